This design comes from an exercise in tuning for small area, a short achievable clock period and few clock cycles on the open sky130 flow, not from production work. Where RTL was checked, it was by simulation tests only, not by an equivalence proof against the original. The runs stand in the order in which they began. Some may have run side by side, so a run need not build on the results above it, and the first need not be the original design. Some runs may be left out. An edit can pass the tests and still lose a function that they never use. Only the layout flow was run in run 2; the RTL was not checked for function there. No activity file was given, so power comes from the tool's default toggle rates.

### flow/config.mk
export PLATFORM = sky130hd
export DESIGN_NAME = buddy_memory_allocator
export DESIGN_NICKNAME = buddy_memory_allocator
export VERILOG_FILES = /design/flow/design.v
export SDC_FILE = /design/flow/constraint.sdc
export NUM_CORES = 4
export LEC_CHECK = 0
export CAP_MARGIN = 20
export CORE_MARGIN = 2
export CORE_UTILIZATION = 40
export SLEW_MARGIN = 20
### flow/constraint.sdc
create_clock -name core_clock -period 6.5 [get_ports {clk}]
set_input_delay 1.3000 -clock core_clock [delete_from_list [all_inputs] [get_ports {clk}]]
set_output_delay 1.3000 -clock core_clock [all_outputs]
set_load 0.01 [all_outputs]
### flow/design.v
package bma_pkg;
	localparam int WORD_W = 32;
	localparam int BIT_W = 5;
	localparam int DEF_MAX_ORDER = 10;
	localparam logic [1:0] ST_OK = 2'd0;
	localparam logic [1:0] ST_NOSPACE = 2'd1;
	localparam logic [1:0] ST_BADSIZE = 2'd2;
	typedef logic [1:0] status_t;
	function automatic int rows_of(input int o, input int mo);
		int c;
		c = 1 << (mo - o);
		rows_of = (c > WORD_W) ? (c >> BIT_W) : 1;
	endfunction
	function automatic int row_base(input int o, input int mo);
		int s;
		s = 0;
		for (int q = 0; q < o; q++) begin
			s += rows_of(q, mo);
		end
		row_base = s;
	endfunction
	function automatic int map_rows(input int mo);
		map_rows = row_base(mo, mo) + 1;
	endfunction
endpackage
module bma_map_ram #(
	parameter int DEPTH = 63,
	parameter int AW = 6
) (
	input  logic              clk,
	input  logic              rd_en,
	input  logic [AW-1:0]     rd_addr,
	output logic [bma_pkg::WORD_W-1:0] rd_data,
	input  logic              wr_en,
	input  logic [AW-1:0]     wr_addr,
	input  logic [bma_pkg::WORD_W-1:0] wr_data
);
	logic [bma_pkg::WORD_W-1:0] mem [DEPTH];
	always_ff @(posedge clk) begin
		if (wr_en) begin
			mem[wr_addr] <= wr_data;
		end
	end
	always_ff @(posedge clk) begin
		if (rd_en) begin
			rd_data <= mem[rd_addr];
		end
	end
endmodule
module bma_ctrl #(
	parameter int MAX_ORDER = bma_pkg::DEF_MAX_ORDER,
	parameter int ROWS = bma_pkg::map_rows(bma_pkg::DEF_MAX_ORDER),
	parameter int ROW_W = $clog2(bma_pkg::map_rows(bma_pkg::DEF_MAX_ORDER))
) (
	input  logic                 clk,
	input  logic                 arst_n,
	input  logic                 req_valid,
	output logic                 req_ready,
	input  logic                 req_type,
	input  logic [MAX_ORDER:0]   req_size,
	input  logic [MAX_ORDER-1:0] free_address,
	output logic                 res_valid,
	input  logic                 res_ready,
	output bma_pkg::status_t              res_status,
	output logic [MAX_ORDER-1:0] res_start,
	output logic [MAX_ORDER-1:0] res_end,
	output logic                 rd_en,
	output logic [ROW_W-1:0]     rd_addr,
	input  logic [bma_pkg::WORD_W-1:0]    rd_data,
	output logic                 wr_en,
	output logic [ROW_W-1:0]     wr_addr,
	output logic [bma_pkg::WORD_W-1:0]    wr_data
);
	localparam int AW = MAX_ORDER;
	localparam int ORD_W = $clog2(MAX_ORDER + 1);
	localparam int IDX_W = (MAX_ORDER > bma_pkg::BIT_W) ? MAX_ORDER : bma_pkg::BIT_W;
	localparam logic [ORD_W-1:0] ORD_MAX = ORD_W'(MAX_ORDER);
	localparam logic [ROW_W-1:0] ROW_LAST = ROW_W'(ROWS - 1);
	localparam logic [3:0] S_CLEAR = 4'd0;
	localparam logic [3:0] S_IDLE  = 4'd1;
	localparam logic [3:0] S_ARD   = 4'd2;
	localparam logic [3:0] S_ACHK  = 4'd3;
	localparam logic [3:0] S_SRD   = 4'd4;
	localparam logic [3:0] S_SWR   = 4'd5;
	localparam logic [3:0] S_FRD   = 4'd6;
	localparam logic [3:0] S_FCHK  = 4'd7;
	localparam logic [3:0] S_DONE  = 4'd8;
	logic [ROW_W-1:0] base_tab [MAX_ORDER+1];
	logic [ROW_W-1:0] last_tab [MAX_ORDER+1];
	for (genvar g = 0; g <= MAX_ORDER; g++) begin : g_tab
		assign base_tab[g] = ROW_W'(bma_pkg::row_base(g, MAX_ORDER));
		assign last_tab[g] = ROW_W'(bma_pkg::row_base(g, MAX_ORDER) + bma_pkg::rows_of(g, MAX_ORDER) - 1);
	end
	logic [3:0]       state_q;
	logic [ROW_W-1:0] row_q;
	logic [ORD_W-1:0] ord_q;
	logic [ORD_W-1:0] tgt_q;
	logic [AW-1:0]    addr_q;
	bma_pkg::status_t          status_q;
	logic [AW-1:0]    start_q;
	logic [AW-1:0]    end_q;
	function automatic logic [AW-1:0] low_mask(input logic [ORD_W-1:0] o);
		logic [AW:0] one;
		one = (AW+1)'(1) << o;
		low_mask = AW'(one - 1'b1);
	endfunction
	function automatic logic [ORD_W-1:0] order_of(input logic [AW:0] s);
		logic [AW:0] d;
		logic [ORD_W-1:0] k;
		d = s - 1'b1;
		k = '0;
		for (int b = 0; b < AW; b++) begin
			if (d[b]) begin
				k = ORD_W'(b + 1);
			end
		end
		order_of = k;
	endfunction
	function automatic logic [ROW_W-1:0] row_of(input logic [ORD_W-1:0] o,
			input logic [IDX_W-1:0] i);
		logic [IDX_W-1:0] hi;
		hi = i >> bma_pkg::BIT_W;
		row_of = base_tab[o] + ROW_W'(hi);
	endfunction
	logic [ORD_W-1:0] req_ord;
	logic             req_bad;
	logic [AW-1:0]    req_addr;
	always_comb begin
		req_ord = order_of(req_size);
		req_bad = (req_size == '0) || (req_size > (AW+1)'(1 << MAX_ORDER));
		req_addr = free_address & ~low_mask(req_ord);
	end
	logic [bma_pkg::BIT_W-1:0] low_bit;
	always_comb begin
		low_bit = '0;
		for (int b = bma_pkg::WORD_W - 1; b >= 0; b--) begin
			if (rd_data[b]) begin
				low_bit = bma_pkg::BIT_W'(b);
			end
		end
	end
	logic [ROW_W-1:0]       rel_row;
	logic [ROW_W+bma_pkg::BIT_W-1:0] found_cat;
	logic [IDX_W-1:0]       found_idx;
	logic [AW-1:0]          found_addr;
	always_comb begin
		rel_row = row_q - base_tab[ord_q];
		found_cat = {rel_row, low_bit};
		found_idx = IDX_W'(found_cat);
		found_addr = AW'(found_idx << ord_q);
	end
	logic [ORD_W-1:0] ord_dn;
	logic [ORD_W-1:0] ord_up;
	logic [IDX_W-1:0] found_half;
	logic [IDX_W-1:0] split_half;
	logic [IDX_W-1:0] split_idx;
	logic [IDX_W-1:0] self_idx;
	logic [bma_pkg::BIT_W-1:0] buddy_bit;
	logic [AW-1:0]    merged_addr;
	logic [IDX_W-1:0] merged_idx;
	always_comb begin
		ord_dn = ord_q - 1'b1;
		ord_up = ord_q + 1'b1;
		found_half = (IDX_W'(found_addr) >> ord_dn) | IDX_W'(1);
		split_half = (IDX_W'(addr_q) >> ord_dn) | IDX_W'(1);
		split_idx = (IDX_W'(addr_q) >> ord_q) | IDX_W'(1);
		self_idx = IDX_W'(addr_q) >> ord_q;
		buddy_bit = self_idx[bma_pkg::BIT_W-1:0] ^ bma_pkg::BIT_W'(1);
		merged_addr = addr_q & ~(AW'(1) << ord_q);
		merged_idx = IDX_W'(merged_addr) >> ord_up;
	end
	always_comb begin
		rd_en = (state_q == S_ARD) || (state_q == S_SRD) || (state_q == S_FRD);
		rd_addr = row_q;
		wr_en = 1'b0;
		wr_addr = row_q;
		wr_data = rd_data;
		unique case (state_q)
			S_CLEAR: begin
				wr_en = 1'b1;
				wr_data = (row_q == ROW_LAST) ? bma_pkg::WORD_W'(1) : '0;
			end
			S_ACHK: begin
				wr_en = (rd_data != '0);
				wr_data = rd_data & ~(bma_pkg::WORD_W'(1) << low_bit);
			end
			S_SWR: begin
				wr_en = 1'b1;
				wr_data = rd_data | (bma_pkg::WORD_W'(1) << split_idx[bma_pkg::BIT_W-1:0]);
			end
			S_FCHK: begin
				wr_en = 1'b1;
				if (ord_q != ORD_MAX && rd_data[buddy_bit]) begin
					wr_data = rd_data & ~(bma_pkg::WORD_W'(1) << buddy_bit);
				end else begin
					wr_data = rd_data | (bma_pkg::WORD_W'(1) << self_idx[bma_pkg::BIT_W-1:0]);
				end
			end
			default: begin
				wr_en = 1'b0;
			end
		endcase
	end
	always_ff @(posedge clk or negedge arst_n) begin
		if (!arst_n) begin
			state_q <= S_CLEAR;
			row_q <= '0;
		end else begin
			unique case (state_q)
				S_CLEAR: begin
					row_q <= row_q + 1'b1;
					if (row_q == ROW_LAST) begin
						state_q <= S_IDLE;
					end
				end
				S_IDLE: begin
					if (req_valid) begin
						ord_q <= req_ord;
						tgt_q <= req_ord;
						addr_q <= req_addr;
						if (req_bad) begin
							status_q <= bma_pkg::ST_BADSIZE;
							start_q <= '0;
							end_q <= '0;
							state_q <= S_DONE;
						end else if (!req_type) begin
							row_q <= base_tab[req_ord];
							state_q <= S_ARD;
						end else begin
							row_q <= row_of(req_ord, IDX_W'(req_addr) >> req_ord);
							state_q <= S_FRD;
						end
					end
				end
				S_ARD: begin
					state_q <= S_ACHK;
				end
				S_ACHK: begin
					if (rd_data != '0) begin
						addr_q <= found_addr;
						if (ord_q == tgt_q) begin
							status_q <= bma_pkg::ST_OK;
							start_q <= found_addr;
							end_q <= found_addr | low_mask(tgt_q);
							state_q <= S_DONE;
						end else begin
							ord_q <= ord_dn;
							row_q <= row_of(ord_dn, found_half);
							state_q <= S_SRD;
						end
					end else if (row_q == last_tab[ord_q] && ord_q == ORD_MAX) begin
						status_q <= bma_pkg::ST_NOSPACE;
						start_q <= '0;
						end_q <= '0;
						state_q <= S_DONE;
					end else begin
						if (row_q == last_tab[ord_q]) begin
							ord_q <= ord_up;
						end
						row_q <= row_q + 1'b1;
						state_q <= S_ARD;
					end
				end
				S_SRD: begin
					state_q <= S_SWR;
				end
				S_SWR: begin
					if (ord_q == tgt_q) begin
						status_q <= bma_pkg::ST_OK;
						start_q <= addr_q;
						end_q <= addr_q | low_mask(tgt_q);
						state_q <= S_DONE;
					end else begin
						ord_q <= ord_dn;
						row_q <= row_of(ord_dn, split_half);
						state_q <= S_SRD;
					end
				end
				S_FRD: begin
					state_q <= S_FCHK;
				end
				S_FCHK: begin
					if (ord_q != ORD_MAX && rd_data[buddy_bit]) begin
						ord_q <= ord_up;
						addr_q <= merged_addr;
						row_q <= row_of(ord_up, merged_idx);
						state_q <= S_FRD;
					end else begin
						status_q <= bma_pkg::ST_OK;
						start_q <= addr_q;
						end_q <= addr_q | low_mask(ord_q);
						state_q <= S_DONE;
					end
				end
				S_DONE: begin
					if (res_ready) begin
						state_q <= S_IDLE;
					end
				end
				default: begin
					state_q <= S_IDLE;
				end
			endcase
		end
	end
	assign req_ready = (state_q == S_IDLE);
	assign res_valid = (state_q == S_DONE);
	assign res_status = status_q;
	assign res_start = start_q;
	assign res_end = end_q;
endmodule
module buddy_memory_allocator #(
	parameter int MAX_ORDER = bma_pkg::DEF_MAX_ORDER
) (
	input  logic                 clk,
	input  logic                 arst_n,
	input  logic                 req_valid,
	output logic                 req_ready,
	input  logic                 req_type,
	input  logic [MAX_ORDER:0]   req_size,
	input  logic [MAX_ORDER-1:0] free_address,
	output logic                 rsp_valid,
	input  logic                 rsp_ready,
	output logic [1:0]           status,
	output logic [MAX_ORDER-1:0] block_start,
	output logic [MAX_ORDER-1:0] block_end
);
	localparam int ROWS = bma_pkg::map_rows(MAX_ORDER);
	localparam int ROW_W = $clog2(ROWS);
	logic              res_valid;
	logic              res_ready;
	bma_pkg::status_t           res_status;
	logic [MAX_ORDER-1:0] res_start;
	logic [MAX_ORDER-1:0] res_end;
	logic              rd_en;
	logic [ROW_W-1:0]  rd_addr;
	logic [bma_pkg::WORD_W-1:0] rd_data;
	logic              wr_en;
	logic [ROW_W-1:0]  wr_addr;
	logic [bma_pkg::WORD_W-1:0] wr_data;
	bma_ctrl #(
		.MAX_ORDER (MAX_ORDER),
		.ROWS      (ROWS),
		.ROW_W     (ROW_W)
	) u_ctrl (
		.clk          (clk),
		.arst_n       (arst_n),
		.req_valid    (req_valid),
		.req_ready    (req_ready),
		.req_type     (req_type),
		.req_size     (req_size),
		.free_address (free_address),
		.res_valid    (res_valid),
		.res_ready    (res_ready),
		.res_status   (res_status),
		.res_start    (res_start),
		.res_end      (res_end),
		.rd_en        (rd_en),
		.rd_addr      (rd_addr),
		.rd_data      (rd_data),
		.wr_en        (wr_en),
		.wr_addr      (wr_addr),
		.wr_data      (wr_data)
	);
	bma_map_ram #(
		.DEPTH (ROWS),
		.AW    (ROW_W)
	) u_map (
		.clk     (clk),
		.rd_en   (rd_en),
		.rd_addr (rd_addr),
		.rd_data (rd_data),
		.wr_en   (wr_en),
		.wr_addr (wr_addr),
		.wr_data (wr_data)
	);
	logic                 out_valid_q;
	bma_pkg::status_t              status_q;
	logic [MAX_ORDER-1:0] start_q;
	logic [MAX_ORDER-1:0] end_q;
	assign res_ready = !out_valid_q || rsp_ready;
	always_ff @(posedge clk or negedge arst_n) begin
		if (!arst_n) begin
			out_valid_q <= 1'b0;
		end else if (res_ready) begin
			out_valid_q <= res_valid;
		end
	end
	always_ff @(posedge clk) begin
		if (res_ready && res_valid) begin
			status_q <= res_status;
			start_q <= res_start;
			end_q <= res_end;
		end
	end
	assign rsp_valid = out_valid_q;
	assign status = status_q;
	assign block_start = start_q;
	assign block_end = end_q;
endmodule
### flow/run.sh
#!/bin/bash
# synth_recipe.tcl (not shown) runs the flow's synth.tcl, then flattens the netlist and writes it again
# the make line also repeats each setting of config.mk as NAME=value (left out here)
make -C /OpenROAD-flow-scripts/flow DESIGN_CONFIG=/design/flow/config.mk WORK_HOME=/design/flow/orfs CLKGATE_MAP_FILE= SYNTH_SCRIPT=/design/flow/synth_recipe.tcl finish
==> results of run 1 <==
==> how the worst min path moves through the flow <==
| stage | start | to | slack (ps) |
|---|---|---|---|
| 3_5_place_dp | u_ctrl.start_q[0] | start_q[0] | 400 |
| 3_3_place_gp | u_ctrl.end_q[4] | end_q[4] | 400 |
| 6_report | u_ctrl.end_q[0] | end_q[0] | 420 |
| 4_1_cts | u_ctrl.end_q[7] | end_q[7] | 420 |
| 2_1_floorplan | u_ctrl.end_q[0] | end_q[0] | 400 |
| 5_1_grt | u_ctrl.end_q[7] | end_q[7] | 420 |
==> layout by cell type (no fill, tap or decap), drive strengths merged, types with 21 or more instances in the layout <==
master         instances
inv                   60
nand2                197
mux2i                 30
o21ai                161
ha                    39
o22ai                 23
nor3                  59
nor2                 219
a22oi                878
bufinv                30
a22o                  84
a21o                  22
mux4                  56
edfxtp              2270
nand3                 43
clkinv                91
o211ai                24
a31oi                 80
a21oi                172
xnor2                 29
clkbuf               258
buf                  281
a211oi                21
a41oi                 94
a221oi                82
nor2b                 27
xor2                  23
clkdlybuf4s50         49
nand4                117
==> metal layers <==
metal,up-vias,share of wire (%),global-route usage [%]
li1,23000,-,-
met1,28700,40,33.3
met2,3025,46,38.0
met3,516,8.9,4.07
met4,12,4.8,10.9
met5,-,0.039,0
==> area by class of cell <==
| cell class | count | area (um2) | area share (%) |
|---|---|---|---|
| clock buffer | 258 | 5580 | 5.42 |
| clock inverter | 141 | 1570 | 1.53 |
| timing repair buffer | 330 | 3190 | 3.10 |
| antenna | 4 | 10.0 | 0.00972 |
| multi-input combinational | 2730 | 20200 | 19.6 |
| sequential | 2282 | 68500 | 66.5 |
| tap | 2975 | 3720 | 3.62 |
| inverter | 54 | 203 | 0.197 |
==> repair_timing <==
item	4_1_cts	5_1_grt
setup endpoints to repair	0	2
resized for setup	0	2
setup buffers	0	0
==> cell families (layout without fill, tap and decap cells) <==
logic type | count (synthesis) | count (layout) | share of synthesized area, %
AND/OR/NAND/NOR | 762 | 762 | 4.11
other | 0 | 4 | 0
buffers and inverters | 423 | 783 | 1.80
multiplexers | 101 | 101 | 1.94
flip-flops | 2282 | 2282 | 76.6
XOR/XNOR | 52 | 52 | 0.510
AO/OA/AOI/OAI | 1771 | 1771 | 14.4
adder cells (fa/ha/maj) | 44 | 44 | 0.658
==> power breakdown <==
part	switching (mW)	internal [mW]
logic	12.6	4.20
registers	0.349	20.1
clock network	5.46	7.32
total	18.4	31.6
==> sequential cells by signal, summed over array words and instances (netlist names) <==
signal           cells
end_q               10
u_ctrl.state_q       4
u_map.rd_data       32
out_valid_q          1
u_map.mem         2176
u_ctrl.start_q      10
u_ctrl.ord_q         4
start_q             10
u_ctrl.row_q         7
u_ctrl.end_q        10
u_ctrl.addr_q       10
u_ctrl.status_q      2
u_ctrl.tgt_q         4
status_q             2
==> implementation parameters, run 1 <==
Parameter                              Value

Clocking
  TritonCTS buffer count    roughly 210
  TritonCTS clock tree    done
  Clock latency on the worst-skew pair    around 880 ps
  Clock transition at the register clock pins on the worst setup and hold paths after CTS    about 70 ps
  Clock tree sinks    2,282
  Number of hold buffers added after cts    0
  Clock buffer depth    3
  Root cell of the clock tree    sky130_fd_sc_hd__clkbuf_16
  CTS HTree Levels    4

Worst setup path
  Startpoint class of the critical path    flip-flop
  Path type of the worst setup path    reg -> reg
  CP endpoint    u_ctrl.row_q[6]
  Slowest cell delay on critical path    490 ps
  Worst setup path startpoint    u_ctrl.ord_q[1]
  Worst Path Buf+Inv    3
  Crit path required time    ~7300 ps
  Maximum net fanout on the critical path    11
  Slowest cell on the critical path    sky130_fd_sc_hd__mux4_2
  Most used cell along the critical path    sky130_fd_sc_hd__a21oi_1
  Critical register-to-register path endpoint    u_ctrl.row_q[6]
  Number of stages on the worst setup path    28
  CP Capture Type    flip-flop
  Depth of the most critical reg-to-reg path    28
  Flop2flop setup slack    350 ps
  Crit-path leading delay family    compound AO/OA/AOI/OAI gates
  R2r startpoint    u_ctrl.ord_q[1]
  Critical path data arrival time    slightly below 7000 ps

Power
  Total Power    about 50 mW
  Reported leakage power    about 31 nW
  VDD IR max    about 0.44 mV
  PwrDens    486 nW/um2

Timing
  Setup repair after global routing missed its margin    no
  F_max    about 160 MHz
  Setup-failing EPs final    0
  Final setup slack of the worst path    between 300 and 400 ps
  Post-Route Skew    42.3 ps
  Sum of negative setup slack    0 ps
  Final cycle utilization of the critical path    between 90% and 100%
  Post-layout min period    6150 ps
  Pins Over Slew Limit    0
  Worst Tran Pin Value    roughly 1200 ps
  Final-report hold violation count    0
  Remaining max-slew budget at the tightest pin    between 10% and 20%
  Hold WS    around 420 ps

Synth
  Most instantiated flip-flop cell in the synthesis netlist    sky130_fd_sc_hd__edfxtp_1
  Number of nets produced by synthesis    5,505
  Commonest cells post-synth    2,270 x sky130_fd_sc_hd__edfxtp_1, 878 x sky130_fd_sc_hd__a22oi_1, 283 x sky130_fd_sc_hd__clkbuf_1
  Share of synthesized registers carrying an async set or reset    less than 1%
  Library cell with the highest instance count after synthesis    sky130_fd_sc_hd__edfxtp_1
  Avg Synthesized Cell Area    roughly 16 um2
  Number of flip-flops and latches in the synthesized netlist    2,282
  Netlist area before placement    around 89,000 um2
  Synthesized netlist cell count    around 5,400
  Cell type contributing the most total cell area after synthesis    sky130_fd_sc_hd__edfxtp_1
  Cell types with the largest area share after synthesis    sky130_fd_sc_hd__edfxtp_1 76%, sky130_fd_sc_hd__a22oi_1 7.4%, sky130_fd_sc_hd__mux4_2 1.4%
  Post-synth EDFFs    2,270
  Cell variety after synth    86
  Synth warnings    5
  Top cell type's share of synthesized area    between 70% and 80%
  Sequential element share of the synthesized area    roughly 77%

Routing
  Number of nets still failing antenna checks after routing    0
  Number of DRC markers after the initial detailed-route iteration    between 7,000 and 8,000
  First-pass iteration count of the detailed router    6
  Routed length per placed instance    between 30 and 40 um
  Vias per inst    between 6 and 7
  Vias    55,200
  Total Routed Length    between 200 and 300 mm
  Remaining DRCs    0

Final layout
  Final standard cell area without fillers    just over 100,000 um2
  Number of standard cells in the layout, taps in and fillers out    roughly 9,000
  # nets final    roughly 5,700
  Share of the core filled with cells in the final layout    between 40 and 50%
  Share of final-layout standard cells stronger than drive strength 1    between 10% and 20%
  Filler cell count    roughly 19,000
  Area added between synthesis and finish    15.2%

Placed design
  Cell Count Post-Placement    ~8,400
  Setup slack at placement    -127 ps
  Post-detailed-placement cell area    about 96,000 um2
  IO buf count    49
  Routability cong.    0.961
  Post-detailed-placement half-perimeter wirelength    162 mm

Global route
  Global Route Usage Sum    roughly 24%
  Via count of the first global-routing pass    52,600
  Initial antenna violation count    11
  Largest net degree at the start of global routing    110
  Final global-route overflow total    0
  Wire length of the first global-routing pass    399 mm

Job
  Max-cap check violation count    0

Floorplanning
  DIE AREA    approximately 230,000 um2
  Cell Rows    between 150 and 200
  Die Span Y    around 480 um
  Core outline area    between 200,000 and 250,000 um2
  Effective utilization at floorplan    a little over 40%
  I/O pin total    50
  Die width    about 480 um

Outcome
  Status  no timing/DRC/antenna violations

Worst hold path
  Classification of the worst-slack hold path    reg -> reg
  Hold Path Cell Cnt    0
Testbench counts, summed over its fixed seeds: cycles 123,324.
==> inputs of run 2 (changes only) <==
==> flow/design.v (replaced) <==
package bma_pkg;
	localparam int WORD_W = 32;
	localparam int BIT_W = 5;
	localparam int DEF_MAX_ORDER = 10;
	localparam logic [1:0] ST_OK = 2'd0;
	localparam logic [1:0] ST_NOSPACE = 2'd1;
	localparam logic [1:0] ST_BADSIZE = 2'd2;
	typedef logic [1:0] status_t;
	function automatic int rows_of(input int o, input int mo);
		int c;
		c = 1 << (mo - o);
		rows_of = (c > WORD_W) ? (c >> BIT_W) : 1;
	endfunction
	function automatic int row_base(input int o, input int mo);
		int s;
		s = 0;
		for (int q = 0; q < o; q++) begin
			s += rows_of(q, mo);
		end
		row_base = s;
	endfunction
	function automatic int map_rows(input int mo);
		map_rows = row_base(mo, mo) + 1;
	endfunction
endpackage
module bma_map_ram #(
	parameter int MO = 10,
	parameter int J = 0,
	parameter int BW = 5
) (
	input  logic              clk,
	input  logic              clr,        
	input  logic              act,        
	input  logic              r_type,     
	input  logic [MO-1:0]     r_a,
	input  logic [(1<<BW)-1:0] srow,      
	input  logic [(1<<BW)-1:0] scol,      
	input  logic [(1<<BW)-1:0] xlow,
	input  logic              xmore,
	input  logic              found,
	input  logic              osel,       
	input  logic              below,      
	input  logic              mclr,       
	input  logic              msel,       
	output logic              any,
	output logic [(1<<BW)-1:0] rd_o,
	output logic [(1<<BW)-1:0] first_o,
	output logic [MO-1:0]     fra,
	output logic              bfree
);
	localparam int W = 1 << BW;
	localparam int WL = (MO - J < BW) ? (MO - J) : BW;
	localparam int RL = (MO - J > BW) ? (MO - J - BW) : 0;
	localparam int WJ = 1 << WL;
	localparam int RJ = 1 << RL;
	function automatic logic [W-1:0] lowhot(input logic [W-1:0] x);
		logic [W-1:0] p;
		p = x;
		for (int s = 1; s < W; s = s * 2) begin
			p = p | (p << s);
		end
		lowhot = x & ~(p << 1);
	endfunction
	logic [RJ*WJ-1:0] mem_q;
	logic [RJ-1:0]    nz_q;       
	logic [RJ-1:0]    first;      
	logic [RJ-1:0]    arow;       
	logic [RJ-1:0]    rsel;
	logic [WJ-1:0]    rd;
	always_comb begin
		first = lowhot(nz_q);
		for (int r = 0; r < RJ; r++) begin
			arow[r] = ((r_a >> (J + WL)) == r);
		end
		rsel = r_type ? arow : first;
		rd = '0;
		fra = '0;
		for (int r = 0; r < RJ; r++) begin
			if (rsel[r]) begin
				rd = rd | mem_q[r*WJ +: WJ];
			end
			if (first[r]) begin
				fra = fra | (r << (J + WL));
			end
		end
		rd_o = rd;
		first_o = first;
	end
	assign any = |nz_q;
	logic [RJ-1:0] wsel;
	logic [WJ-1:0] clrm;
	logic [WJ-1:0] setm;
	logic [WJ-1:0] wdata;
	logic          wnz;
	logic          we;
	if (J < MO) begin : g_low
		logic [WL-1:0] pos;      
		logic [WJ-1:0] bhot;     
		logic [WJ-1:0] shot;     
		logic          bmore;    
		assign pos = r_a[J +: WL];
		always_comb begin
			shot = 1 << pos;
			bhot = 1 << (pos ^ 1'b1);
			bfree = |(rd & bhot);
			bmore = |(rd & ~bhot);
			we = 1'b0;
			wsel = arow;
			clrm = '0;
			setm = '0;
			wnz = 1'b1;
			if (!r_type) begin
				if (osel) begin
					we = 1'b1;
					wsel = first;
					clrm = xlow;
					wnz = xmore;
				end else if (below) begin
					we = found;
					wsel = (RL == 0) ? '1 : srow[RJ-1:0];
					setm = scol[WJ-1:0];
				end
			end else begin
				if (mclr) begin
					we = 1'b1;
					clrm = bhot;
					wnz = bmore;
				end else if (msel) begin
					we = 1'b1;
					setm = shot;
				end
			end
			wdata = (rd & ~clrm) | setm;
			if (clr) begin
				wsel = '1;
				wdata = '0;
				wnz = 1'b0;
			end
		end
	end else begin : g_top
		assign bfree = 1'b0;
		always_comb begin
			we = r_type ? msel : osel;
			wsel = '1;
			clrm = '0;
			setm = '0;
			wdata = r_type;
			wnz = r_type;
			if (clr) begin
				wdata = 1'b1;
				wnz = 1'b1;
			end
		end
	end
	logic wen;
	assign wen = (we && act) || clr;
	for (genvar r = 0; r < RJ; r++) begin : g_row
		always_ff @(posedge clk) begin
			if (wen && wsel[r]) begin
				mem_q[r*WJ +: WJ] <= wdata;
				nz_q[r] <= wnz;
			end
		end
	end
endmodule
module buddy_memory_allocator #(
	parameter int MAX_ORDER = bma_pkg::DEF_MAX_ORDER
) (
	input  logic                 clk,
	input  logic                 arst_n,
	input  logic                 req_valid,
	output logic                 req_ready,
	input  logic                 req_type,
	input  logic [MAX_ORDER:0]   req_size,
	input  logic [MAX_ORDER-1:0] free_address,
	output logic                 rsp_valid,
	input  logic                 rsp_ready,
	output logic [1:0]           status,
	output logic [MAX_ORDER-1:0] block_start,
	output logic [MAX_ORDER-1:0] block_end
);
	localparam int MO = MAX_ORDER;
	localparam int NL = MO + 1;
	localparam int BW = bma_pkg::BIT_W;
	localparam int W = 1 << BW;
	function automatic int wlog(input int j);
		wlog = (MO - j < BW) ? (MO - j) : BW;
	endfunction
	function automatic int rlog(input int j);
		rlog = (MO - j > BW) ? (MO - j - BW) : 0;
	endfunction
	function automatic logic [W-1:0] lowhot(input logic [W-1:0] x);
		logic [W-1:0] p;
		p = x;
		for (int s = 1; s < W; s = s * 2) begin
			p = p | (p << s);
		end
		lowhot = x & ~(p << 1);
	endfunction
	function automatic logic [BW-1:0] enc(input logic [W-1:0] h);
		logic [BW-1:0] e;
		e = '0;
		for (int b = 0; b < W; b++) begin
			if (h[b]) begin
				e = e | b;
			end
		end
		enc = e;
	endfunction
	function automatic logic [W-1:0] upfrom(input logic [W-1:0] x);
		logic [W-1:0] p;
		p = x;
		for (int s = 1; s < W; s = s * 2) begin
			p = p | (p << s);
		end
		upfrom = p;
	endfunction
	logic           clr_q;
	logic           r_valid;
	logic           r_type;
	logic           r_bad;
	logic [NL-1:0]  r_ge;      
	logic [NL-1:0]  r_fge;     
	logic [MO-1:0]  r_a;       
	logic           o_valid;
	logic [1:0]     o_status;
	logic [MO-1:0]  o_a;       
	logic [NL-1:0]  o_m;       
	logic go;
	logic proc;
	assign go = !o_valid || rsp_ready;
	assign proc = r_valid && go;
	assign req_ready = !r_valid || go;
	logic [NL-1:0]  in_ge;
	logic           in_bad;
	logic           lowz;
	always_comb begin
		for (int j = 0; j < NL; j++) begin
			lowz = 1'b1;
			for (int b = 0; b < j; b++) begin
				lowz = lowz && !req_size[b];
			end
			in_ge[j] = ((req_size >> (j + 1)) == '0) && (!req_size[j] || lowz);
		end
		in_bad = (req_size == '0) || !in_ge[MO];
	end
	always_ff @(posedge clk or negedge arst_n) begin
		if (!arst_n) begin
			clr_q <= 1'b1;
			r_valid <= 1'b0;
			o_valid <= 1'b0;
		end else begin
			clr_q <= 1'b0;
			if (req_ready) begin
				r_valid <= req_valid;
			end
			if (go) begin
				o_valid <= r_valid;
			end
		end
	end
	always_ff @(posedge clk) begin
		if (req_ready) begin
			r_type <= req_type;
			r_bad <= in_bad;
			r_ge <= in_ge;
			r_fge <= req_type ? in_ge : '0;
			r_a <= free_address & in_ge[MO-1:0];
		end
	end
	logic [NL-1:0]     lvl_any;     
	logic [NL*W-1:0]   lvl_rd;      
	logic [NL*W-1:0]   lvl_first;   
	logic [NL*MO-1:0]  lvl_fra;     
	logic [NL-1:0]     bfree;       
	logic [NL-1:0] cand;
	logic [NL-1:0] osel;          
	logic [NL-1:0] below;         
	logic          found;
	logic [W-1:0]  xrow;          
	logic [W-1:0]  xlow;          
	logic          xmore;         
	logic [MO-1:0] fa;
	always_comb begin
		cand = lvl_any & r_ge;
		osel = lowhot(cand);
		below = r_ge & ~upfrom(cand);
		found = |cand;
		xrow = '0;
		fa = '0;
		for (int j = 0; j < NL; j++) begin
			if (osel[j]) begin
				xrow = xrow | lvl_rd[j*W +: W];
			end
		end
		xlow = lowhot(xrow);
		xmore = |(xrow & ~xlow);
		for (int j = 0; j < NL; j++) begin
			if (osel[j]) begin
				fa = fa | lvl_fra[j*MO +: MO] | (enc(xlow) << j);
			end
		end
	end
	logic [NL-1:0] stop;
	logic [NL-1:0] msel;          
	logic [NL-1:0] mclr;          
	always_comb begin
		stop = r_ge & ~bfree;
		stop[MO] = 1'b1;
		msel = lowhot(stop);
		mclr = r_ge & ~upfrom(stop);
	end
	logic [NL*W-1:0] lvl_srow;
	logic [NL*W-1:0] lvl_scol;
	for (genvar j = 0; j < NL; j++) begin : g_split
		localparam int WLJ = wlog(j);
		logic [W-1:0] srow;
		logic [W-1:0] scol;
		logic [W-1:0] fro;
		logic         g;
		always_comb begin
			srow = '0;
			scol = '0;
			for (int o = j + 1; o < NL; o++) begin
				fro = lvl_first[o*W +: W];
				for (int rr = 0; rr < (1 << rlog(j)); rr++) begin
					g = 1'b0;
					if ((rr >> (wlog(o) + o - j - WLJ)) < (1 << rlog(o))) begin
						if (o - j < WLJ) begin
							for (int x = 0; x < (1 << (WLJ - o + j)); x++) begin
								g = g | xlow[((rr & ((1 << (wlog(o) + o - j - WLJ)) - 1)) << (WLJ - o + j)) + x];
							end
						end else if ((rr & ((1 << (o - j - WLJ)) - 1)) == 0) begin
							g = xlow[(rr & ((1 << (wlog(o) + o - j - WLJ)) - 1)) >> (o - j - WLJ)];
						end
						srow[rr] = srow[rr] | (osel[o] & fro[rr >> (wlog(o) + o - j - WLJ)] & g);
					end
				end
				if (o - j < WLJ) begin
					for (int y = 0; y < (1 << (WLJ - o + j)); y++) begin
						g = 1'b0;
						for (int k = 0; k < (1 << (wlog(o) - WLJ + o - j)); k++) begin
							g = g | xlow[y + (k << (WLJ - o + j))];
						end
						scol[(y << (o - j)) | 1] = scol[(y << (o - j)) | 1] | (osel[o] & g);
					end
				end else begin
					scol[1] = scol[1] | osel[o];
				end
			end
		end
		assign lvl_srow[j*W +: W] = srow;
		assign lvl_scol[j*W +: W] = scol;
	end
	for (genvar j = 0; j < NL; j++) begin : g_lvl
		logic [W-1:0] rd;
		logic [W-1:0] first;
		bma_map_ram #(
			.MO (MO),
			.J  (j),
			.BW (BW)
		) u_lvl (
			.clk    (clk),
			.clr    (clr_q),
			.act    (proc && !r_bad),
			.r_type (r_fge[j]),
			.r_a    (r_a),
			.srow   (lvl_srow[j*W +: W]),
			.scol   (lvl_scol[j*W +: W]),
			.xlow   (xlow),
			.xmore  (xmore),
			.found  (found),
			.osel   (osel[j]),
			.below  (below[j]),
			.mclr   (mclr[j]),
			.msel   (msel[j]),
			.any    (lvl_any[j]),
			.rd_o   (rd),
			.first_o(first),
			.fra    (lvl_fra[j*MO +: MO]),
			.bfree  (bfree[j])
		);
		assign lvl_rd[j*W +: W] = rd;
		assign lvl_first[j*W +: W] = first;
	end
	always_ff @(posedge clk) begin
		if (proc) begin
			o_status <= bma_pkg::ST_OK;
			o_a <= '0;
			o_m <= '1;
			if (r_bad) begin
				o_status <= bma_pkg::ST_BADSIZE;
			end else if (r_type) begin
				o_a <= r_a;
				o_m <= stop;
			end else if (found) begin
				o_a <= fa;
				o_m <= r_ge;
			end else begin
				o_status <= bma_pkg::ST_NOSPACE;
			end
		end
	end
	logic [MO-1:0] o_mask;
	assign o_mask = ~upfrom(o_m);
	assign rsp_valid = o_valid;
	assign status = o_status;
	assign block_start = o_a & ~o_mask;
	assign block_end = o_a | o_mask;
endmodule
--- a/flow/config.mk
+++ b/flow/config.mk
@@ -7,5 +7,7 @@
 export LEC_CHECK = 0
 export CAP_MARGIN = 20
 export CORE_MARGIN = 2
-export CORE_UTILIZATION = 40
+export CORE_UTILIZATION = 55
+export PLACE_DENSITY = 0.65
 export SLEW_MARGIN = 20
+export TNS_END_PERCENT = 100
==> run 2 against run 1 <==
  * The flow now stops in global routing (5_1_grt)
  * Synthesized area grew 19%
  * Synthesized cell count grew 65%
==> implementation parameters, run 2 <==
Parameter                              Value

Outcome
  Status    aborted with a tool error
  Fail Step    global routing (5_1_grt)
  First error    [ERROR GRT-0116] Global routing finished with congestion. Check the congestion regions in the DRC Viewer.

Clocking
  Clock tree sinks    2,173 (-4.8%)
  Clock buffer depth    3 (unchanged)
  Root cell of the clock tree    sky130_fd_sc_hd__clkbuf_16
  CTS HTree Levels    4 (unchanged)
  TritonCTS buffer count    210 (-1.9%)
  Number of hold buffers added after cts    0 (unchanged)

Synth
  Sequential element share of the synthesized area    61.5% (-15 points)
  Cell type contributing the most total cell area after synthesis    sky130_fd_sc_hd__edfxtp_1
  Commonest cells post-synth    2,170 x sky130_fd_sc_hd__edfxtp_1, 810 x sky130_fd_sc_hd__nand2_1, 571 x sky130_fd_sc_hd__nor2_1
  Synth warnings    12 (+7)
  Adder-cell area share of the yosys netlist    0.00943% (-0.65 points)
  Number of nets produced by synthesis    8,982 (+63%)
  Cell variety after synth    116 (+35%)
  Compound-cell area share of the yosys netlist    20.7% (+6.4 points)
  Simple-gate share of the synthesized area    14.3% (+10 points)
  Largest family of logic cells by synthesized area    compound AO/OA/AOI/OAI gates
  Most instantiated flip-flop cell in the synthesis netlist    sky130_fd_sc_hd__edfxtp_1
  Post-synth EDFFs    2,170 (-4.4%)
  Top cell type's share of synthesized area    61.4% (-15 points)
  Netlist area before placement    106,000 um2 (+19%)
  Share of synthesized registers carrying an async set or reset    0.138% (-0.39 points)
  Number of flip-flops and latches in the synthesized netlist    2,173 (-4.8%)
  Share of the synthesized netlist area taken by xor and xnor gates    0% (-0.51 points)
  Share of synthesized area spent on multiplexers    0.661% (-1.3 points)
  Synthesized netlist cell count    8,956 (+65%)
  Cell types with the largest area share after synthesis    sky130_fd_sc_hd__edfxtp_1 61%, sky130_fd_sc_hd__a22oi_1 3.7%, sky130_fd_sc_hd__nand2_1 2.9%
  Avg Synthesized Cell Area    11.8 um2 (-28%)
  Library cell with the highest instance count after synthesis    sky130_fd_sc_hd__edfxtp_1

Global route
  Largest net degree at the start of global routing    96
  Final global-route overflow total    423
  Wire length of the first global-routing pass    ~1000 mm
  Global Route Usage Sum    73.2%
  Via count of the first global-routing pass    around 120k

Placed design
  Routability cong.    1.40 (+46%)
  Post-detailed-placement half-perimeter wirelength    491 mm (+200%)
  IO buf count    49 (unchanged)

Floorplanning
  Effective utilization at floorplan    55.2% (+15 points)
  I/O pin total    50 (unchanged)
  Die width    443 um (-7.0%)
  Die Span Y    443 um (-7.0%)
  Cell Rows    161 (-6.9%)
[run 2: kinds of logic after synthesis]
logic type / Yosys count
DFF: 2173
and+or+nand+nor: 2948
buffers and inverters: 739
other: 1
AOI/OAI and AO/OA: 3031
adders and majority gates: 1
muxes: 63
[run 2: through the flow]
step	TNS, ps	cells	worst slack, ps	utilization, %	cell area, um2
CTS	-95720	13700	-184	72.6	140000
detailed placement	-2489200	13300	-1190	68.0	131000
global placement	-4443970	13300	-1700	68.0	131000
floorplan	0	8956	1.50	-	107000
[run 2: worst max path at each step]
stage	from	to	slack, ps	cells after the start
3_3_place_gp	r_fge[0]	g_lvl[2].u_lvl.nz_q[5]	-1700	25
4_1_cts	r_fge[0]	o_a[5]	-180	25
2_1_floorplan	r_fge[0]	g_lvl[0].u_lvl.mem_q[448]	2	18
3_5_place_dp	g_lvl[0].u_lvl.nz_q[0]	g_lvl[0].u_lvl.mem_q[384]	-1190	25
[run 2: timing repair]
item                        CTS
gates cloned                  8
pin swaps                    41
setup buffers                45
setup endpoints to repair  3849
gates resized for setup     233
[run 2: power by group through the flow]
stage          sequential [mW]  combinational, mW  clock, mW
4_1_cts                   17.9               8.23       12.7
3_5_place_dp              18.1               7.94          0
3_3_place_gp              18.1               7.87          0
2_1_floorplan             17.8               2.96          0
[run 2: routing by layer]
| layer | GRT overflow | GRT usage, % |
|---|---|---|
| met1 | 2 | 76.2 |
| met2 | 262 | 89.5 |
| met3 | 9 | 56.3 |
| met4 | 149 | 70.1 |
| met5 | 1 | 20.3 |
==> inputs of run 3 (changes only) <==
--- a/flow/design.v
+++ b/flow/design.v
@@ -33,10 +33,9 @@
 	input  logic              act,        
 	input  logic              r_type,     
 	input  logic [MO-1:0]     r_a,
+	input  logic [(1<<BW)-1:0] r_arow,    
 	input  logic [(1<<BW)-1:0] srow,      
 	input  logic [(1<<BW)-1:0] scol,      
-	input  logic [(1<<BW)-1:0] xlow,
-	input  logic              xmore,
 	input  logic              found,
 	input  logic              osel,       
 	input  logic              below,      
@@ -45,6 +44,7 @@
 	output logic              any,
 	output logic [(1<<BW)-1:0] rd_o,
 	output logic [(1<<BW)-1:0] first_o,
+	output logic [(1<<BW)-1:0] xlow_o,     
 	output logic [MO-1:0]     fra,
 	output logic              bfree
 );
@@ -67,11 +67,10 @@
 	logic [RJ-1:0]    arow;       
 	logic [RJ-1:0]    rsel;
 	logic [WJ-1:0]    rd;
+	logic [WJ-1:0]    xlow;       
+	logic             xmore;      
 	always_comb begin
-		first = lowhot(nz_q);
-		for (int r = 0; r < RJ; r++) begin
-			arow[r] = ((r_a >> (J + WL)) == r);
-		end
+		arow = (RL == 0) ? '1 : r_arow[RJ-1:0];
 		rsel = r_type ? arow : first;
 		rd = '0;
 		fra = '0;
@@ -84,9 +83,21 @@
 			end
 		end
 		rd_o = rd;
+		xlow = lowhot(rd);
+		xmore = |(rd & ~xlow);
+		xlow_o = xlow;
 		first_o = first;
 	end
 	assign any = |nz_q;
+	logic [RJ-1:0] sr;           
+	logic          a_first;      
+	logic [RJ-1:0] fr_a;         
+	logic [RJ-1:0] wfr;
+	always_comb begin
+		sr = lowhot(nz_q & ~first);
+		a_first = |(arow & first);
+		fr_a = lowhot(first | arow);
+	end
 	logic [RJ-1:0] wsel;
 	logic [WJ-1:0] clrm;
 	logic [WJ-1:0] setm;
@@ -109,22 +120,26 @@
 			clrm = '0;
 			setm = '0;
 			wnz = 1'b1;
+			wfr = fr_a;
 			if (!r_type) begin
 				if (osel) begin
 					we = 1'b1;
 					wsel = first;
 					clrm = xlow;
 					wnz = xmore;
+					wfr = xmore ? first : sr;
 				end else if (below) begin
 					we = found;
 					wsel = (RL == 0) ? '1 : srow[RJ-1:0];
 					setm = scol[WJ-1:0];
+					wfr = wsel;
 				end
 			end else begin
 				if (mclr) begin
 					we = 1'b1;
 					clrm = bhot;
 					wnz = bmore;
+					wfr = (bmore || !a_first) ? first : sr;
 				end else if (msel) begin
 					we = 1'b1;
 					setm = shot;
@@ -135,10 +150,12 @@
 				wsel = '1;
 				wdata = '0;
 				wnz = 1'b0;
+				wfr = '0;
 			end
 		end
 	end else begin : g_top
 		assign bfree = 1'b0;
+		assign wfr = '0;
 		always_comb begin
 			we = r_type ? msel : osel;
 			wsel = '1;
@@ -162,6 +179,15 @@
 			end
 		end
 	end
+	if (RJ > 1) begin : g_fr
+		always_ff @(posedge clk) begin
+			if (wen) begin
+				first <= wfr;
+			end
+		end
+	end else begin : g_fr1
+		assign first = nz_q;
+	end
 endmodule
 module buddy_memory_allocator #(
 	parameter int MAX_ORDER = bma_pkg::DEF_MAX_ORDER
@@ -222,6 +248,7 @@
 	logic [NL-1:0]  r_ge;      
 	logic [NL-1:0]  r_fge;     
 	logic [MO-1:0]  r_a;       
+	logic [NL*W-1:0] r_arow;   
 	logic           o_valid;
 	logic [1:0]     o_status;
 	logic [MO-1:0]  o_a;       
@@ -234,6 +261,7 @@
 	logic [NL-1:0]  in_ge;
 	logic           in_bad;
 	logic           lowz;
+	logic [NL*W-1:0] in_arow;
 	always_comb begin
 		for (int j = 0; j < NL; j++) begin
 			lowz = 1'b1;
@@ -243,6 +271,12 @@
 			in_ge[j] = ((req_size >> (j + 1)) == '0) && (!req_size[j] || lowz);
 		end
 		in_bad = (req_size == '0) || !in_ge[MO];
+		in_arow = '0;
+		for (int j = 0; j < NL; j++) begin
+			for (int r = 0; r < (1 << rlog(j)); r++) begin
+				in_arow[j*W + r] = (((free_address & in_ge[MO-1:0]) >> (j + wlog(j))) == r);
+			end
+		end
 	end
 	always_ff @(posedge clk or negedge arst_n) begin
 		if (!arst_n) begin
@@ -266,6 +300,7 @@
 			r_ge <= in_ge;
 			r_fge <= req_type ? in_ge : '0;
 			r_a <= free_address & in_ge[MO-1:0];
+			r_arow <= in_arow;
 		end
 	end
 	logic [NL-1:0]     lvl_any;     
@@ -277,27 +312,17 @@
 	logic [NL-1:0] osel;          
 	logic [NL-1:0] below;         
 	logic          found;
-	logic [W-1:0]  xrow;          
-	logic [W-1:0]  xlow;          
-	logic          xmore;         
+	logic [NL*W-1:0] lvl_xlow;    
 	logic [MO-1:0] fa;
 	always_comb begin
 		cand = lvl_any & r_ge;
 		osel = lowhot(cand);
 		below = r_ge & ~upfrom(cand);
 		found = |cand;
-		xrow = '0;
 		fa = '0;
 		for (int j = 0; j < NL; j++) begin
 			if (osel[j]) begin
-				xrow = xrow | lvl_rd[j*W +: W];
-			end
-		end
-		xlow = lowhot(xrow);
-		xmore = |(xrow & ~xlow);
-		for (int j = 0; j < NL; j++) begin
-			if (osel[j]) begin
-				fa = fa | lvl_fra[j*MO +: MO] | (enc(xlow) << j);
+				fa = fa | lvl_fra[j*MO +: MO] | (enc(lvl_xlow[j*W +: W]) << j);
 			end
 		end
 	end
@@ -317,12 +342,14 @@
 		logic [W-1:0] srow;
 		logic [W-1:0] scol;
 		logic [W-1:0] fro;
+		logic [W-1:0] xlow;
 		logic         g;
 		always_comb begin
 			srow = '0;
 			scol = '0;
 			for (int o = j + 1; o < NL; o++) begin
 				fro = lvl_first[o*W +: W];
+				xlow = lvl_xlow[o*W +: W];
 				for (int rr = 0; rr < (1 << rlog(j)); rr++) begin
 					g = 1'b0;
 					if ((rr >> (wlog(o) + o - j - WLJ)) < (1 << rlog(o))) begin
@@ -365,10 +392,9 @@
 			.act    (proc && !r_bad),
 			.r_type (r_fge[j]),
 			.r_a    (r_a),
+			.r_arow (r_arow[j*W +: W]),
 			.srow   (lvl_srow[j*W +: W]),
 			.scol   (lvl_scol[j*W +: W]),
-			.xlow   (xlow),
-			.xmore  (xmore),
 			.found  (found),
 			.osel   (osel[j]),
 			.below  (below[j]),
@@ -377,6 +403,7 @@
 			.any    (lvl_any[j]),
 			.rd_o   (rd),
 			.first_o(first),
+			.xlow_o (lvl_xlow[j*W +: W]),
 			.fra    (lvl_fra[j*MO +: MO]),
 			.bfree  (bfree[j])
 		);
--- a/flow/config.mk
+++ b/flow/config.mk
@@ -7,7 +7,8 @@
 export LEC_CHECK = 0
 export CAP_MARGIN = 20
 export CORE_MARGIN = 2
-export CORE_UTILIZATION = 55
-export PLACE_DENSITY = 0.65
+export CORE_UTILIZATION = 50
+export PLACE_DENSITY = 0.6
+export SETUP_SLACK_MARGIN = 0.4
 export SLEW_MARGIN = 20
 export TNS_END_PERCENT = 100
==> run 3 against run 2 <==
  * Now clean on timing, DRC and antenna
  * Synthesized area is 3.3% higher
  * Synthesized cell count is 0.52% higher
==> implementation parameters, run 3 <==
Parameter                              Value

Synth
  Number of flip-flops and latches in the synthesized netlist    2,296 (+5.7%)
  Post-synth EDFFs    2,293 (+5.7%)
  Cell type contributing the most total cell area after synthesis    sky130_fd_sc_hd__edfxtp_1
  Synth warnings    12 (unchanged)
  Share of synthesized registers carrying an async set or reset    0.131% (-0.0074 points)
  Cell variety after synth    115 (-0.86%)
  Most instantiated flip-flop cell in the synthesis netlist    sky130_fd_sc_hd__edfxtp_1
  Top cell type's share of synthesized area    62.8% (+1.4 points)
  Sequential element share of the synthesized area    62.9% (+1.4 points)
  Cell types with the largest area share after synthesis    sky130_fd_sc_hd__edfxtp_1 63%, sky130_fd_sc_hd__a22oi_1 5.3%, sky130_fd_sc_hd__nand2_1 3.0%
  Commonest cells post-synth    2,293 x sky130_fd_sc_hd__edfxtp_1, 888 x sky130_fd_sc_hd__nand2_1, 777 x sky130_fd_sc_hd__a22oi_1
  Library cell with the highest instance count after synthesis    sky130_fd_sc_hd__edfxtp_1
  Number of nets produced by synthesis    9,029 (+0.52%)
  Netlist area before placement    110,000 um2 (+3.3%)
  Avg Synthesized Cell Area    12.2 um2 (+2.8%)
  Synthesized netlist cell count    9,003 (+0.52%)

Worst hold path
  Hold Path Cell Cnt    1
  Classification of the worst-slack hold path    reg -> reg
  Worst Min Path Start    r_valid
  Hold EP    o_valid

Worst setup path
  Slowest cell delay on critical path    just under 900 ps
  Maximum net fanout on the critical path    22
  R2r startpoint    r_a[6]
  Depth of the most critical reg-to-reg path    12
  Flop2flop setup slack    about 360 ps
  Crit-path leading delay family    simple AND/OR/NAND/NOR gates
  Critical path data arrival time    ~6700 ps
  Critical register-to-register path endpoint    g_lvl[9].u_lvl.mem_q[1]
  Crit path required time    around 7000 ps
  Worst Path Buf+Inv    2
  Path type of the worst setup path    reg -> reg
  Startpoint class of the critical path    flip-flop
  Ordered list of cells on the worst path    buf_4 -> nand2b_1 -> buf_12 -> nor2_1 -> a22oi_1 -> nand2_1 -> nor3_1 -> o21ai_0 -> nand4_1 -> nor3_1 -> a32oi_1 -> o21ai_0
  CP Capture Type    flip-flop
  Slowest cell on the critical path    sky130_fd_sc_hd__o21ai_0

Timing
  Setup-failing EPs final    0
  Final-report hold violation count    0
  Setup repair after global routing missed its margin    no
  Worst Tran Pin Value    around 1300 ps
  Final cycle utilization of the critical path    between 90 and 100%
  Post-Route Skew    between 100 and 150 ps
  Sum of negative setup slack    0 ps
  Final setup slack of the worst path    roughly 360 ps
  Pins Over Slew Limit    0
  Post-layout min period    around 6000 ps
  F_max    163 MHz
  Remaining max-slew budget at the tightest pin    13.7%

Clocking
  CTS HTree Levels    4 (unchanged)
  Root cell of the clock tree    sky130_fd_sc_hd__clkbuf_16
  Clock latency on the worst-skew pair    around 940 ps
  Clock buffer depth    3 (unchanged)
  Clock transition at the register clock pins on the worst setup and hold paths after CTS    about 60 ps
  Clock tree sinks    2,296 (+5.7%)
  TritonCTS buffer count    230 (+9.5%)
  TritonCTS clock tree    done
  Post-CTS sizing    0 (-100%)

Outcome
  Status  no timing/DRC/antenna violations

Routing
  Total Routed Length    between 500 and 600 mm
  Remaining DRCs    0
  First-pass iteration count of the detailed router    7
  Number of nets still failing antenna checks after routing    0
  Routed length per placed instance    a little over 40 um
  Number of DRC markers after the initial detailed-route iteration    18,000
  Vias per inst    roughly 7.5
  Vias    approximately 95,000

Placed design
  IO buf count    49 (unchanged)
  Setup slack at placement    318 ps (+1510 ps)
  Post-detailed-placement cell area    120,000 um2 (-8.3%)
  Routability cong.    1.07 (-23%)
  Post-detailed-placement half-perimeter wirelength    354 mm (-28%)

Global route
  Global Route Usage Sum    between 40% and 50%
  Initial antenna violation count    19
  Largest net degree at the start of global routing    between 100 and 150
  Via count of the first global-routing pass    88,500
  Wire length of the first global-routing pass    between 700 and 800 mm
  Final global-route overflow total    0

Floorplanning
  DIE AREA    223,000 um2
  Effective utilization at floorplan    50.4% (-4.8 points)
  Cell Rows    171 (+6.2%)
  Die width    472 um (+6.5%)
  Core outline area    approximately 220,000 um2
  Die Span Y    472 um (+6.5%)
  I/O pin total    50 (unchanged)

Final layout
  Largest registers    g_lvl.u_lvl.mem_q x2046, g_lvl.u_lvl.nz_q x68
  Top register by number of flip-flops    g_lvl.u_lvl.mem_q
  Max reg flops    2,046
  Area added between synthesis and finish    16.5%
  Share of final-layout standard cells stronger than drive strength 1    ~16%
  # nets final    ~9,600
  Final standard cell area without fillers    about 130,000 um2
  Most common cell after layout, fill and taps aside    sky130_fd_sc_hd__edfxtp_1
  Top library cells by usage in the layout, fill and taps aside    2,293 x sky130_fd_sc_hd__edfxtp_1, 884 x sky130_fd_sc_hd__nand2_1, 777 x sky130_fd_sc_hd__a22oi_1

Power
  PwrDens    302 nW/um2
  VDD IR max    approximately 0.36 mV
  Reported leakage power    between 40 and 50 nW

Job
  Max-cap check violation count    0
## run 3: changes by cell type after synthesis, moves of 76 or more
cell and change:
sky130_fd_sc_hd__nand2_1 +78, sky130_fd_sc_hd__a22oi_1 +250, sky130_fd_sc_hd__clkbuf_1 -90, sky130_fd_sc_hd__edfxtp_1 +123, sky130_fd_sc_hd__a222oi_1 -144, sky130_fd_sc_hd__nand3_1 -146
sky130_fd_sc_hd__a211oi_1 -76, sky130_fd_sc_hd__o21ai_0 -143, sky130_fd_sc_hd__and3_1 -108, sky130_fd_sc_hd__nor2_1 +102
## run 3: worst max-delay path by stage
| stage | from | endpoint | cells after the start |
|---|---|---|---|
| finish | r_a[6] | g_lvl[9].u_lvl.mem_q[1] | 12 |
| global route | r_fge[3] | g_lvl[0].u_lvl.mem_q[973] | 19 |
| CTS | r_fge[1] | g_lvl[5].u_lvl.mem_q[16] | 14 |
| detailed placement | r_fge[1] | g_lvl[5].u_lvl.mem_q[8] | 14 |
| global placement | r_fge[1] | g_lvl[5].u_lvl.mem_q[8] | 14 |
| floorplan | rsp_ready | g_lvl[0].u_lvl.mem_q[576] | 8 |
## run 3: worst register-to-register path, cell delays in order, from the launching register on
cell                       delay [ps]
sky130_fd_sc_hd__edfxtp_1         450
sky130_fd_sc_hd__buf_4            560
sky130_fd_sc_hd__nand2b_1         450
sky130_fd_sc_hd__buf_12           290
sky130_fd_sc_hd__nor2_1           810
sky130_fd_sc_hd__a22oi_1          170
sky130_fd_sc_hd__nand2_1          130
sky130_fd_sc_hd__nor3_1           100
sky130_fd_sc_hd__o21ai_0          880
sky130_fd_sc_hd__nand4_1          520
sky130_fd_sc_hd__nor3_1           830
sky130_fd_sc_hd__a32oi_1          240
sky130_fd_sc_hd__o21ai_0          370
## run 3: repair_timing
| action | CTS | global route |
|---|---|---|
| hold endpoints to repair | 0 | 0 |
| pin swaps | 1 | 0 |
| hold buffers | 0 | 0 |
| endpoints found under the setup margin | 105 | 245 |
| setup buffers | 4 | 3 |
## run 3: stage by stage
stage	total power, mW	util, %	hold WS (ps)	std cells
2_1_floorplan	21.7	-	449	9003
3_3_place_gp	24.9	55.1	475	12200
3_5_place_dp	25.0	55.1	492	12200
4_1_cts	38.3	58.7	504	12600
5_1_grt	39.3	58.7	532	12600
6_report	38.6	58.7	505	12600
## run 3: area by class of cell
cell class              instances  area [um2]
fillers                     17300       89900
flip-flops and latches       2296       68900
multi-input cells            5963       38500
repair buffers                924        8580
clock buffers                 276        5930
well taps                    2854        3570
clock inverters               151        1750
inverters                     121         457
diodes                         11        27.5
## run 3: power by group
part,internal (mW),leakage (nW),switching (mW)
Clock,7.58,3.67,5.97
Combinational,1.87,17.1,4.86
Sequential,17.8,22.4,0.553
Total,27.2,43.2,11.4
## run 3: cell families after synthesis
group                      after synthesis  synth area share, %
and+or+nand+nor                       2912                 13.3
AOI/OAI and AO/OA                     2907                 19.3
DFF                                   2296                 62.9
buffers and inverters                  744                 2.98
muxes                                  125                 1.36
adders and majority gates               18                0.164
other                                    1              0.00342
## run 3: layer usage
metal	GRT usage (%)	part of all wire, %	vias up
met1	62.1	37	46900
li1	-	-	37500
met5	0	0.0051	-
met4	23.7	6.6	4
met3	13.6	15	1615
met2	62.6	41	8827
Testbench counts for the RTL of run 3, summed over its fixed seeds: cycles 8,016.
==> inputs of run 4 (changes only) <==
--- a/flow/design.v
+++ b/flow/design.v
@@ -34,6 +34,9 @@
 	input  logic              r_type,     
 	input  logic [MO-1:0]     r_a,
 	input  logic [(1<<BW)-1:0] r_arow,    
+	input  logic              ld,         
+	input  logic              in_fge,     
+	input  logic [(1<<BW)-1:0] in_arow,   
 	input  logic [(1<<BW)-1:0] srow,      
 	input  logic [(1<<BW)-1:0] scol,      
 	input  logic              found,
@@ -66,12 +69,13 @@
 	logic [RJ-1:0]    first;      
 	logic [RJ-1:0]    arow;       
 	logic [RJ-1:0]    rsel;
+	logic [RJ-1:0]    rsel_q;     
 	logic [WJ-1:0]    rd;
 	logic [WJ-1:0]    xlow;       
 	logic             xmore;      
 	always_comb begin
 		arow = (RL == 0) ? '1 : r_arow[RJ-1:0];
-		rsel = r_type ? arow : first;
+		rsel = (RL == 0) ? '1 : rsel_q;
 		rd = '0;
 		fra = '0;
 		for (int r = 0; r < RJ; r++) begin
@@ -185,6 +189,13 @@
 				first <= wfr;
 			end
 		end
+		always_ff @(posedge clk) begin
+			if (ld) begin
+				rsel_q <= in_fge ? in_arow[RJ-1:0] : (wen ? wfr : first);
+			end else begin
+				rsel_q <= r_type ? arow : (wen ? wfr : first);
+			end
+		end
 	end else begin : g_fr1
 		assign first = nz_q;
 	end
@@ -274,7 +285,7 @@
 		in_arow = '0;
 		for (int j = 0; j < NL; j++) begin
 			for (int r = 0; r < (1 << rlog(j)); r++) begin
-				in_arow[j*W + r] = (((free_address & in_ge[MO-1:0]) >> (j + wlog(j))) == r);
+				in_arow[j*W + r] = ((free_address >> (j + wlog(j))) == r);
 			end
 		end
 	end
@@ -393,6 +404,9 @@
 			.r_type (r_fge[j]),
 			.r_a    (r_a),
 			.r_arow (r_arow[j*W +: W]),
+			.ld     (req_ready),
+			.in_fge (req_type && in_ge[j]),
+			.in_arow(in_arow[j*W +: W]),
 			.srow   (lvl_srow[j*W +: W]),
 			.scol   (lvl_scol[j*W +: W]),
 			.found  (found),
==> run 4 against run 3 <==
  * Critical path depth stayed put
  * Final cell count up 3.9%
  * First-iteration DRC count up 9.1%
  * Wire length grew 8.7%
  * Non-clock buffer count fell by 43
  * Register-to-register slack got worse by 80 ps
  * Critical path type unchanged
  * Total power increased by 12%
==> implementation parameters, run 4 <==
Parameter                              Value

Outcome
  Status  no timing/DRC/antenna violations

Global route
  Via count of the first global-routing pass    94,000 (+6.2%)
  Final global-route overflow total    0 (unchanged)
  Global Route Usage Sum    47.2% (+2.6 points)
  Wire length of the first global-routing pass    760 mm (+8.4%)
  Largest net degree at the start of global routing    106 (-14%)
  Initial antenna violation count    26 (+7)

Synth
  Synthesized netlist cell count    9,477 (+5.3%)
  Cell types with the largest area share after synthesis    sky130_fd_sc_hd__edfxtp_1 60%, sky130_fd_sc_hd__a22oi_1 5.6%, sky130_fd_sc_hd__nand2_1 2.3%
  Library cell with the highest instance count after synthesis    sky130_fd_sc_hd__edfxtp_1
  Cell variety after synth    115 (unchanged)
  Commonest cells post-synth    2,232 x sky130_fd_sc_hd__edfxtp_1, 835 x sky130_fd_sc_hd__a22oi_1, 691 x sky130_fd_sc_hd__nand2_1
  Most instantiated flip-flop cell in the synthesis netlist    sky130_fd_sc_hd__edfxtp_1
  Synth warnings    12 (unchanged)
  Post-synth EDFFs    2,232 (-2.7%)
  Netlist area before placement    112,000 um2 (+2.5%)
  Sequential element share of the synthesized area    61.9% (-0.98 points)
  Top cell type's share of synthesized area    59.6% (-3.2 points)
  Share of synthesized registers carrying an async set or reset    0.127% (-0.0035 points)
  Cell type contributing the most total cell area after synthesis    sky130_fd_sc_hd__edfxtp_1
  Avg Synthesized Cell Area    11.9 um2 (-2.6%)
  Number of nets produced by synthesis    9,503 (+5.2%)
  Number of flip-flops and latches in the synthesized netlist    2,359 (+2.7%)

Power
  PwrDens    330 nW/um2 (+9.2%)
  Total Power    43.1 mW (+12%)
  Reported leakage power    43.9 nW (+1.8%)
  VDD IR max    0.325 mV (-11%)

Clocking
  Clock buffer depth    3 (unchanged)
  Post-CTS sizing    0 (unchanged)
  CTS HTree Levels    4 (unchanged)
  Clock tree sinks    2,359 (+2.7%)
  Root cell of the clock tree    sky130_fd_sc_hd__clkbuf_16
  TritonCTS buffer count    232 (+0.87%)
  Clock latency on the worst-skew pair    960 ps (+20 ps)
  Number of hold buffers added after cts    0 (unchanged)
  TritonCTS clock tree    done
  Post-CTS setup buffer count    0 (-4)
  Clock transition at the register clock pins on the worst setup and hold paths after CTS    70 ps (about the same)

Timing
  Final cycle utilization of the critical path    95.6% (+1.2 points)
  Pins Over Slew Limit    0 (unchanged)
  Setup repair after global routing missed its margin    yes
  Setup-failing EPs final    0 (unchanged)
  Post-layout min period    6220 ps (+79.5 ps)
  Final-report hold violation count    0 (unchanged)
  F_max    161 MHz (-1.3%)
  Sum of negative setup slack    0 ps (unchanged)
  Worst Tran Pin Value    1300 ps (+9.23 ps)
  Remaining max-slew budget at the tightest pin    12.7% (-1.0 points)
  Post-Route Skew    126 ps (+20.2 ps)
  Hold WS    480 ps (-25.2 ps)

Worst setup path
  Critical path data arrival time    6750 ps (+100 ps)
  CP Capture Type    flip-flop
  Flop2flop setup slack    280 ps (-80 ps)
  Startpoint class of the critical path    flip-flop
  Critical register-to-register path endpoint    g_lvl[0].u_lvl.mem_q[726]
  Path type of the worst setup path    reg -> reg
  Depth of the most critical reg-to-reg path    12 (unchanged)
  Crit path required time    7030 ps (+20 ps)
  Maximum net fanout on the critical path    25 (+14%)
  R2r startpoint    g_lvl[0].u_lvl.nz_q[9]

Final layout
  Top library cells by usage in the layout, fill and taps aside    2,232 x sky130_fd_sc_hd__edfxtp_1, 835 x sky130_fd_sc_hd__a22oi_1, 744 x sky130_fd_sc_hd__buf_4
  Area added between synthesis and finish    16.1%
  Filler cell count    18,200 (+4.9%)
  Largest registers    g_lvl.u_lvl.mem_q x2046, g_lvl.u_lvl.nz_q x68
  Top register by number of flip-flops    g_lvl.u_lvl.mem_q
  Share of final-layout standard cells stronger than drive strength 1    15.8% (-0.43 points)
  Max reg flops    2,046 (unchanged)
  # nets final    9,896 (+3.5%)
  Most common cell after layout, fill and taps aside    sky130_fd_sc_hd__edfxtp_1

Floorplanning
  I/O pin total    50 (unchanged)
  Die width    478 um (+1.3%)
  Die Span Y    478 um (+1.3%)
  Cell Rows    174 (+1.8%)
  Effective utilization at floorplan    50.1% (-0.25 points)
  DIE AREA    229,000 um2 (+2.5%)
  Core outline area    224,000 um2 (+3.1%)

Routing
  Vias    100,000 (+5.9%)
  Routed length per placed instance    42.5 um (+4.6%)
  First-pass iteration count of the detailed router    11 (+4)
  Vias per inst    7.68 (+2.0%)
  Total Routed Length    556 mm (+8.7%)
  Number of nets still failing antenna checks after routing    0 (unchanged)
  Remaining DRCs    0 (unchanged)
  Number of DRC markers after the initial detailed-route iteration    19,700 (+9.1%)

Worst hold path
  Hold EP    o_valid
  Worst Min Path Start    r_valid
  Hold Path Cell Cnt    1 (unchanged)
  Classification of the worst-slack hold path    reg -> reg

Placed design
  Routability cong.    1.13 (+5.5%)
  IO buf count    49 (unchanged)
  Post-detailed-placement half-perimeter wirelength    392 mm (+11%)

Job
  Max-cap check violation count    0 (unchanged)
-- run 4: cell types whose count changed after synthesis, moves of 58 or more --
cell                       delta
sky130_fd_sc_hd__nand2_1    -197
sky130_fd_sc_hd__clkbuf_1   +147
sky130_fd_sc_hd__a22oi_1     +58
sky130_fd_sc_hd__dfxtp_1    +124
sky130_fd_sc_hd__edfxtp_1    -61
sky130_fd_sc_hd__a21oi_1     +71
sky130_fd_sc_hd__o21ai_0     +84
sky130_fd_sc_hd__nand3_1     +62
-- run 4: cells by family (layout without fill, tap and decap cells) --
group                    Yosys count  after routing  share of synthesized area [%]
flip-flops                      2359           2359                           61.9
other                              1             15                        0.00334
buffers and inverters            828           1427                           3.03
multiplexers                      76             76                          0.727
XOR/XNOR                           1              1                        0.00779
AO/OA/AOI/OAI                   3231           3231                           20.6
adder cells (fa/ha/maj)           15             15                          0.134
AND/OR/NAND/NOR                 2966           2966                           13.7
-- run 4: worst max-delay path by stage --
stage | from | endpoint | slack, ps | cells after the start
after floorplan | g_lvl[1].u_lvl.rsel_q[0] | g_lvl[0].u_lvl.mem_q[32] | 430 | 17
after global placement | g_lvl[3].u_lvl.rsel_q[1] | g_lvl[0].u_lvl.mem_q[57] | 130 | 13
after detailed placement | g_lvl[0].u_lvl.rsel_q[1] | g_lvl[0].u_lvl.rsel_q[3] | 520 | 15
after CTS | g_lvl[0].u_lvl.rsel_q[1] | g_lvl[0].u_lvl.rsel_q[3] | 410 | 15
after global routing | g_lvl[0].u_lvl.nz_q[31] | g_lvl[2].u_lvl.rsel_q[1] | 320 | 16
final | g_lvl[0].u_lvl.nz_q[9] | g_lvl[0].u_lvl.mem_q[726] | 280 | 12
-- run 4: layout make-up --
type	instances	area [um2]	share of cell area (%)
Multi-Input combinational cell	6290	40700	31.2
Tap cell	2992	3740	2.87
Sequential cell	2359	69700	53.4
Clock buffer	286	6150	4.71
Inverter	106	405	0.311
Clock inverter	154	2020	1.55
Antenna cell	14	35.0	0.0268
Timing Repair Buffer	881	7800	5.98
-- run 4: power breakdown --
| group | internal (mW) | leakage [nW] | switching (mW) |
|---|---|---|---|
| Combinational | 2.24 | 16.4 | 6.21 |
| Sequential | 19.2 | 23.6 | 1.03 |
| Clock | 8.15 | 3.95 | 6.22 |
-- run 4: routing by layer --
layer / share of wire [%] / wire length, um / GRT usage [%] / vias up
met5: 0.13 / 713 / 1.18 / -
met4: 8.5 / 47300 / 30.9 / 38
met3: 14 / 78900 / 15.5 / 2379
met2: 43 / 238000 / 69.7 / 9447
met1: 34 / 190000 / 59.3 / 49200
li1: - / - / - / 39300
-- run 4: worst max-delay path, cell delays in order, from the launching register on --
cell	delay (ps)
sky130_fd_sc_hd__edfxtp_1	470
sky130_fd_sc_hd__nor4_1	370
sky130_fd_sc_hd__nand4_1	640
sky130_fd_sc_hd__o21a_2	680
sky130_fd_sc_hd__nor3_2	350
sky130_fd_sc_hd__buf_4	300
sky130_fd_sc_hd__nand2_1	300
sky130_fd_sc_hd__o21ai_0	990
sky130_fd_sc_hd__a31oi_1	110
sky130_fd_sc_hd__nor2_1	470
sky130_fd_sc_hd__a211oi_1	160
sky130_fd_sc_hd__o21ai_4	520
sky130_fd_sc_hd__buf_12	290
-- run 4: per-stage QoR --
step | instances | util [%] | cell area [um2] | worst slack, ps
after floorplan | 9477 | - | 112000 | 429
after global placement | 12600 | 54.5 | 122000 | 128
after detailed placement | 12600 | 54.5 | 122000 | 518
after CTS | 13100 | 58.1 | 130000 | 411
after global routing | 13100 | 58.2 | 130000 | 318
final | 13100 | 58.2 | 131000 | 284
Testbench counts for the RTL of run 4, summed over its fixed seeds: cycles 8,016.
==> inputs of run 5 (changes only) <==
--- a/flow/design.v
+++ b/flow/design.v
@@ -33,7 +33,6 @@
 	input  logic              act,        
 	input  logic              r_type,     
 	input  logic [MO-1:0]     r_a,
-	input  logic [(1<<BW)-1:0] r_arow,    
 	input  logic              ld,         
 	input  logic              in_fge,     
 	input  logic [(1<<BW)-1:0] in_arow,   
@@ -74,7 +73,9 @@
 	logic [WJ-1:0]    xlow;       
 	logic             xmore;      
 	always_comb begin
-		arow = (RL == 0) ? '1 : r_arow[RJ-1:0];
+		for (int r = 0; r < RJ; r++) begin
+			arow[r] = ((r_a >> (J + WL)) == r);
+		end
 		rsel = (RL == 0) ? '1 : rsel_q;
 		rd = '0;
 		fra = '0;
@@ -259,7 +260,6 @@
 	logic [NL-1:0]  r_ge;      
 	logic [NL-1:0]  r_fge;     
 	logic [MO-1:0]  r_a;       
-	logic [NL*W-1:0] r_arow;   
 	logic           o_valid;
 	logic [1:0]     o_status;
 	logic [MO-1:0]  o_a;       
@@ -268,7 +268,7 @@
 	logic proc;
 	assign go = !o_valid || rsp_ready;
 	assign proc = r_valid && go;
-	assign req_ready = !r_valid || go;
+	assign req_ready = !clr_q && (!r_valid || go);
 	logic [NL-1:0]  in_ge;
 	logic           in_bad;
 	logic           lowz;
@@ -311,7 +311,6 @@
 			r_ge <= in_ge;
 			r_fge <= req_type ? in_ge : '0;
 			r_a <= free_address & in_ge[MO-1:0];
-			r_arow <= in_arow;
 		end
 	end
 	logic [NL-1:0]     lvl_any;     
@@ -403,7 +402,6 @@
 			.act    (proc && !r_bad),
 			.r_type (r_fge[j]),
 			.r_a    (r_a),
-			.r_arow (r_arow[j*W +: W]),
 			.ld     (req_ready),
 			.in_fge (req_type && in_ge[j]),
 			.in_arow(in_arow[j*W +: W]),
--- a/flow/config.mk
+++ b/flow/config.mk
@@ -7,8 +7,8 @@
 export LEC_CHECK = 0
 export CAP_MARGIN = 20
 export CORE_MARGIN = 2
-export CORE_UTILIZATION = 50
-export PLACE_DENSITY = 0.6
+export CORE_UTILIZATION = 42
+export PLACE_DENSITY = 0.55
 export SETUP_SLACK_MARGIN = 0.4
 export SLEW_MARGIN = 20
 export TNS_END_PERCENT = 100
==> run 5 against run 4 <==
  * Still clean on timing, DRC and antenna
  * Setup slack worse by 140 ps
  * Combinational power decreased by 6.9%
  * Synthesized area fell by 3.0%
  * Via count decreased by 1.2%
  * Clock power down 3%
  * First-iteration DRC count fell by 9.9%
  * Worst hold slack better by 67 ps
  * Sequential power fell by 4%
  * Final cell count grew 4.0%
  * Core utilization fell by 7.9 points
  * Global-route usage down 4.1 points
  * Largest power group unchanged
==> implementation parameters, run 5 <==
Parameter                              Value

Final layout
  Top register by number of flip-flops    g_lvl.u_lvl.mem_q
  Area taken by multi-input logic gates    39,200 um2 (-3.6%)
  Largest registers    g_lvl.u_lvl.mem_q x2046, g_lvl.u_lvl.nz_q x68
  # nets final    9,999 (+1.0%)
  Final standard cell area without fillers    130,000 um2 (-0.33%)
  Area added between synthesis and finish    19.3%
  Top library cells by usage in the layout, fill and taps aside    2,170 x sky130_fd_sc_hd__edfxtp_1, 939 x sky130_fd_sc_hd__buf_4, 848 x sky130_fd_sc_hd__a22oi_1
  Share of the core filled with cells in the final layout    50.3% (-7.9 points)
  Sequential cell area    67,800 um2 (-2.7%)
  Filler cell count    22,800 (+26%)
  Most common cell after layout, fill and taps aside    sky130_fd_sc_hd__edfxtp_1
  Share of final-layout standard cells stronger than drive strength 1    17.3% (+1.5 points)
  Max reg flops    2,046 (unchanged)

Worst setup path
  CP endpoint    g_lvl[4].u_lvl.mem_q[60]
  Critical path data arrival time    6940 ps (+190 ps)
  CP Capture Type    flip-flop
  R2r startpoint    r_a[5]
  Startpoint class of the critical path    flip-flop
  Path type of the worst setup path    reg -> reg
  Depth of the most critical reg-to-reg path    15 (+3)
  Crit path required time    7090 ps (+60 ps)
  Worst setup path startpoint    r_a[5]
  Maximum net fanout on the critical path    14 (-44%)
  Critical register-to-register path endpoint    g_lvl[4].u_lvl.mem_q[60]
  Flop2flop setup slack    150 ps (-140 ps)

Synth
  Library cell with the highest instance count after synthesis    sky130_fd_sc_hd__edfxtp_1
  Avg Synthesized Cell Area    11.7 um2 (-1.3%)
  Netlist area before placement    109,000 um2 (-3.0%)
  Cell type contributing the most total cell area after synthesis    sky130_fd_sc_hd__edfxtp_1
  Number of nets produced by synthesis    9,334 (-1.8%)
  Synth warnings    12 (unchanged)
  Sequential element share of the synthesized area    62.1% (+0.22 points)
  Post-synth EDFFs    2,170 (-2.8%)
  Share of synthesized registers carrying an async set or reset    0.131% (+0.0034 points)
  Most instantiated flip-flop cell in the synthesis netlist    sky130_fd_sc_hd__edfxtp_1
  Synthesized netlist cell count    9,308 (-1.8%)
  Cell variety after synth    94 (-18%)
  Top cell type's share of synthesized area    59.8% (+0.15 points)
  Cell types with the largest area share after synthesis    sky130_fd_sc_hd__edfxtp_1 60%, sky130_fd_sc_hd__a22oi_1 5.8%, sky130_fd_sc_hd__nor2_1 2.5%
  Number of flip-flops and latches in the synthesized netlist    2,297 (-2.6%)
  Commonest cells post-synth    2,170 x sky130_fd_sc_hd__edfxtp_1, 848 x sky130_fd_sc_hd__a22oi_1, 722 x sky130_fd_sc_hd__nor2_1

Power
  Total Power    41.2 mW (-4.3%)
  PwrDens    317 nW/um2 (-4.0%)
  Reported leakage power    43.8 nW (-0.35%)
  VDD IR max    0.323 mV (-0.54%)

Timing
  Setup-failing EPs final    0 (unchanged)
  Post-layout min period    6350 ps (+137 ps)
  Setup repair after global routing missed its margin    no
  Final cycle utilization of the critical path    97.7% (+2.1 points)
  Sum of negative setup slack    0 ps (unchanged)
  Final-report hold violation count    0 (unchanged)
  Post-Route Skew    164 ps (+37.3 ps)
  F_max    157 MHz (-2.2%)
  Worst Tran Pin Value    1280 ps (-21.2 ps)
  Remaining max-slew budget at the tightest pin    14.5% (+1.8 points)
  Pins Over Slew Limit    0 (unchanged)
  Hold WS    547 ps (+66.8 ps)

Routing
  Vias per inst    7.29 (-5.0%)
  Total Routed Length    586 mm (+5.5%)
  Number of nets still failing antenna checks after routing    0 (unchanged)
  Number of DRC markers after the initial detailed-route iteration    17,700 (-9.9%)
  First-pass iteration count of the detailed router    8 (-3)
  Remaining DRCs    0 (unchanged)
  Vias    99,300 (-1.2%)
  Routed length per placed instance    43.1 um (+1.4%)

Floorplanning
  Die Span Y    513 um (+7.4%)
  I/O pin total    50 (unchanged)
  DIE AREA    264,000 um2 (+15%)
  Die width    513 um (+7.4%)
  Core outline area    259,000 um2 (+15%)
  Effective utilization at floorplan    42.1% (-8.0 points)
  Cell Rows    187 (+7.5%)

Placed design
  Post-detailed-placement cell area    122,000 um2 (about the same)
  IO buf count    49 (unchanged)
  Post-detailed-placement half-perimeter wirelength    419 mm (+6.9%)
  Routability cong.    1.08 (-4.2%)

Global route
  Wire length of the first global-routing pass    790 mm (+3.9%)
  Final global-route overflow total    0 (unchanged)
  Fraction of met3 tracks used by global routing    12.9% (-2.7 points)
  Global Route Usage Sum    43.1% (-4.1 points)
  M2 GR Usage    59.7% (-10 points)
  Initial antenna violation count    54 (+110%)
  M1 GR Usage    61.6% (+2.2 points)
  Largest net degree at the start of global routing    138 (+30%)
  GR peak layer    met1
  Via count of the first global-routing pass    92,000 (-2.2%)

Clocking
  Clock transition at the register clock pins on the worst setup and hold paths after CTS    60 ps (about the same)
  Root cell of the clock tree    sky130_fd_sc_hd__clkbuf_16
  Clock buffer depth    4 (+1)
  CTS HTree Levels    4 (unchanged)
  TritonCTS clock tree    done
  Clock tree sinks    2,297 (-2.6%)
  Number of hold buffers added after cts    0 (unchanged)
  Clock latency on the worst-skew pair    970 ps (about the same)
  Post-CTS setup buffer count    0 (unchanged)
  TritonCTS buffer count    244 (+5.2%)

Worst hold path
  Classification of the worst-slack hold path    reg -> reg

Job
  Max-cap check violation count    0 (unchanged)

Outcome
  Status  no timing/DRC/antenna violations
-- run 5: how the worst min path moves through the flow --
stage | from | to | slack [ps] | depth (start not counted)
after floorplan | r_valid | o_valid | 480 | 1
after global placement | o_valid | o_valid | 520 | 2
after detailed placement | o_valid | o_valid | 530 | 2
after CTS | o_valid | o_valid | 550 | 2
after global routing | o_valid | o_valid | 590 | 2
final | o_valid | o_valid | 550 | 2
-- run 5: repair_timing --
item / CTS / global route
gates cloned: 0 / 0
resized for setup: 1 / 9
setup endpoints to repair: 3 / 585
-- run 5: layout make-up --
| class | instances | share of cell area (%) |
|---|---|---|
| Inverter | 99 | 0.290 |
| Timing Repair Buffer | 1139 | 8.12 |
| Clock inverter | 143 | 1.11 |
| Multi-Input combinational cell | 6192 | 30.1 |
| Antenna cell | 41 | 0.0789 |
| Sequential cell | 2297 | 52.1 |
| Clock buffer | 297 | 4.88 |
| Tap cell | 3402 | 3.27 |
-- run 5: routing by layer --
metal | vias up | part of all wire [%]
li1 | 39000 | -
met2 | 8632 | 40
met3 | 1532 | 14
met4 | 32 | 5.7
met5 | - | 0.037
met1 | 50000 | 40
-- run 5: critical path, cell delays in order (launching register included) --
cell,delay (ps)
sky130_fd_sc_hd__edfxtp_1,990
sky130_fd_sc_hd__nand2_1,820
sky130_fd_sc_hd__nor3_1,800
sky130_fd_sc_hd__a221oi_1,270
sky130_fd_sc_hd__nand4_1,200
sky130_fd_sc_hd__a211o_1,130
sky130_fd_sc_hd__buf_4,210
sky130_fd_sc_hd__o2111ai_1,160
sky130_fd_sc_hd__buf_4,190
sky130_fd_sc_hd__buf_4,140
sky130_fd_sc_hd__nor3b_1,600
sky130_fd_sc_hd__and3_1,750
sky130_fd_sc_hd__nand2_1,120
sky130_fd_sc_hd__a32oi_1,400
sky130_fd_sc_hd__buf_4,180
sky130_fd_sc_hd__nor2_1,40
-- run 5: cell families after synthesis --
family	synth area share [%]
DFF	62.1
adders and majority gates	0.138
AOI/OAI and AO/OA	21.0
other	0.00344
buffers and inverters	2.89
muxes	0.765
and+or+nand+nor	13.1
-- run 5: power by group --
group	total, mW	switching [mW]	internal [mW]	leakage (nW)
Clock	13.9	6.02	7.87	3.76
Combinational	7.87	5.59	2.27	17.3
Sequential	19.5	0.974	18.5	22.7
-- run 5: metrics by stage --
stage               std cells  worst slack, ps
finish                  13600              147
global route            13600              431
CTS                     13600              480
detailed placement      13100              356
global placement        13100              182
floorplan                9308              418
Testbench counts for the RTL of run 5, summed over its fixed seeds: cycles 8,024.
==> inputs of run 6 (changes only) <==
--- a/flow/config.mk
+++ b/flow/config.mk
@@ -7,8 +7,8 @@
 export LEC_CHECK = 0
 export CAP_MARGIN = 20
 export CORE_MARGIN = 2
-export CORE_UTILIZATION = 42
-export PLACE_DENSITY = 0.55
-export SETUP_SLACK_MARGIN = 0.4
+export CORE_UTILIZATION = 50
+export PLACE_DENSITY = 0.6
+export SETUP_SLACK_MARGIN = 1.0
 export SLEW_MARGIN = 20
 export TNS_END_PERCENT = 100
==> run 6 against run 5 <==
  * Synthesized area unchanged
  * Total power grew 1.9%
  * Register-to-register slack gained 260 ps
  * Worst hold slack better by 9.0 ps
  * Design area shrank 0.69%
  * Count of clock-buffer cells in the layout decreased by 35
  * Largest cell class unchanged
==> implementation parameters, run 6 <==
Parameter                              Value

Routing
  First-pass iteration count of the detailed router    13 (+5)
  Remaining DRCs    0 (unchanged)
  Number of DRC markers after the initial detailed-route iteration    23,000 (+30%)
  Vias    105,000 (+6.2%)
  Number of nets still failing antenna checks after routing    0 (unchanged)
  Total Routed Length    618 mm (+5.5%)
  Routed length per placed instance    47.6 um (+11%)
  Vias per inst    8.11 (+11%)

Floorplanning
  Cell Rows    171 (-8.6%)
  Core outline area    217,000 um2 (-16%)
  Die width    471 um (-8.3%)
  I/O pin total    50 (unchanged)
  Die Span Y    471 um (-8.3%)
  Effective utilization at floorplan    50.3% (+8.1 points)
  DIE AREA    222,000 um2 (-16%)

Power
  Reported leakage power    43.6 nW (-0.52%)
  PwrDens    325 nW/um2 (+2.6%)
  Total Power    42.0 mW (+1.9%)
  VDD IR max    0.381 mV (+18%)

Worst setup path
  Maximum net fanout on the critical path    30 (+16)
  Startpoint class of the critical path    flip-flop
  Crit path required time    7100 ps (about the same)
  CP Capture Type    flip-flop
  Path type of the worst setup path    reg -> reg
  Flop2flop setup slack    410 ps (+260 ps)
  Critical path data arrival time    6690 ps (-250 ps)

Final layout
  Largest registers    g_lvl.u_lvl.mem_q x2046, g_lvl.u_lvl.nz_q x68
  Top library cells by usage in the layout, fill and taps aside    2,170 x sky130_fd_sc_hd__edfxtp_1, 914 x sky130_fd_sc_hd__buf_4, 845 x sky130_fd_sc_hd__a22oi_1
  Final standard cell area without fillers    129,000 um2 (-0.69%)
  Most common cell after layout, fill and taps aside    sky130_fd_sc_hd__edfxtp_1
  Max reg flops    2,046 (unchanged)
  Number of standard cells in the layout, taps in and fillers out    13,000 (-4.6%)
  # nets final    9,923 (-0.76%)
  Share of final-layout standard cells stronger than drive strength 1    18.0% (+0.69 points)
  Area added between synthesis and finish    18.5%
  Top register by number of flip-flops    g_lvl.u_lvl.mem_q

Global route
  Via count of the first global-routing pass    98,700 (+7.4%)
  M1 GR Usage    61.1% (-0.44 points)
  Fraction of met3 tracks used by global routing    22.7% (+9.9 points)
  Wire length of the first global-routing pass    826 mm (+4.6%)
  Initial antenna violation count    57 (+5.6%)
  M2 GR Usage    77.3% (+18 points)
  Final global-route overflow total    0 (unchanged)
  GR peak layer    met2
  Global Route Usage Sum    53.6% (+10 points)
  Largest net degree at the start of global routing    158 (+14%)

Worst hold path
  Classification of the worst-slack hold path    reg -> reg

Synth
  Post-synth EDFFs    2,170 (unchanged)
  Number of nets produced by synthesis    9,334 (unchanged)
  Commonest cells post-synth    2,170 x sky130_fd_sc_hd__edfxtp_1, 848 x sky130_fd_sc_hd__a22oi_1, 722 x sky130_fd_sc_hd__nor2_1
  Cell type contributing the most total cell area after synthesis    sky130_fd_sc_hd__edfxtp_1
  Number of flip-flops and latches in the synthesized netlist    2,297 (unchanged)
  Sequential element share of the synthesized area    62.1% (unchanged)
  Avg Synthesized Cell Area    11.7 um2 (unchanged)
  Netlist area before placement    109,000 um2 (unchanged)
  Most instantiated flip-flop cell in the synthesis netlist    sky130_fd_sc_hd__edfxtp_1
  Cell variety after synth    94 (unchanged)
  Library cell with the highest instance count after synthesis    sky130_fd_sc_hd__edfxtp_1
  Top cell type's share of synthesized area    59.8% (unchanged)
  Synthesized netlist cell count    9,308 (unchanged)
  Share of synthesized registers carrying an async set or reset    0.131% (unchanged)
  Cell types with the largest area share after synthesis    sky130_fd_sc_hd__edfxtp_1 60%, sky130_fd_sc_hd__a22oi_1 5.8%, sky130_fd_sc_hd__nor2_1 2.5%
  Synth warnings    12 (unchanged)

Clocking
  Root cell of the clock tree    sky130_fd_sc_hd__clkbuf_16
  Clock tree sinks    2,297 (unchanged)
  TritonCTS buffer count    225 (-7.8%)
  Clock transition at the register clock pins on the worst setup and hold paths after CTS    70 ps (about the same)
  Clock buffer depth    3 (-1)
  TritonCTS clock tree    done
  Clock latency on the worst-skew pair    1000 ps (+30 ps)
  Number of hold buffers added after cts    0 (unchanged)
  CTS HTree Levels    4 (unchanged)

Placed design
  IO buf count    49 (unchanged)
  Cell Count Post-Placement    12,500 (-4.9%)
  Post-detailed-placement cell area    120,000 um2 (-1.5%)
  Routability cong.    1.13 (+4.3%)
  Post-detailed-placement half-perimeter wirelength    413 mm (-1.3%)

Timing
  Worst Tran Pin Value    1260 ps (-22.1 ps)
  Remaining max-slew budget at the tightest pin    16.0% (+1.5 points)
  Post-layout min period    6090 ps (-263 ps)
  Final cycle utilization of the critical path    93.7% (-4.0 points)
  Setup repair after global routing missed its margin    yes
  Setup-failing EPs final    0 (unchanged)
  Final-report hold violation count    0 (unchanged)
  Post-Route Skew    141 ps (-22.4 ps)
  Hold WS    556 ps (+8.97 ps)
  Sum of negative setup slack    0 ps (unchanged)
  F_max    164 MHz (+4.3%)
  Pins Over Slew Limit    0 (unchanged)

Outcome
  Status  no timing/DRC/antenna violations

Job
  Max-cap check violation count    0 (unchanged)
run 6: cell counts after synthesis:
Identical to the previous run, type by type.
run 6: logic make-up (layout without fill, tap and decap cells):
| kind of cell | count (synthesis) | in the layout | synth area share [%] |
|---|---|---|---|
| compound gates | 3235 | 3235 | 21.0 |
| fa+ha+maj | 15 | 15 | 0.138 |
| buf+inv | 819 | 1607 | 2.89 |
| flops | 2297 | 2297 | 62.1 |
| mux | 78 | 78 | 0.765 |
| other cells | 1 | 40 | 0.00344 |
| simple gates | 2863 | 2863 | 13.1 |
run 6: timing repair:
| item | 4_1_cts | 5_1_grt |
|---|---|---|
| pin swaps | 3 | 14 |
| gates cloned | 0 | 0 |
| endpoints found under the setup margin | 1680 | 1590 |
| resized for setup | 53 | 97 |
| setup buffers | 13 | 20 |
run 6: critical path, stage by stage, from the launching register on:
cell	delay, ps
sky130_fd_sc_hd__dfxtp_4	580
sky130_fd_sc_hd__buf_4	300
sky130_fd_sc_hd__a22oi_1	360
sky130_fd_sc_hd__nand4_1	240
sky130_fd_sc_hd__nor4_1	840
sky130_fd_sc_hd__buf_4	360
sky130_fd_sc_hd__inv_1	140
sky130_fd_sc_hd__a211oi_1	300
sky130_fd_sc_hd__nand4_1	170
sky130_fd_sc_hd__buf_4	220
sky130_fd_sc_hd__nor3_2	140
sky130_fd_sc_hd__buf_6	320
sky130_fd_sc_hd__nor2b_2	110
sky130_fd_sc_hd__buf_12	180
sky130_fd_sc_hd__a211oi_1	360
sky130_fd_sc_hd__a221oi_1	140
sky130_fd_sc_hd__nor2_1	900
run 6: metal layers:
metal  routed length, um  part of all wire, %  vias up
met3               99900                   16     4107
met2              253000                   41    12700
met1              190000                   31    49700
li1                    -                    -    38800
met5                 538                0.087        -
met4               74100                   12       45
run 6: path summary, 6_finish.rpt:
| path | end | startpoint | depth (start not counted) |
|---|---|---|---|
| max reg2reg | g_lvl[1].u_lvl.mem_q[71] | g_lvl[0].u_lvl.rsel_q[0] | 16 |
| min reg2reg | o_valid | r_valid | 1 |
| max in group asynchronous | clr_q | arst_n | 1 |
| min | o_valid | r_valid | 1 |
| max | g_lvl[1].u_lvl.mem_q[71] | g_lvl[0].u_lvl.rsel_q[0] | 16 |
| min in group asynchronous | o_valid | arst_n | 1 |
run 6: through the flow:
stage / utilization, % / setup slack [ps]
floorplan: - / 912
global placement: 55.4 / 184
detailed placement: 55.4 / 405
CTS: 59.2 / 1000
global route: 59.5 / 478
finish: 59.5 / 410
run 6: layout make-up:
cell class	instances	area, um2
fill	16300	87800
clock inverter	164	2010
tap	2854	3570
antenna	39	97.6
clock buffer	262	5940
sequential	2297	67900
inverter	99	377
multi-input combinational	6192	39600
timing repair buffer	1082	9690
run 6: where the power goes:
| part | switching (mW) | total, mW | internal (mW) | leakage, nW |
|---|---|---|---|---|
| clock network | 6.55 | 14.4 | 7.81 | 3.84 |
| logic | 5.79 | 7.91 | 2.12 | 17.0 |
| registers | 1.21 | 19.7 | 18.5 | 22.7 |
==> inputs of run 7 (changes only) <==
--- a/flow/design.v
+++ b/flow/design.v
@@ -33,9 +33,7 @@
 	input  logic              act,        
 	input  logic              r_type,     
 	input  logic [MO-1:0]     r_a,
-	input  logic              ld,         
-	input  logic              in_fge,     
-	input  logic [(1<<BW)-1:0] in_arow,   
+	input  logic [(1<<BW)-1:0] r_arow,    
 	input  logic [(1<<BW)-1:0] srow,      
 	input  logic [(1<<BW)-1:0] scol,      
 	input  logic              found,
@@ -68,15 +66,12 @@
 	logic [RJ-1:0]    first;      
 	logic [RJ-1:0]    arow;       
 	logic [RJ-1:0]    rsel;
-	logic [RJ-1:0]    rsel_q;     
 	logic [WJ-1:0]    rd;
 	logic [WJ-1:0]    xlow;       
 	logic             xmore;      
 	always_comb begin
-		for (int r = 0; r < RJ; r++) begin
-			arow[r] = ((r_a >> (J + WL)) == r);
-		end
-		rsel = (RL == 0) ? '1 : rsel_q;
+		arow = (RL == 0) ? '1 : r_arow[RJ-1:0];
+		rsel = r_type ? arow : first;
 		rd = '0;
 		fra = '0;
 		for (int r = 0; r < RJ; r++) begin
@@ -190,13 +185,6 @@
 				first <= wfr;
 			end
 		end
-		always_ff @(posedge clk) begin
-			if (ld) begin
-				rsel_q <= in_fge ? in_arow[RJ-1:0] : (wen ? wfr : first);
-			end else begin
-				rsel_q <= r_type ? arow : (wen ? wfr : first);
-			end
-		end
 	end else begin : g_fr1
 		assign first = nz_q;
 	end
@@ -260,6 +248,7 @@
 	logic [NL-1:0]  r_ge;      
 	logic [NL-1:0]  r_fge;     
 	logic [MO-1:0]  r_a;       
+	logic [NL*W-1:0] r_arow;   
 	logic           o_valid;
 	logic [1:0]     o_status;
 	logic [MO-1:0]  o_a;       
@@ -285,7 +274,7 @@
 		in_arow = '0;
 		for (int j = 0; j < NL; j++) begin
 			for (int r = 0; r < (1 << rlog(j)); r++) begin
-				in_arow[j*W + r] = ((free_address >> (j + wlog(j))) == r);
+				in_arow[j*W + r] = (((free_address & in_ge[MO-1:0]) >> (j + wlog(j))) == r);
 			end
 		end
 	end
@@ -311,6 +300,7 @@
 			r_ge <= in_ge;
 			r_fge <= req_type ? in_ge : '0;
 			r_a <= free_address & in_ge[MO-1:0];
+			r_arow <= in_arow;
 		end
 	end
 	logic [NL-1:0]     lvl_any;     
@@ -402,9 +392,7 @@
 			.act    (proc && !r_bad),
 			.r_type (r_fge[j]),
 			.r_a    (r_a),
-			.ld     (req_ready),
-			.in_fge (req_type && in_ge[j]),
-			.in_arow(in_arow[j*W +: W]),
+			.r_arow (r_arow[j*W +: W]),
 			.srow   (lvl_srow[j*W +: W]),
 			.scol   (lvl_scol[j*W +: W]),
 			.found  (found),
--- a/flow/config.mk
+++ b/flow/config.mk
@@ -5,10 +5,12 @@
 export SDC_FILE = /design/flow/constraint.sdc
 export NUM_CORES = 4
 export LEC_CHECK = 0
-export CAP_MARGIN = 20
+export CAP_MARGIN = 10
 export CORE_MARGIN = 2
 export CORE_UTILIZATION = 50
+export CTS_BUF_LIST = sky130_fd_sc_hd__clkbuf_8
+export CTS_CLUSTER_SIZE = 24
 export PLACE_DENSITY = 0.6
-export SETUP_SLACK_MARGIN = 1.0
-export SLEW_MARGIN = 20
+export SETUP_SLACK_MARGIN = 0.4
+export SLEW_MARGIN = 10
 export TNS_END_PERCENT = 100
==> run 7 against run 6 <==
  * The layout now fails its checks (capacitance limit)
  * Non-clock buffer count decreased by 57
  * Sequential share of layout area increased by 1.6 points
  * Wire length decreased by 16%
  * Setup slack got worse by 140 ps
  * Largest power group unchanged
==> implementation parameters, run 7 <==
Parameter                              Value

Global route
  Global Route Usage Sum    45.9% (-7.7 points)
  Largest net degree at the start of global routing    75 (-53%)
  Via count of the first global-routing pass    91,300 (-7.5%)
  GR peak layer    met2
  M2 GR Usage    68.3% (-9.0 points)
  Wire length of the first global-routing pass    718 mm (-13%)
  Initial antenna violation count    21 (-63%)
  Fraction of met3 tracks used by global routing    13.0% (-9.7 points)
  Final global-route overflow total    0 (unchanged)
  M1 GR Usage    58.1% (-3.1 points)

Timing
  Remaining max-slew budget at the tightest pin    0.317% (-16 points)
  F_max    160 MHz (-2.3%)
  Setup-failing EPs final    0 (unchanged)
  Setup repair after global routing missed its margin    no
  Worst Tran Pin Value    1500 ps (+235 ps)
  Sum of negative setup slack    0 ps (unchanged)
  Post-layout min period    6230 ps (+143 ps)
  Post-Route Skew    190 ps (+48.6 ps)
  Final-report hold violation count    0 (unchanged)
  Final cycle utilization of the critical path    95.9% (+2.2 points)
  Hold WS    424 ps (-132 ps)
  Final setup slack of the worst path    268 ps (-143 ps)
  Pins Over Slew Limit    0 (unchanged)

Synth
  Adder-cell area share of the yosys netlist    0.0919% (-0.046 points)
  Netlist area before placement    109,000 um2 (about the same)
  Cell variety after synth    100 (+6.4%)
  Share of synthesized area spent on multiplexers    1.25% (+0.49 points)
  Cell type contributing the most total cell area after synthesis    sky130_fd_sc_hd__edfxtp_1
  Number of nets produced by synthesis    9,127 (-2.2%)
  Avg Synthesized Cell Area    12.0 um2 (+2.2%)
  Share of synthesized registers carrying an async set or reset    0.131% (about the same)
  Post-synth EDFFs    2,293 (+5.7%)
  Sequential element share of the synthesized area    63.3% (+1.2 points)
  Commonest cells post-synth    2,293 x sky130_fd_sc_hd__edfxtp_1, 906 x sky130_fd_sc_hd__nand2_1, 782 x sky130_fd_sc_hd__a22oi_1
  Synthesized netlist cell count    9,101 (-2.2%)
  Share of the synthesized netlist area taken by xor and xnor gates    0% (unchanged)
  Synth warnings    12 (unchanged)
  Library cell with the highest instance count after synthesis    sky130_fd_sc_hd__edfxtp_1
  Compound-cell area share of the yosys netlist    19.5% (-1.5 points)
  Number of flip-flops and latches in the synthesized netlist    2,296 (-0.044%)
  Cell types with the largest area share after synthesis    sky130_fd_sc_hd__edfxtp_1 63%, sky130_fd_sc_hd__a22oi_1 5.4%, sky130_fd_sc_hd__nand2_1 3.1%
  Largest family of logic cells by synthesized area    compound AO/OA/AOI/OAI gates
  Simple-gate share of the synthesized area    13.2% (+0.11 points)
  Top cell type's share of synthesized area    63.2% (+3.4 points)
  Most instantiated flip-flop cell in the synthesis netlist    sky130_fd_sc_hd__edfxtp_1

Floorplanning
  I/O pin total    50 (unchanged)
  Core outline area    217,000 um2 (unchanged)
  Effective utilization at floorplan    50.2% (about the same)
  Die width    471 um (about the same)
  Die Span Y    471 um (about the same)
  DIE AREA    222,000 um2 (about the same)
  Cell Rows    171 (unchanged)

Worst setup path
  CP Capture Type    flip-flop
  Startpoint class of the critical path    flip-flop
  Critical path data arrival time    7170 ps (+480 ps)
  Maximum net fanout on the critical path    15 (-50%)
  Path type of the worst setup path    reg -> reg
  Crit path required time    7430 ps (+330 ps)

Final layout
  Area added between synthesis and finish    17.0%
  Max reg flops    2,046 (unchanged)
  Largest registers    g_lvl.u_lvl.mem_q x2046, g_lvl.u_lvl.nz_q x68
  Top library cells by usage in the layout, fill and taps aside    2,293 x sky130_fd_sc_hd__edfxtp_1, 906 x sky130_fd_sc_hd__nand2_1, 820 x sky130_fd_sc_hd__buf_4
  Most common cell after layout, fill and taps aside    sky130_fd_sc_hd__edfxtp_1
  Area taken by multi-input logic gates    38,200 um2 (-3.6%)
  Sequential cell area    68,900 um2 (+1.6%)
  Share of final-layout standard cells stronger than drive strength 1    17.1% (-0.90 points)
  Top register by number of flip-flops    g_lvl.u_lvl.mem_q
  # nets final    9,921 (-0.020%)
  Final standard cell area without fillers    127,000 um2 (-1.4%)
  Filler cell count    17,400 (+6.7%)
  Number of standard cells in the layout, taps in and fillers out    13,000 (+0.14%)
  Share of the core filled with cells in the final layout    58.7% (-0.81 points)

Routing
  Remaining DRCs    0 (unchanged)
  Vias per inst    7.42 (-8.6%)
  First-pass iteration count of the detailed router    14 (+1)
  Total Routed Length    522 mm (-16%)
  Number of DRC markers after the initial detailed-route iteration    17,400 (-24%)
  Routed length per placed instance    40.1 um (-16%)
  Vias    96,500 (-8.4%)
  Number of nets still failing antenna checks after routing    0 (unchanged)

Power
  VDD IR max    0.314 mV (-18%)
  Total Power    37.1 mW (-12%)
  PwrDens    291 nW/um2 (-10%)
  Reported leakage power    43.5 nW (-0.22%)

Worst hold path
  Classification of the worst-slack hold path    in -> async

Clocking
  Clock buffer depth    4 (+1)
  TritonCTS clock tree    done
  Root cell of the clock tree    sky130_fd_sc_hd__clkbuf_8
  Clock transition at the register clock pins on the worst setup and hold paths after CTS    60 ps (about the same)
  TritonCTS buffer count    374 (+66%)
  Clock latency on the worst-skew pair    1190 ps (+190 ps)
  Clock tree sinks    2,296 (-0.044%)
  CTS HTree Levels    5 (+1)

Outcome
  Status    failed layout checks
  SO Viols    capacitance limit

Placed design
  Post-detailed-placement cell area    121,000 um2 (+0.20%)
  Cell Count Post-Placement    12,400 (-1.0%)
  Setup slack at placement    -65.1 ps (-471 ps)
  IO buf count    49 (unchanged)
  Routability cong.    1.07 (-5.2%)
  Post-detailed-placement half-perimeter wirelength    357 mm (-14%)

Job
  Max-cap check violation count    1 (+1)
## run 7: power breakdown
group	switching [mW]	total (mW)	internal [mW]
logic	4.94	6.92	1.99
clock network	5.82	11.6	5.81
registers	0.619	18.5	17.9
total	11.4	37.1	25.7
## run 7: routing by layer
| layer | vias up | routed length [um] |
|---|---|---|
| met5 | - | 104 |
| met2 | 8883 | 225000 |
| met1 | 47100 | 181000 |
| li1 | 38300 | - |
| met4 | 18 | 45400 |
| met3 | 2208 | 70000 |
## run 7: cell type report
cell class,instances,share of cell area [%]
Antenna cell,7,0.0137
Clock buffer,378,4.08
Clock inverter,249,1.06
Inverter,103,0.304
Multi-Input combinational cell,6095,30.0
Sequential cell,2296,54.1
Tap cell,2854,2.80
Timing Repair Buffer,1025,7.66
## run 7: worst paths after layout
check | startpoint | endpoint | slack, ps | depth (start not counted)
worst max register to register | r_a[4] | g_lvl[6].u_lvl.mem_q[11] | 270 | 16
max in group asynchronous | arst_n | clr_q | 5850 | 1
worst min register to register | r_valid | o_valid | 570 | 1
worst max-delay path | r_a[4] | g_lvl[6].u_lvl.mem_q[11] | 270 | 16
worst min-delay path | arst_n | r_valid | 420 | 1
min in group core_clock | r_valid | o_valid | 570 | 1
## run 7: critical path, cell delays in order (launching register included)
cell and delay, ps:
sky130_fd_sc_hd__edfxtp_1 970, sky130_fd_sc_hd__nor2b_1 260, sky130_fd_sc_hd__buf_4 260, sky130_fd_sc_hd__nand2_1 500
sky130_fd_sc_hd__nor2_1 460, sky130_fd_sc_hd__o21ai_0 330, sky130_fd_sc_hd__o311ai_0 190, sky130_fd_sc_hd__nor4_1 140
sky130_fd_sc_hd__nand4_1 290, sky130_fd_sc_hd__buf_4 230, sky130_fd_sc_hd__o2111ai_2 320, sky130_fd_sc_hd__buf_4 300
sky130_fd_sc_hd__nor3b_1 470, sky130_fd_sc_hd__buf_12 210, sky130_fd_sc_hd__nand2_1 70, sky130_fd_sc_hd__nor2_1 750
sky130_fd_sc_hd__a221o_1 290
## run 7: cells by family after synthesis
logic type               count (synthesis)
adder cells (fa/ha/maj)                 10
flip-flops                            2296
AO/OA/AOI/OAI                         2998
other                                    1
multiplexers                           120
AND/OR/NAND/NOR                       2966
buffers and inverters                  710
## run 7: timing repair
item,4_1_cts,5_1_grt
hold buffers,0,0
gates resized for setup,10,25
setup buffers,5,9
endpoints found under the setup margin,1097,391
pin swaps,2,3
Testbench counts for the RTL of run 7, summed over its fixed seeds: cycles 8,024.
==> inputs of run 8 (changes only) <==
==> flow/config.mk (replaced) <==
export PLATFORM = sky130hd
export DESIGN_NAME = buddy_memory_allocator
export DESIGN_NICKNAME = buddy_memory_allocator
export VERILOG_FILES = /design/flow/design.v
export SDC_FILE = /design/flow/constraint.sdc
export NUM_CORES = 4
export LEC_CHECK = 0
export CAP_MARGIN = 20
export CORE_MARGIN = 2
export CORE_UTILIZATION = 50
export PLACE_DENSITY = 0.6
export SETUP_SLACK_MARGIN = 0.4
export SLEW_MARGIN = 20
export TNS_END_PERCENT = 100
==> run 8 against run 7 <==
  * Critical path type unchanged
  * Synthesized cell count stayed put
  * Clock power increased by 17%
  * Total power is 5.5% higher
  * The run now finishes clean
  * Non-clock buffer count increased by 23
  * Sequential share of layout area decreased by 0.60 points
==> implementation parameters, run 8 <==
Parameter                              Value

Worst setup path
  Most used cell along the critical path    sky130_fd_sc_hd__buf_4
  Ordered list of cells on the worst path    mux2_4 -> a22oi_1 -> nand2_1 -> nor4_2 -> buf_4 -> nand4_1 -> buf_4 -> nor4_1 -> a32oi_1 -> buf_4 -> o221ai_1 -> a311oi_1 -> a211o_1 -> a21oi_4 -> buf_12
  CP Capture Type    flip-flop
  Crit-path leading delay family    compound AO/OA/AOI/OAI gates
  Slowest cell on the critical path    sky130_fd_sc_hd__edfxtp_1
  Path type of the worst setup path    reg -> reg
  Critical path data arrival time    6640 ps (-530 ps)
  R2r startpoint    r_fge[3]
  Flop2flop setup slack    420 ps (+150 ps)
  Maximum net fanout on the critical path    32 (+17)
  Crit path required time    7060 ps (-370 ps)
  Depth of the most critical reg-to-reg path    15 (-1)
  Critical register-to-register path endpoint    g_lvl[1].u_lvl.mem_q[492]
  Slowest cell delay on critical path    710 ps (-260 ps)
  Worst Path Buf+Inv    4 (unchanged)
  Startpoint class of the critical path    flip-flop

Synth
  Most instantiated flip-flop cell in the synthesis netlist    sky130_fd_sc_hd__edfxtp_1
  Synth warnings    12 (unchanged)
  Commonest cells post-synth    2,293 x sky130_fd_sc_hd__edfxtp_1, 906 x sky130_fd_sc_hd__nand2_1, 782 x sky130_fd_sc_hd__a22oi_1
  Cell variety after synth    100 (unchanged)
  Top cell type's share of synthesized area    63.2% (unchanged)
  Post-synth EDFFs    2,293 (unchanged)
  Library cell with the highest instance count after synthesis    sky130_fd_sc_hd__edfxtp_1
  Cell type contributing the most total cell area after synthesis    sky130_fd_sc_hd__edfxtp_1
  Netlist area before placement    109,000 um2 (unchanged)
  Share of synthesized registers carrying an async set or reset    0.131% (unchanged)
  Avg Synthesized Cell Area    12.0 um2 (unchanged)
  Number of flip-flops and latches in the synthesized netlist    2,296 (unchanged)
  Cell types with the largest area share after synthesis    sky130_fd_sc_hd__edfxtp_1 63%, sky130_fd_sc_hd__a22oi_1 5.4%, sky130_fd_sc_hd__nand2_1 3.1%
  Sequential element share of the synthesized area    63.3% (unchanged)
  Number of nets produced by synthesis    9,127 (unchanged)
  Synthesized netlist cell count    9,101 (unchanged)

Timing
  Setup repair after global routing missed its margin    no
  Post-layout min period    6080 ps (-152 ps)
  Worst Tran Pin Value    1230 ps (-264 ps)
  Setup-failing EPs final    0 (unchanged)
  F_max    164 MHz (+2.5%)
  Final setup slack of the worst path    419 ps (+152 ps)
  Final-report hold violation count    0 (unchanged)
  Pins Over Slew Limit    0 (unchanged)
  Hold WS    582 ps (+158 ps)
  Final cycle utilization of the critical path    93.6% (-2.3 points)
  Post-Route Skew    149 ps (-41.3 ps)
  Remaining max-slew budget at the tightest pin    17.1% (+17 points)

Clocking
  TritonCTS clock tree    done
  Clock tree sinks    2,296 (unchanged)
  Root cell of the clock tree    sky130_fd_sc_hd__clkbuf_16
  Clock transition at the register clock pins on the worst setup and hold paths after CTS    60 ps (about the same)
  CTS HTree Levels    4 (-1)
  Clock buffer depth    3 (-1)
  TritonCTS buffer count    227 (-39%)
  Clock latency on the worst-skew pair    980 ps (-210 ps)

Routing
  First-pass iteration count of the detailed router    9 (-5)
  Number of DRC markers after the initial detailed-route iteration    17,100 (-1.7%)
  Routed length per placed instance    40.8 um (+1.8%)
  Vias    96,600 (+0.039%)
  Total Routed Length    524 mm (+0.39%)
  Remaining DRCs    0 (unchanged)
  Vias per inst    7.53 (+1.5%)
  Number of nets still failing antenna checks after routing    0 (unchanged)

Final layout
  Share of final-layout standard cells stronger than drive strength 1    16.7% (-0.33 points)
  Max reg flops    2,046 (unchanged)
  Area added between synthesis and finish    18.3%
  Top library cells by usage in the layout, fill and taps aside    2,293 x sky130_fd_sc_hd__edfxtp_1, 906 x sky130_fd_sc_hd__nand2_1, 837 x sky130_fd_sc_hd__buf_4
  Largest registers    g_lvl.u_lvl.mem_q x2046, g_lvl.u_lvl.nz_q x68
  Filler cell count    17,000 (-2.2%)
  Top register by number of flip-flops    g_lvl.u_lvl.mem_q
  Most common cell after layout, fill and taps aside    sky130_fd_sc_hd__edfxtp_1
  # nets final    9,797 (-1.2%)

Outcome
  Status  no timing/DRC/antenna violations

Global route
  Wire length of the first global-routing pass    720 mm (+0.33%)
  Fraction of met3 tracks used by global routing    12.3% (-0.69 points)
  M2 GR Usage    69.4% (+1.1 points)
  Initial antenna violation count    22 (+4.8%)
  Largest net degree at the start of global routing    75 (unchanged)
  Via count of the first global-routing pass    90,800 (-0.58%)
  GR peak layer    met2
  M1 GR Usage    58.5% (+0.43 points)
  Global Route Usage Sum    46.0% (+0.16 points)
  Final global-route overflow total    0 (unchanged)

Floorplanning
  Core outline area    217,000 um2 (unchanged)
  Die Span Y    471 um (unchanged)
  Die width    471 um (unchanged)
  Cell Rows    171 (unchanged)
  DIE AREA    222,000 um2 (unchanged)
  Effective utilization at floorplan    50.2% (unchanged)
  I/O pin total    50 (unchanged)

Worst hold path
  Hold EP    o_valid
  Classification of the worst-slack hold path    reg -> reg
  Hold Path Cell Cnt    1
  Worst Min Path Start    r_valid

Power
  Reported leakage power    43.5 nW (+0.18%)
  VDD IR max    0.344 mV (+9.4%)
  PwrDens    304 nW/um2 (+4.4%)

Job
  Max-cap check violation count    0 (-1)

Placed design
  Routability cong.    1.07 (unchanged)
  IO buf count    49 (unchanged)
  Post-detailed-placement half-perimeter wirelength    358 mm (about the same)
  Setup slack at placement    -53.6 ps (+11.4 ps)
[run 8: layout make-up]
| type | instances | area [um2] | area share (%) |
|---|---|---|---|
| Antenna cell | 11 | 27.5 | 0.0214 |
| Clock buffer | 269 | 5840 | 4.53 |
| Clock inverter | 148 | 1840 | 1.43 |
| Inverter | 103 | 388 | 0.301 |
| Multi-Input combinational cell | 6095 | 38300 | 29.7 |
| Sequential cell | 2296 | 68900 | 53.5 |
| Tap cell | 2854 | 3570 | 2.77 |
| Timing Repair Buffer | 1048 | 9980 | 7.74 |
[run 8: cell families (layout without fill, tap and decap cells)]
group / count (synthesis) / in the layout / share of synthesized area [%]
buf+inv: 710 / 1568 / 2.69
flops: 2296 / 2296 / 63.3
compound gates: 2998 / 2998 / 19.5
simple gates: 2966 / 2966 / 13.2
other cells: 1 / 12 / 0.00344
mux: 120 / 120 / 1.25
fa+ha+maj: 10 / 10 / 0.0919
[run 8: worst max path at each step]
stage,startpoint,endpoint,slack [ps],depth (start not counted)
after global placement,r_fge[1],g_lvl[0].u_lvl.mem_q[163],3,15
final,r_fge[3],g_lvl[1].u_lvl.mem_q[492],420,15
after global routing,r_fge[1],g_lvl[1].u_lvl.first[10],390,17
after CTS,r_fge[0],g_lvl[0].u_lvl.first[27],390,21
after floorplan,r_fge[0],g_lvl[3].u_lvl.mem_q[0],400,17
after detailed placement,r_fge[1],g_lvl[0].u_lvl.mem_q[191],-50,15
[run 8: stage by stage]
step	total power [mW]	util [%]	TNS [ps]	cell area [um2]	instances
after global routing	39.8	59.4	0	129000	12800
after detailed placement	25.4	55.6	-1770	121000	12400
final	39.2	59.4	0	129000	12800
after CTS	38.7	59.1	0	128000	12800
after global placement	25.3	55.5	0	121000	12400
after floorplan	21.8	-	0	109000	9101
[run 8: power by group]
group / switching (mW) / internal, mW / total, mW
logic: 4.97 / 2.01 / 6.98
clock network: 6.03 / 7.58 / 13.6
registers: 0.630 / 17.9 / 18.6
[run 8: per-layer routing]
metal	part of all wire (%)	up-vias
li1	-	38000
met2	44	8893
met5	0.020	-
met4	8.4	16
met3	13	2125
met1	35	47500
[run 8: what timing repair did]
action	4_1_cts	5_1_grt
hold buffers	0	0
setup buffers	3	33
endpoints found under the setup margin	1494	700
gates resized for setup	9	39
pin swaps	1	7

afterwards: timing with drivers on the ports:
In the flow no input, the clock included, has a driving cell. The finished layouts below were timed again as built, in two steps.
Step 1 (the two cells are an assumption about what drives the block):
set clk [get_ports {clk}]
set_driving_cell -lib_cell sky130_fd_sc_hd__clkbuf_16 $clk
set_driving_cell -lib_cell sky130_fd_sc_hd__buf_2 [delete_from_list [all_inputs] $clk]
Step 2 moves the port delays by t, midway between the first and last clock arrival at a register: inputs arrive t later, outputs are due t later. That takes back most of the time a late clock gives input paths.
Slacks: ideal / step 1 / step 2; pairs: ideal / step 1.
run	t, ns	setup WS [ns]	worst hold slack (ns)	latest minus earliest clock arrival (ns)	slew at the worst register clock pin (ns)
run 1	0.958	0.349 / 0.349 / -0.161	0.418 / 0.418 / 0.418	0.045 / 0.045	0.07 / 0.07
run 3	0.979	0.364 / 0.364 / 0.067	0.505 / 0.505 / 0.505	0.107 / 0.106	0.07 / 0.07
run 4	1.008	0.284 / 0.284 / 0.284	0.480 / 0.480 / 0.480	0.127 / 0.126	0.08 / 0.08
run 5	0.992	0.147 / 0.147 / 0.147	0.547 / 0.547 / 0.547	0.164 / 0.164	0.08 / 0.08
run 6	1.038	0.410 / 0.410 / 0.410	0.556 / 0.543 / 0.556	0.142 / 0.141	0.09 / 0.09
run 7	1.186	0.268 / 0.268 / 0.268	0.424 / 0.365 / 0.571	0.190 / 0.190	0.08 / 0.08
run 8	1.003	0.419 / 0.419 / 0.419	0.582 / 0.557 / 0.582	0.148 / 0.148	0.07 / 0.07
Met with ideal ports but missed after step 2: setup timing in run 1. The setup slack of run 1, which loses most, moves by 0.000 ns with the drivers and by -0.510 ns with both steps.
